Background: an optimization exercise with open tools, aiming at small area, a short achievable clock period and few clock cycles per item. Do not read the settings as production practice. In this exercise RTL edits were held to simulation tests only and were not proved equivalent to the original. Order is by start time. A run may have started before the one above it ended, and the first run may already hold edits. The series may have gaps, and a smaller design here may also do less where the tests do not look. Power figures rest on the tool's default switching activity, not on a simulated workload.

## design.v

```verilog
package hpt_pkg;
  localparam int TABLE_DEPTH = 64;
  localparam int IDX_W       = $clog2(TABLE_DEPTH);
  localparam int CNT_W       = IDX_W + 1;
  localparam int MAC_W       = 48;
  localparam int RCNT_W      = 7;
  localparam int RINGS       = 8;                   
  localparam int RING_LEN    = TABLE_DEPTH / RINGS;  
  localparam int PEND        = 4;                   
  localparam logic CMD_REPORT = 1'b0;
  localparam logic CMD_SWEEP  = 1'b1;
  typedef struct packed {
    logic             cmd;
    logic [MAC_W-1:0] mac;
  } in_t;
  typedef struct packed {
    logic              is_new;
    logic              table_full;
    logic [RCNT_W-1:0] removed_count;
  } out_t;
endpackage
module hpt_ram #(
  parameter int R = 8,
  parameter int L = 8,
  parameter int W = 48
) (
  input  logic             clk,
  input  logic [R-1:0]     ins,
  input  logic [W-1:0]     ins_data,
  input  logic [W-1:0]     key,
  output logic [R*L-1:0]   match
);
  logic [R*L-1:0][W-1:0] pos;
  always_ff @(posedge clk) begin
    for (int r = 0; r < R; r++) begin
      pos[r*L] <= ins[r] ? ins_data : pos[r*L+L-1];
      for (int k = 1; k < L; k++) begin
        pos[r*L+k] <= pos[r*L+k-1];
      end
    end
  end
  always_comb begin
    for (int e = 0; e < R*L; e++) begin
      match[e] = (pos[e] == key);
    end
  end
endmodule
module hpt_ctrl
(
  input  logic                            clk,
  input  logic                            rst_n,     
  input  logic                            tbl_rst,   
  input  logic                            acc,       
  input  logic                            acc_cmd,   
  input  logic                            s1_v,
  input  logic                            s1_cmd,
  input  logic [hpt_pkg::MAC_W-1:0]       s1_mac,
  input  logic [hpt_pkg::TABLE_DEPTH-1:0] cam_match,
  output logic [hpt_pkg::RINGS-1:0]       cam_ins,
  output logic [hpt_pkg::MAC_W-1:0]       cam_ins_data,
  output logic                            pend_room,  
  output logic                            res_v,
  output hpt_pkg::out_t                   res
);
  localparam int D = hpt_pkg::TABLE_DEPTH;
  localparam int R = hpt_pkg::RINGS;
  localparam int L = hpt_pkg::RING_LEN;
  localparam int P = hpt_pkg::PEND;
  localparam int W = hpt_pkg::MAC_W;
  logic                       s2_v, s2_cmd;
  logic [W-1:0]               s2_mac;
  logic [D-1:0]               m2;         
  logic [P-1:0]               m2p;        
  logic [D-1:0]               v_r, s_r;
  logic [P-1:0]               pv_r, ps_r, pfree_r;
  logic [P-1:0][W-1:0]        pmac;
  logic [hpt_pkg::RCNT_W-1:0] nseen_r, nunseen_r;
  logic                       full_r;
  logic                       eq_r, ins_q;
  logic [R-1:0] hole, mv;
  logic [P-1:0] psel;
  logic         any_mv;
  logic [W-1:0] mv_mac;
  always_comb begin
    for (int r = 0; r < R; r++) begin
      hole[r] = !v_r[r*L+L-1];
    end
    mv = hole;
    for (int s = 1; s < R; s++) begin
      mv = mv & ~(hole << s);
    end
    if (pv_r == '0) begin
      mv = '0;
    end
    psel = pv_r;
    for (int s = 1; s < P; s++) begin
      psel = psel & ~(pv_r << s);
    end
    mv_mac = '0;
    for (int i = 0; i < P; i++) begin
      mv_mac = mv_mac | ({W{psel[i]}} & pmac[i]);
    end
  end
  assign any_mv       = |mv;
  assign cam_ins      = mv;
  assign cam_ins_data = mv_mac;
  logic         eq, m1p_sel;
  logic         hit, hit_unseen, ins;
  logic [P-1:0] m1p;
  logic [D-1:0] m1;
  assign eq = (s1_mac == s2_mac);
  always_comb begin
    for (int i = 0; i < P; i++) begin
      m1p[i] = !pfree_r[i] && (pmac[i] == s1_mac);
    end
    m1p_sel = |(psel & m1p);
    for (int r = 0; r < R; r++) begin
      m1[r*L] = mv[r] ? m1p_sel : cam_match[r*L+L-1];
      for (int k = 1; k < L; k++) begin
        m1[r*L+k] = cam_match[r*L+k-1];
      end
    end
  end
  always_ff @(posedge clk) begin
    if (!rst_n) begin
      s2_v <= 1'b0;
    end else begin
      s2_v <= s1_v;
    end
    s2_cmd <= s1_cmd;
    s2_mac <= s1_mac;
    m2     <= m1;
    m2p    <= m1p;
    eq_r   <= eq;
    ins_q  <= ins;
  end
  always_ff @(posedge clk) begin
    for (int i = 0; i < P; i++) begin
      if (pfree_r[i]) begin
        pmac[i] <= s2_mac;
      end
    end
  end
  logic         rep, swp;
  logic [D-1:0] hit_r;
  logic [P-1:0] hit_p;
  assign rep        = s2_v && (s2_cmd == hpt_pkg::CMD_REPORT);
  assign swp        = s2_v && (s2_cmd == hpt_pkg::CMD_SWEEP);
  assign hit_r      = m2 & v_r;
  assign hit_p      = m2p & pv_r;
  assign hit        = (|hit_r) || (|hit_p) || (eq_r && ins_q);
  assign hit_unseen = (|(hit_r & ~s_r)) || (|(hit_p & ~ps_r));
  assign ins        = rep && !hit && !full_r;
  logic [D-1:0] vu, su;
  logic [P-1:0] pvu, psu, pvk;
  logic         mv_v, mv_s;
  always_comb begin
    if (swp) begin
      vu  = v_r & s_r;
      su  = '0;
      pvk = pv_r & ps_r;
      psu = '0;
    end else begin
      vu  = v_r;
      su  = rep ? (s_r | m2) : s_r;
      pvk = pv_r;
      psu = rep ? (ps_r | m2p | pfree_r) : ps_r;
    end
    pvu  = pvk | (ins ? pfree_r : '0);
    mv_v = |(psel & pvk);
    mv_s = |(psel & psu);
  end
  logic [D-1:0] v_n, s_n;
  logic [P-1:0] pv_n, pfree_n;
  always_comb begin
    for (int r = 0; r < R; r++) begin
      v_n[r*L] = mv[r] ? mv_v : vu[r*L+L-1];
      s_n[r*L] = mv[r] ? mv_s : su[r*L+L-1];
      for (int k = 1; k < L; k++) begin
        v_n[r*L+k] = vu[r*L+k-1];
        s_n[r*L+k] = su[r*L+k-1];
      end
    end
    pv_n    = pvu & ~(any_mv ? psel : '0);
    pfree_n = ~pv_n;
    for (int s = 1; s < P; s++) begin
      pfree_n = pfree_n & ~((~pv_n) << s);
    end
  end
  logic [2:0] pcnt_r;
  logic       ring_ok, ring_ok_q, swp_q, ring_full;
  always_comb begin
    pcnt_r = '0;
    for (int i = 0; i < P; i++) begin
      pcnt_r = pcnt_r + 3'(pv_r[i]);
    end
    ring_ok = 1'b0;
    for (int c = 0; c <= P; c++) begin
      if (pcnt_r == 3'(c) && nvalid_r >= hpt_pkg::RCNT_W'(D-P+c)) begin
        ring_ok = 1'b1;
      end
    end
  end
  assign ring_full = ring_ok_q && !swp_q && !swp &&
                     !(s1_v && s1_cmd == hpt_pkg::CMD_SWEEP) &&
                     !(acc && acc_cmd == hpt_pkg::CMD_SWEEP);
  logic [P+1:0] th0, th1, th2, th3;
  always_comb begin
    th0 = '0;
    th0[0] = 1'b1;
    for (int i = 0; i < P; i++) begin
      for (int j = P+1; j > 0; j--) begin
        th0[j] = th0[j] | (th0[j-1] & pv_r[i]);
      end
    end
    th1 = th0;
    for (int j = P+1; j > 0; j--) th1[j] = th0[j] | (th0[j-1] & s1_v);
    th2 = th1;
    for (int j = P+1; j > 0; j--) th2[j] = th1[j] | (th1[j-1] & ins);
    th3 = th2;
    for (int j = P+1; j > 0; j--) th3[j] = th2[j] | (th2[j-1] & acc);
  end
  assign pend_room = tbl_rst || ring_full ||
                     !(any_mv ? th3[P+1] : th3[P]);   
  logic [hpt_pkg::RCNT_W-1:0] nseen_n, nunseen_n;
  logic                       full_n;
  logic [hpt_pkg::RCNT_W-1:0] nvalid_r, nvalid_n;
  logic                       one_left;
  assign one_left = (nvalid_r == hpt_pkg::RCNT_W'(D-1));
  always_comb begin
    nseen_n   = nseen_r;
    nunseen_n = nunseen_r;
    full_n    = full_r;
    nvalid_n  = nvalid_r;
    res       = '0;
    if (swp) begin
      nseen_n   = '0;
      nunseen_n = nseen_r;
      nvalid_n  = nseen_r;
      full_n    = full_r && (nunseen_r == '0);
      res.removed_count = nunseen_r;
    end else if (rep) begin
      if (hit) begin
        if (hit_unseen) begin
          nseen_n   = nseen_r + 1'b1;
          nunseen_n = nunseen_r - 1'b1;
        end
      end else if (!full_r) begin
        nseen_n    = nseen_r + 1'b1;
        full_n     = one_left;
        nvalid_n   = nvalid_r + 1'b1;
        res.is_new = 1'b1;
      end else begin
        res.table_full = 1'b1;
      end
    end
  end
  always_ff @(posedge clk) begin
    if (tbl_rst) begin
      v_r       <= '0;
      pv_r      <= '0;
      pfree_r   <= P'(1);
      nseen_r   <= '0;
      nunseen_r <= '0;
      full_r    <= 1'b0;
      ring_ok_q <= 1'b0;
      swp_q     <= 1'b0;
      nvalid_r  <= '0;
    end else begin
      v_r       <= v_n;
      pv_r      <= pv_n;
      pfree_r   <= pfree_n;
      nseen_r   <= nseen_n;
      nunseen_r <= nunseen_n;
      full_r    <= full_n;
      ring_ok_q <= ring_ok;
      swp_q     <= swp;
      nvalid_r  <= nvalid_n;
    end
    s_r  <= s_n;
    ps_r <= psu;
  end
  assign res_v = s2_v;
endmodule
module new_host_presence_table_core
(
  input  logic clk,
  input  logic rst_n,
  input  logic in_valid,
  output logic in_ready,
  input  logic [48:0] in_data,
  output logic out_valid,
  input  logic out_ready,
  output logic [8:0]  out_data
);
  localparam int OUTST = 4;    
  hpt_pkg::in_t req;
  assign req = hpt_pkg::in_t'(in_data);
  logic rst_q;
  always_ff @(posedge clk) begin
    rst_q <= rst_n;
  end
  logic                      in_ready_r;
  logic                      s1_v, s1_cmd;
  logic [hpt_pkg::MAC_W-1:0] s1_mac;
  logic                      acc;
  assign acc = in_valid && in_ready_r;
  always_ff @(posedge clk) begin
    if (!rst_n) begin
      s1_v <= 1'b0;
    end else begin
      s1_v <= acc;
    end
    s1_cmd <= req.cmd;
    s1_mac <= req.mac;
  end
  logic [hpt_pkg::TABLE_DEPTH-1:0] cam_match;
  logic [hpt_pkg::RINGS-1:0]       cam_ins;
  logic [hpt_pkg::MAC_W-1:0]       cam_ins_data;
  logic                            pend_room;
  logic                            res_v;
  hpt_pkg::out_t                   res;
  hpt_ram #(
    .R (hpt_pkg::RINGS),
    .L (hpt_pkg::RING_LEN),
    .W (hpt_pkg::MAC_W)
  ) u_cam (
    .clk      (clk),
    .ins      (cam_ins),
    .ins_data (cam_ins_data),
    .key      (s1_mac),
    .match    (cam_match)
  );
  hpt_ctrl u_ctrl (
    .clk         (clk),
    .rst_n       (rst_n),
    .tbl_rst     (!rst_q),
    .acc         (acc),
    .acc_cmd     (req.cmd),
    .s1_v        (s1_v),
    .s1_cmd      (s1_cmd),
    .s1_mac      (s1_mac),
    .cam_match   (cam_match),
    .cam_ins      (cam_ins),
    .cam_ins_data (cam_ins_data),
    .pend_room   (pend_room),
    .res_v       (res_v),
    .res         (res)
  );
  logic          hv;
  hpt_pkg::out_t hd;
  logic [3:0][8:0] tq;
  logic [1:0]    rd_r, wr_r;
  logic [2:0]    tt_r;       
  logic [3:0]    ct_r;       
  logic          pop, head_free, tail_empty, to_tail, deq, up, dn;
  logic [3:0]    ct_n;
  assign pop        = hv && out_ready;
  assign head_free  = !hv || out_ready;
  assign tail_empty = !tt_r[0];
  assign to_tail    = res_v && !(head_free && tail_empty);
  assign deq        = head_free && !tail_empty;
  assign up         = acc && !pop;
  assign dn         = pop && !acc;
  always_comb begin
    for (int i = 0; i < 4; i++) begin
      ct_n[i] = up ? ((i == 0) ? 1'b1 : ct_r[i-1])
              : dn ? ((i == 3) ? 1'b0 : ct_r[i+1])
              : ct_r[i];
    end
  end
  always_ff @(posedge clk) begin
    if (res_v) begin
      tq[wr_r] <= res;
    end
  end
  always_ff @(posedge clk) begin
    if (!rst_n) begin
      hv         <= 1'b0;
      rd_r       <= '0;
      wr_r       <= '0;
      tt_r       <= '0;
      ct_r       <= '0;
      in_ready_r <= 1'b1;
    end else begin
      if (head_free) begin
        hv <= deq || res_v;
      end
      if (deq) begin
        rd_r <= rd_r + 2'd1;
      end
      if (to_tail) begin
        wr_r <= wr_r + 2'd1;
      end
      if (to_tail && !deq) begin
        tt_r <= {tt_r[1:0], 1'b1};
      end else if (deq && !to_tail) begin
        tt_r <= {1'b0, tt_r[2:1]};
      end
      ct_r       <= ct_n;
      in_ready_r <= !ct_n[OUTST-1] && pend_room;
    end
  end
  always_ff @(posedge clk) begin
    if (head_free) begin
      if (!tail_empty) begin
        hd <= tq[rd_r];
      end else begin
        hd <= res;
      end
    end
  end
  assign in_ready  = in_ready_r;
  assign out_valid = hv;
  assign out_data  = hd;
endmodule
```

## run.sh

```bash
#!/bin/bash
# synth_recipe.tcl (not shown) runs the flow's synth.tcl, then flattens the netlist and writes it again
# the make line also repeats each setting of config.mk as NAME=value (left out here)
make -C /OpenROAD-flow-scripts/flow DESIGN_CONFIG=/design/flow/config.mk WORK_HOME=/design/flow/orfs CLKGATE_MAP_FILE= SYNTH_SCRIPT=/design/flow/synth_recipe.tcl finish
```

## config.mk

```make
export PLATFORM = sky130hd
export DESIGN_NAME = new_host_presence_table_core
export DESIGN_NICKNAME = new_host_presence_table_core
export VERILOG_FILES = /design/flow/design.v
export SDC_FILE = /design/flow/constraint.sdc
export NUM_CORES = 4
export LEC_CHECK = 0
export CAP_MARGIN = 20
export CORE_MARGIN = 2
export CORE_UTILIZATION = 50
export SETUP_SLACK_MARGIN = 2.4
export SLEW_MARGIN = 20
export SYNTH_MEMORY_MAX_BITS = 4096
```

## constraint.sdc

```tcl
create_clock -name core_clock -period 5.0 [get_ports {clk}]
set_input_delay 1.0000 -clock core_clock [delete_from_list [all_inputs] [get_ports {clk}]]
set_output_delay 1.0000 -clock core_clock [all_outputs]
set_load 0.01 [all_outputs]
```

==> results_dict.tcl, run 1 <==
set metrics [dict create \
    end_kind "flip-flop" \
    htree_levels 5 \
    wl_met1_mm 215 \
    final-setup-viol-count 0 \
    crit_required_ns 5.84 \
    die_x_um 499 \
    cp.arrival_ns 3.59 \
    synth.area.mux_share_pct 0.259 \
    dp_hpwl_mm 385 \
    wl_per_cell_um 39.3 \
    numCtsBuffers 379 \
    drv_slew 0 \
    num_vias 86869 \
    finalHoldViolations 0 \
    dieArea_um2 249000 \
    routed_wl_mm 565 \
    powerDensity_nw_per_um2 439 \
    leakagePower_nw 61.4 \
    synth_edf_count 237 \
    yosysMostFrequentCell "dfxtp_1" \
    gp_congestion 0.995 \
    clk_latency_ns 1.01 \
    cts_sinks 3657 \
    grt_start_max_net_pins 99 \
    synth_area_per_cell_um2 11.9 \
    period_share_pct 54.9 \
    status "finished clean" \
    rows 181 \
    io_buffers 63 \
    synth_top_area_cell "dfxtp_1" \
    max_freq_mhz 364 \
    top_layer "met5" \
    fin_tns_setup_ns 0 \
    multiInputGateArea_um2 46300 \
    die_h_um 499 \
    cp_max_fo 13 \
    synth-simple-area-share_pct 8.02 \
    yosys_most_used_dff "dfxtp_1" \
    ys_warn_count 3 \
    via_per_inst 6.04 \
    maxSlewHeadroom_pct 29.2 \
    postSynthNetCount 10334 \
    tritoncts "built" \
    syn_inst 10265 \
    seq_area_um2 75800 \
    grt_antenna_before_repair 71 \
    skew_ns 0.0775 \
    grt_pass1_wl_mm 738 \
    clockBufferDepth 4 \
    nets 10909 \
    period_needed_ns 2.75 \
    dr_wl_met3_mm 63.1 \
    area_growth_pct 20.3 \
    drt_iter0_drc 13034 \
    met2_wirelength_mm 236 \
    synthTopCellsByCount "dfxtp_1 (3420), xor2_1 (2873), nor4_1 (746)" \
    maxCapViolCount 0 \
    grt-ovfl-total 0 \
    postCtsHoldBufs 0 \
    ios 64 \
    synth_area_leaders "dfxtp_1 (56%), xor2_1 (21%), edfxtp_1 (5.8%)" \
    peakVddDrop_mv 0.341 \
    antenna_left 0 \
    coreArea_um2 243000 \
    netlist_area_um2 122000 \
    tightest_slew_ns 1.05 \
    synth_compound_area_share_pct 4.13 \
    cts_root_buffer "clkbuf_16" \
    grt_pass1_vias 83352 \
    clk_pin_slew_worst_paths_ns 0.07 \
    hp-class "flip-flop to flip-flop" \
    route.detailed.drc 0 \
    async_reset_ff_share_pct 0 \
    drt_pass1_iterations 9 \
    start_util_pct 50.3 \
    critPathKind "flip-flop to flip-flop" \
    layout_setup_ws_ns 2.25 \
    synthDistinctLibCells 72 \
    pre_cts_ws_ns 1.61 \
    ff2ff_setup_slack_ns 2.25 \
    ys_ff_latch 3657 \
    fill_cells 19638 \
    rsz0062_at_grt "true" \
    synth_comb_area_leader "XOR/XNOR gates" \
    track_usage_pct 44.0 \
    ys_seq_area_share_pct 61.7 \
    synth_xor_area_share_pct 23.7 \
    synth_top_area_share_pct 55.9 \
    synthAdderAreaFrac_pct 0.170 \
    drive_above_1_share_pct 14.0 \
    startpoint_type "flip-flop" \
]
==> timing repair <==
action,in CTS,in global routing
setup buffers,270,65
setup endpoints to repair,474,209
gates cloned,10,3
gates resized for setup,183,82
pin swaps,40,26
==> report_power, final <==
part	total [mW]	internal (mW)	switching, mW
Sequential	31.0	30.2	0.846
Combinational	4.45	1.58	2.87
Clock	29.2	17.2	12.0
==> registers in the layout, indices dropped and copies added, names as in the netlist, 4 cells and up <==
signal and count:
u_cam.pos 3072, u_ctrl.pmac 192, u_ctrl.m2 64, u_ctrl.s_r 64, u_ctrl.v_r 64, s1_mac 48
u_ctrl.s2_mac 48, tq 36, hd 9, u_ctrl.nseen_r 7, u_ctrl.nunseen_r 7, u_ctrl.nvalid_r 7
ct_r 4, u_ctrl.m2p 4, u_ctrl.pfree_r 4, u_ctrl.ps_r 4, u_ctrl.pv_r 4
==> stage by stage <==
step	std cells	util (%)	hold slack (ns)	instance area [µm²]	power, mW
floorplan	10265	-	0.326	122000	33.4
global placement	13266	53.0	0.339	129000	35.4
detailed placement	13313	53.2	0.347	130000	35.4
CTS	14265	60.0	0.316	146000	64.3
global route	14355	60.5	0.325	147000	65.9
finish	14389	60.5	0.324	147000	64.7
==> worst paths after layout <==
path | startpoint | end | cells after the start
worst max-delay path | s1_mac[14] | u_ctrl.m2[33] | 8
worst min register to register | u_cam.pos[2729] | u_cam.pos[2777] | 0
worst min-delay path | u_cam.pos[2729] | u_cam.pos[2777] | 0
worst max register to register | s1_mac[14] | u_ctrl.m2[33] | 8
==> worst max-delay path, cell delays in order, from the launching register on <==
cell and delay, ns:
dfxtp_4 0.35, buf_12 0.22, buf_4 0.25, buf_4 0.28, buf_12 0.28, xor2_1 0.11
nor4_1 0.53, nand4_1 0.23, nor3_1 0.29
==> logic make-up (layout without fill, tap and decap cells) <==
| logic type | after synthesis | in the layout |
|---|---|---|
| flops | 3657 | 3657 |
| xor+xnor | 3318 | 3318 |
| simple gates | 1824 | 1827 |
| compound gates | 820 | 820 |
| buf+inv | 610 | 1473 |
| mux | 20 | 20 |
| fa+ha+maj | 16 | 16 |
| other cells | 0 | 56 |
==> layout by cell type (no fill, tap or decap), types with 10 or more instances in the layout <==
master,n
inv_1,66
nand4_1,311
buf_8,24
and2_1,11
xor2_1,2862
buf_4,445
dfxtp_1,3339
clkbuf_8,80
o211a_1,56
nor2_1,383
dfxtp_4,54
o22ai_1,72
buf_6,48
clkdlybuf4s50_1,52
dfxtp_2,27
nand3_1,13
clkbuf_16,395
nand2_1,222
a21oi_1,385
ha_1,13
nor3_4,12
clkinvlp_4,10
buf_16,15
clkinv_2,61
a221oi_4,49
diode_2,56
nor3_1,35
nor4_1,708
xnor2_1,442
nor4_2,34
clkbuf_1,76
a22o_1,51
buf_12,128
o21ai_0,132
nor3_2,26
edfxtp_1,237
bufinv_16,33
==> cell type report <==
type,count,area share (%)
repair buffers,731,5.46
clock inverters,124,1.07
inverters,70,0.182
diodes,56,0.0951
flip-flops and latches,3657,51.5
well taps,3202,2.72
clock buffers,548,7.60
multi-input cells,6001,31.4
==> routing by layer <==
layer	track usage (%)	vias up
li1	-	35770
met1	55.6	43238
met2	63.8	5978
met3	12.1	1833
met4	33.6	50
met5	0	-
Testbench counts, summed over its fixed seeds: cycles 3,588, requests 3,486.
==> run 2: changes to the inputs <==
--- a/design.v
+++ b/design.v
@@ -53,5 +53,5 @@
   input  logic                            acc,       
   input  logic                            acc_cmd,   
-  input  logic                            s1_v,
+  input  logic                            s1_v,      
   input  logic                            s1_cmd,
   input  logic [hpt_pkg::MAC_W-1:0]       s1_mac,
@@ -203,7 +203,6 @@
   end
   assign ring_full = ring_ok_q && !swp_q && !swp &&
-                     !(s1_v && s1_cmd == hpt_pkg::CMD_SWEEP) &&
                      !(acc && acc_cmd == hpt_pkg::CMD_SWEEP);
-  logic [P+1:0] th0, th1, th2, th3;
+  logic [P+1:0] th0, th2, th3;
   always_comb begin
     th0 = '0;
@@ -214,8 +213,6 @@
       end
     end
-    th1 = th0;
-    for (int j = P+1; j > 0; j--) th1[j] = th0[j] | (th0[j-1] & s1_v);
-    th2 = th1;
-    for (int j = P+1; j > 0; j--) th2[j] = th1[j] | (th1[j-1] & ins);
+    th2 = th0;
+    for (int j = P+1; j > 0; j--) th2[j] = th0[j] | (th0[j-1] & ins);
     th3 = th2;
     for (int j = P+1; j > 0; j--) th3[j] = th2[j] | (th2[j-1] & acc);
@@ -294,5 +291,5 @@
   output logic [8:0]  out_data
 );
-  localparam int OUTST = 4;    
+  localparam int OUTST = 3;    
   hpt_pkg::in_t req;
   assign req = hpt_pkg::in_t'(in_data);
@@ -305,14 +302,8 @@
   logic [hpt_pkg::MAC_W-1:0] s1_mac;
   logic                      acc;
-  assign acc = in_valid && in_ready_r;
-  always_ff @(posedge clk) begin
-    if (!rst_n) begin
-      s1_v <= 1'b0;
-    end else begin
-      s1_v <= acc;
-    end
-    s1_cmd <= req.cmd;
-    s1_mac <= req.mac;
-  end
+  assign acc    = in_valid && in_ready_r;
+  assign s1_v   = acc;
+  assign s1_cmd = req.cmd;
+  assign s1_mac = req.mac;
   logic [hpt_pkg::TABLE_DEPTH-1:0] cam_match;
   logic [hpt_pkg::RINGS-1:0]       cam_ins;
--- a/config.mk
+++ b/config.mk
@@ -9,4 +9,6 @@
 export CORE_MARGIN = 2
 export CORE_UTILIZATION = 50
+export CTS_CLUSTER_DIAMETER = 100
+export CTS_CLUSTER_SIZE = 25
 export SETUP_SLACK_MARGIN = 2.4
 export SLEW_MARGIN = 20
==> run 2 against run 1 <==
Compared with the run above: still clean on timing, DRC and antenna; core utilization down 5.1 points; first-iteration DRC count down 12%; register-to-register slack better by 0.07 ns; synthesized cell count down 0.54%; sequential power about the same; fmax up 1.5%; sequential cell count down 50; die area down 0.83%; sequential share of layout area up 4.4 points; critical path type is now input port to flip-flop; critical endpoint is now u_ctrl.m2[42]; largest cell class unchanged.
==> results_dict.tcl, run 2 <==
set metrics [dict create \
    regMostFlops "u_cam.pos" \
    stdcell_count 13481 \
    routed_wl_mm 511 \
    cts_root_buffer "clkbuf_16" \
    ys_seq_area_share_pct 61.4 \
    final_area_um2 133000 \
    grt_antenna_before_repair 55 \
    via_per_inst 6.01 \
    slowest_delay_ns 0.75 \
    gr-usage-met3_pct 8.30 \
    path_cells "buf_6 -> buf_4 -> buf_6 -> xor2_1 -> nor4_1 -> nand4_1 -> nor3_1" \
    tightest_slew_ns 1.05 \
    ys_warn_count 3 \
    area_growth_pct 9.94 \
    max_freq_mhz 370 \
    synth_area_leaders "dfxtp_1 (56%), xor2_1 (21%), edfxtp_1 (5.9%)" \
    critPathKind "input port to flip-flop" \
    num_vias 80957 \
    grt-ovfl-total 0 \
    io_buffers 63 \
    crit_required_ns 5.81 \
    clk_pin_slew_worst_paths_ns 0.10 \
    synth_edf_count 237 \
    synthTopCellsByCount "dfxtp_1 (3370), xor2_1 (2843), nor4_1 (738)" \
    final_cell_mix "dfxtp_1 (3328), xor2_1 (2843), nor4_1 (725)" \
    hp-class "flip-flop to flip-flop" \
    synth_top_area_cell "dfxtp_1" \
    fin_tns_setup_ns 0 \
    dpl_cell_area_um2 127000 \
    synth_area_per_cell_um2 11.9 \
    startpoint_type "input port" \
    p_clk_share_pct 30.6 \
    dp_hpwl_mm 372 \
    yosys_most_used_dff "dfxtp_1" \
    start_util_pct 50.4 \
    clk_latency_ns 0.90 \
    rsz0062_at_grt "true" \
    crit_path_frequent_cell "buf_6" \
    swShare_pct 25.9 \
    ys_ff_latch 3607 \
    cp.arrival_ns 3.52 \
    p_comb_share_pct 8.6 \
    p_int_mw 37.5 \
    finalHoldViolations 0 \
    grt_util_met1_pct 53.4 \
    wl_per_cell_um 37.9 \
    period_share_pct 54.1 \
    postSynthNetCount 10279 \
    fin_util_pct 55.4 \
    gr-max-usage-layer "met2" \
    tritoncts "built" \
    peakVddDrop_mv 0.302 \
    cts_sinks 3607 \
    status "finished clean" \
    antenna_left 0 \
    nets 10304 \
    dieArea_um2 247000 \
    post-place-cells 13145 \
    grt_start_max_net_pins 100 \
    track_usage_pct 39.9 \
    powerDensity_nw_per_um2 379 \
    maxCapViolCount 0 \
    largest_reg_flops 3072 \
    end_kind "flip-flop" \
    numCtsBuffers 164 \
    drt_pass1_iterations 6 \
    gp_congestion 1.01 \
    met2_usage_pct 59.6 \
    synthDistinctLibCells 71 \
    coreArea_um2 241000 \
    grt_pass1_wl_mm 672 \
    drive_above_1_share_pct 7.51 \
    top_regs "u_cam.pos: 3072 flops, u_ctrl.pmac: 192 flops" \
    maxSlewHeadroom_pct 29.9 \
    postCtsHoldBufs 0 \
    drt_iter0_drc 11483 \
    leakagePower_nw 54.5 \
    path_buf_inv 3 \
    crit_family "simple AND/OR/NAND/NOR gates" \
    period_needed_ns 2.70 \
    switching_power_mw 13.1 \
    pwr-share-seq_pct 60.8 \
    layout_commonest_cell "dfxtp_1" \
    syn_inst 10210 \
    final-setup-viol-count 0 \
    clockBufferDepth 3 \
    htree_levels 4 \
    yosysMostFrequentCell "dfxtp_1" \
    drv_slew 0 \
    slowest_stage "nor4_1" \
    synth_top_area_share_pct 55.6 \
    async_reset_ff_share_pct 0 \
    skew_ns 0.0325 \
    cp_max_fo 18 \
    grt_pass1_vias 77386 \
    ios 64 \
    route.detailed.drc 0 \
    die_h_um 497 \
    rows 180 \
    netlist_area_um2 121000 \
    die_x_um 497 \
]
[run 2: cell type report]
type                       count  area, µm²
antenna                       20       50.0
clock buffer                 190       4280
clock inverter                17        238
fill                       20505     107000
inverter                      83        312
multi-input combinational   5986      45800
sequential                  3607      74600
tap                         3185       3990
timing repair buffer         393       4200
[run 2: per-layer routing]
metal	routed length (µm)	vias up	part of all wire [%]
li1	-	34159	-
met3	52300	1082	10
met5	61	-	0.012
met4	35300	10	6.9
met2	218000	4938	43
met1	205000	40768	40
[run 2: path summary, 6_finish.rpt]
kind                   from        endpoint  slack (ns)  cells past startpoint
max             in_data[41]   u_ctrl.m2[42]        2.30                      7
min reg2reg  u_cam.pos[152]  u_cam.pos[200]        0.35                      0
max reg2reg  u_ctrl.pv_r[0]  u_cam.pos[810]        2.32                     10
min          u_cam.pos[152]  u_cam.pos[200]        0.35                      0
[run 2: cells by family (layout without fill, tap and decap cells)]
family	Yosys count	after routing	share of synthesized area, %
buffers and inverters	623	683	2.04
other	0	20	0
adders and majority gates	16	16	0.171
and+or+nand+nor	1820	1826	8.11
muxes	21	21	0.268
DFF	3607	3607	61.4
AOI/OAI and AO/OA	815	815	4.13
xor gates and xnor gates	3308	3308	23.9
[run 2: worst register-to-register path: cells and delay by family, from the launching register on]
kind / cells / cell delay, ns
compound gates: 1 / 0.55
fa+ha+maj: 1 / 0.24
buf+inv: 5 / 0.75
flops: 1 / 0.38
simple gates: 3 / 0.59
[run 2: repair_timing]
action / 4_1_cts / 5_1_grt
resized for setup: 162 / 80
setup buffers: 70 / 26
setup endpoints to repair: 415 / 199
gates cloned: 9 / 4
pin swaps: 30 / 24
[run 2: power groups by stage]
stage / Clock, mW / Sequential, mW / Combinational [mW]
final: 15.5 / 30.8 / 4.35
after CTS: 15.5 / 30.7 / 4.20
after floorplan: 0 / 31.0 / 2.41
after global placement: 0 / 31.4 / 4.14
after global routing: 16.4 / 30.8 / 4.46
after detailed placement: 0 / 31.4 / 4.12
[run 2: per-stage QoR]
step | setup slack, ns | hold WS, ns | total power [mW]
5_1_grt | 2.35 | 0.350 | 51.7
3_3_place_gp | 1.01 | 0.350 | 35.5
3_5_place_dp | 1.02 | 0.353 | 35.5
4_1_cts | 2.40 | 0.315 | 50.4
2_1_floorplan | 2.40 | 0.349 | 33.4
6_report | 2.30 | 0.347 | 50.6
Testbench counts for the RTL of run 2, summed over its fixed seeds: cycles 3,538, requests 3,486.
==> run 3: changes to the inputs <==
--- a/design.v
+++ b/design.v
@@ -341,10 +341,10 @@
   logic          hv;
   hpt_pkg::out_t hd;
-  logic [3:0][8:0] tq;
-  logic [1:0]    rd_r, wr_r;
-  logic [2:0]    tt_r;       
-  logic [3:0]    ct_r;       
+  logic [1:0][8:0] tq;
+  logic          rd_r, wr_r;
+  logic [1:0]    tt_r;       
+  logic [2:0]    ct_r;       
   logic          pop, head_free, tail_empty, to_tail, deq, up, dn;
-  logic [3:0]    ct_n;
+  logic [2:0]    ct_n;
   assign pop        = hv && out_ready;
   assign head_free  = !hv || out_ready;
@@ -355,7 +355,7 @@
   assign dn         = pop && !acc;
   always_comb begin
-    for (int i = 0; i < 4; i++) begin
+    for (int i = 0; i < OUTST; i++) begin
       ct_n[i] = up ? ((i == 0) ? 1'b1 : ct_r[i-1])
-              : dn ? ((i == 3) ? 1'b0 : ct_r[i+1])
+              : dn ? ((i == OUTST-1) ? 1'b0 : ct_r[i+1])
               : ct_r[i];
     end
@@ -379,13 +379,13 @@
       end
       if (deq) begin
-        rd_r <= rd_r + 2'd1;
+        rd_r <= !rd_r;
       end
       if (to_tail) begin
-        wr_r <= wr_r + 2'd1;
+        wr_r <= !wr_r;
       end
       if (to_tail && !deq) begin
-        tt_r <= {tt_r[1:0], 1'b1};
+        tt_r <= {tt_r[0], 1'b1};
       end else if (deq && !to_tail) begin
-        tt_r <= {1'b0, tt_r[2:1]};
+        tt_r <= {1'b0, tt_r[1]};
       end
       ct_r       <= ct_n;
--- a/config.mk
+++ b/config.mk
@@ -8,5 +8,5 @@
 export CAP_MARGIN = 20
 export CORE_MARGIN = 2
-export CORE_UTILIZATION = 50
+export CORE_UTILIZATION = 60
 export CTS_CLUSTER_DIAMETER = 100
 export CTS_CLUSTER_SIZE = 25
==> run 3 against run 2 <==
Compared with the run above: core utilization grew 10 points; combinational power shrank 15%; critical path type unchanged; sequential share of layout area grew 0.35 points; sequential power shrank 5%; largest power group unchanged; cell count shrank 4.7%; critical endpoint is now u_ctrl.m2[11]; wire length shrank 6.1%; still clean; worst setup slack lost 0.095 ns; clock skew grew 0.012 ns.
==> results_dict.tcl, run 3 <==
set metrics [dict create \
    top_regs "u_cam.pos: 3072 flops, u_ctrl.pmac: 192 flops" \
    cp.arrival_ns 3.52 \
    drt_pass1_iterations 6 \
    stdcell_count 12849 \
    drt_iter0_drc 12342 \
    ys_warn_count 3 \
    postSynthNetCount 10145 \
    status "finished clean" \
    tritoncts "built" \
    cts_root_buffer "clkbuf_16" \
    synth_top_area_share_pct 56.0 \
    async_reset_ff_share_pct 0 \
    yosys_most_used_dff "dfxtp_1" \
    antenna_left 0 \
    synth_area_per_cell_um2 11.9 \
    htree_levels 4 \
    gp_congestion 1.03 \
    synth_edf_count 219 \
    synthTopCellsByCount "dfxtp_1 (3366), xor2_1 (2838), nor4_1 (740)" \
    clk_latency_ns 0.89 \
    skew_ns 0.0442 \
    ys_seq_area_share_pct 61.4 \
    ios 64 \
    grt_util_met1_pct 59.6 \
    power_mw 48.4 \
    peakVddDrop_mv 0.370 \
    die_h_um 452 \
    coreArea_um2 200000 \
    finalHoldViolations 0 \
    clk_pin_slew_worst_paths_ns 0.10 \
    synth_area_leaders "dfxtp_1 (56%), xor2_1 (21%), edfxtp_1 (5.5%)" \
    dpl_cell_area_um2 126000 \
    netlist_area_um2 120000 \
    crit_required_ns 5.72 \
    maxCapViolCount 0 \
    wl_per_cell_um 37.4 \
    leakagePower_nw 53.9 \
    max_freq_mhz 357 \
    synth-simple-area-share_pct 8.27 \
    period_share_pct 56.0 \
    critPathKind "input port to flip-flop" \
    area_growth_pct 9.21 \
    tightest_slew_ns 1.24 \
    grt_pass1_vias 77586 \
    startpoint_type "input port" \
    dieArea_um2 204000 \
    synthAdderAreaFrac_pct 0.131 \
    start_util_pct 60.3 \
    drive_above_1_share_pct 7.00 \
    grt-ovfl-total 0 \
    yosysMostFrequentCell "dfxtp_1" \
    ff2ff_setup_slack_ns 2.31 \
    largest_reg_flops 3072 \
    met2_usage_pct 67.2 \
    powerDensity_nw_per_um2 368 \
    cp_max_fo 48 \
    clockBufferDepth 3 \
    route.detailed.drc 0 \
    track_usage_pct 46.0 \
    hp-class "flip-flop to flip-flop" \
    ys_ff_latch 3585 \
    layout_commonest_cell "dfxtp_1" \
    regMostFlops "u_cam.pos" \
    grt_antenna_before_repair 62 \
    grt_pass1_wl_mm 643 \
    end_kind "flip-flop" \
    fill_cells 15312 \
    rows 164 \
    synth_comb_area_leader "XOR/XNOR gates" \
    routed_wl_mm 480 \
    rsz0062_at_grt "true" \
    grt_start_max_net_pins 69 \
    synth_xor_area_share_pct 24.1 \
    synth_top_area_cell "dfxtp_1" \
    post-place-cells 12510 \
    via_per_inst 6.29 \
    synthDistinctLibCells 70 \
    gr-usage-met3_pct 12.6 \
    syn_inst 10080 \
    drv_slew 0 \
    final-setup-viol-count 0 \
    nets 10164 \
    period_needed_ns 2.80 \
    final_cell_mix "dfxtp_1 (3346), xor2_1 (2838), nor4_1 (727)" \
    numCtsBuffers 162 \
    io_buffers 63 \
    synth_compound_area_share_pct 4.06 \
    cts_sinks 3585 \
    num_vias 80767 \
    die_x_um 452 \
    maxSlewHeadroom_pct 16.7 \
    synth.area.mux_share_pct 0.0914 \
    final_area_um2 132000 \
    gr-max-usage-layer "met2" \
    dp_hpwl_mm 351 \
    fin_util_pct 65.9 \
]
## run 3: changes by cell type after synthesis, moves of 38 or more
cell and delta:
o21ai_0 +42, inv_1 -51, nor2_1 -50, a21oi_1 -38
buf_2 +64, buf_1 -39, o22ai_1 -46
## run 3: path summary, 6_finish.rpt
check,start,to,cells after the start
hold / removal,u_cam.pos[2908],u_cam.pos[2956],0
setup reg to reg,u_ctrl.pv_r[0],u_cam.pos[1922],6
setup / recovery,in_data[43],u_ctrl.m2[11],6
hold reg to reg,u_cam.pos[2908],u_cam.pos[2956],0
## run 3: cell families (layout without fill, tap and decap cells)
group / count (synthesis) / count (layout)
xor gates and xnor gates: 3309 / 3309
DFF: 3585 / 3585
AOI/OAI and AO/OA: 785 / 785
muxes: 11 / 11
other: 0 / 55
buffers and inverters: 569 / 622
and+or+nand+nor: 1809 / 1814
adders and majority gates: 12 / 12
## run 3: timing repair
action | 4_1_cts | 5_1_grt
pin swaps | 12 | 7
gates cloned | 8 | 0
gates resized for setup | 79 | 58
setup buffers | 62 | 11
hold buffers | 0 | 0
hold endpoints to repair | 0 | 0
setup endpoints to repair | 444 | 176
## run 3: final cells by class
class	count	area, µm²	area share, %
Sequential cell	3585	74000	56.3
Multi-Input combinational cell	5931	45300	34.5
Clock buffer	191	4310	3.28
Timing Repair Buffer	384	4090	3.11
Tap cell	2656	3320	2.53
Clock inverter	12	175	0.133
Antenna cell	55	138	0.105
Inverter	35	135	0.103
## run 3: power by group
part / internal [mW] / total, mW / switching, mW
clock: 6.18 / 15.3 / 9.09
combinational: 1.13 / 3.71 / 2.58
sequential: 29.1 / 29.4 / 0.321
total: 36.4 / 48.4 / 12.0
## run 3: per-layer routing
| metal | part of all wire (%) | vias to the layer above |
|---|---|---|
| met5 | 0.13 | - |
| met4 | 7.8 | 56 |
| met3 | 11 | 1424 |
| met2 | 42 | 5481 |
| met1 | 39 | 40026 |
| li1 | - | 33780 |
## run 3: metrics by stage
stage	setup slack, ns	hold slack, ns	TNS [ns]
4_1_cts	2.39	0.354	0
6_report	2.20	0.353	0
2_1_floorplan	2.40	0.349	0
3_5_place_dp	1.09	0.353	0
3_3_place_gp	-0.0383	0.350	-0.0467
5_1_grt	2.35	0.354	0
## run 3: worst max-delay path, cell delays in order
cell and delay (ns):
buf_6 0.32, buf_12 0.40, xor2_1 0.15, nor4_1 0.78
nand4_1 0.19, nor3_1 0.41
Testbench counts for the RTL of run 3, summed over its fixed seeds: cycles 3,538, requests 3,486.
==> run 4: changes to the inputs <==
--- a/design.v
+++ b/design.v
@@ -5,6 +5,7 @@
   localparam int MAC_W       = 48;
   localparam int RCNT_W      = 7;
-  localparam int RINGS       = 8;                   
-  localparam int RING_LEN    = TABLE_DEPTH / RINGS;  
+  localparam int RINGS       = 10;                  
+  localparam int RING_LEN    = 6;                   
+  localparam int RING_N      = RINGS * RING_LEN;    
   localparam int PEND        = 4;                   
   localparam logic CMD_REPORT = 1'b0;
@@ -56,5 +57,5 @@
   input  logic                            s1_cmd,
   input  logic [hpt_pkg::MAC_W-1:0]       s1_mac,
-  input  logic [hpt_pkg::TABLE_DEPTH-1:0] cam_match,
+  input  logic [hpt_pkg::RING_N-1:0]      cam_match,
   output logic [hpt_pkg::RINGS-1:0]       cam_ins,
   output logic [hpt_pkg::MAC_W-1:0]       cam_ins_data,
@@ -66,11 +67,12 @@
   localparam int R = hpt_pkg::RINGS;
   localparam int L = hpt_pkg::RING_LEN;
+  localparam int N = hpt_pkg::RING_N;
   localparam int P = hpt_pkg::PEND;
   localparam int W = hpt_pkg::MAC_W;
   logic                       s2_v, s2_cmd;
   logic [W-1:0]               s2_mac;
-  logic [D-1:0]               m2;         
+  logic [N-1:0]               m2;         
   logic [P-1:0]               m2p;        
-  logic [D-1:0]               v_r, s_r;
+  logic [N-1:0]               v_r, s_r;
   logic [P-1:0]               pv_r, ps_r, pfree_r;
   logic [P-1:0][W-1:0]        pmac;
@@ -108,5 +110,5 @@
   logic         hit, hit_unseen, ins;
   logic [P-1:0] m1p;
-  logic [D-1:0] m1;
+  logic [N-1:0] m1;
   assign eq = (s1_mac == s2_mac);
   always_comb begin
@@ -143,5 +145,5 @@
   end
   logic         rep, swp;
-  logic [D-1:0] hit_r;
+  logic [N-1:0] hit_r;
   logic [P-1:0] hit_p;
   assign rep        = s2_v && (s2_cmd == hpt_pkg::CMD_REPORT);
@@ -152,5 +154,5 @@
   assign hit_unseen = (|(hit_r & ~s_r)) || (|(hit_p & ~ps_r));
   assign ins        = rep && !hit && !full_r;
-  logic [D-1:0] vu, su;
+  logic [N-1:0] vu, su;
   logic [P-1:0] pvu, psu, pvk;
   logic         mv_v, mv_s;
@@ -171,5 +173,5 @@
     mv_s = |(psel & psu);
   end
-  logic [D-1:0] v_n, s_n;
+  logic [N-1:0] v_n, s_n;
   logic [P-1:0] pv_n, pfree_n;
   always_comb begin
@@ -306,5 +308,5 @@
   assign s1_cmd = req.cmd;
   assign s1_mac = req.mac;
-  logic [hpt_pkg::TABLE_DEPTH-1:0] cam_match;
+  logic [hpt_pkg::RING_N-1:0]      cam_match;
   logic [hpt_pkg::RINGS-1:0]       cam_ins;
   logic [hpt_pkg::MAC_W-1:0]       cam_ins_data;
--- a/config.mk
+++ b/config.mk
@@ -8,5 +8,5 @@
 export CAP_MARGIN = 20
 export CORE_MARGIN = 2
-export CORE_UTILIZATION = 60
+export CORE_UTILIZATION = 50
 export CTS_CLUSTER_DIAMETER = 100
 export CTS_CLUSTER_SIZE = 25
==> run 4 against run 3 <==
Compared with the run above: design area shrank 3.9%; critical path type is now flip-flop to flip-flop; critical path depth grew 5; global-route usage shrank 8.0 points; non-clock buffer count shrank 13; clock power shrank 6%; largest power group unchanged; via count shrank 4.7%; count of clock-buffer cells in the layout shrank 20; power shrank 5.3%; hold slack lost 0.0061 ns; die area grew 15%; synthesized cell count shrank 2.6%.
==> results_dict.tcl, run 4 <==
set metrics [dict create \
    slowest_delay_ns 0.53 \
    via_per_inst 5.95 \
    netlist_area_um2 115000 \
    rows 176 \
    drive_above_1_share_pct 6.87 \
    synth_top_area_cell "dfxtp_1" \
    r2r_end "u_ctrl.m2[54]" \
    critPathKind "flip-flop to flip-flop" \
    hold_path_depth 0 \
    layout_commonest_cell "dfxtp_1" \
    ys_seq_area_share_pct 60.7 \
    clockBufferDepth 3 \
    final_cell_mix "dfxtp_1 (3141), xor2_1 (2553), nor4_1 (672)" \
    synthDistinctLibCells 66 \
    period_needed_ns 2.70 \
    cts_sinks 3381 \
    synth_edf_count 219 \
    ff2ff_setup_slack_ns 2.30 \
    dp_hpwl_mm 326 \
    ys_ff_latch 3381 \
    wl_per_cell_um 35.6 \
    worstSetupStartpoint "u_ctrl.pv_r[1]" \
    die_h_um 484 \
    layout_setup_ws_ns 2.30 \
    drv_slew 0 \
    routed_wl_mm 460 \
    htree_levels 4 \
    final-setup-viol-count 0 \
    yosysMostFrequentCell "dfxtp_1" \
    tightest_slew_ns 1.09 \
    top_regs "u_cam.pos: 2880 flops, u_ctrl.pmac: 192 flops" \
    leakagePower_nw 51.0 \
    area_growth_pct 9.69 \
    powerDensity_nw_per_um2 363 \
    drt_iter0_drc 10949 \
    path_buf_inv 3 \
    postSynthNetCount 9879 \
    io_buffers 63 \
    async_reset_ff_share_pct 0 \
    tritoncts "built" \
    hp-class "flip-flop to flip-flop" \
    antenna_left 0 \
    gp_congestion 1.02 \
    grt-ovfl-total 0 \
    coreArea_um2 229000 \
    fin_tns_setup_ns 0 \
    numCtsBuffers 153 \
    maxCapViolCount 0 \
    final_area_um2 126000 \
    regMostFlops "u_cam.pos" \
    ff2ff_path_depth 11 \
    postCtsHoldBufs 0 \
    dieArea_um2 234000 \
    hold_ws_ns 0.346 \
    clk_pin_slew_worst_paths_ns 0.10 \
    critPathCapture "u_ctrl.m2[54]" \
    clk_latency_ns 0.89 \
    grt_start_max_net_pins 100 \
    synth_top_area_share_pct 55.0 \
    slowest_stage "or3b_4" \
    cts_root_buffer "clkbuf_16" \
    period_share_pct 54.0 \
    grt_pass1_wl_mm 613 \
    reg2reg_from "u_ctrl.pv_r[1]" \
    crit_path_frequent_cell "nor3b_4" \
    synth_area_per_cell_um2 11.7 \
    rsz0062_at_grt "true" \
    skew_ns 0.0383 \
    dpl_cell_area_um2 121000 \
    end_kind "flip-flop" \
    largest_reg_flops 2880 \
    drt_pass1_iterations 6 \
    grt_antenna_before_repair 49 \
    ios 64 \
    start_util_pct 50.2 \
    die_x_um 484 \
    startpoint_type "flip-flop" \
    path_cells "inv_4 -> ha_4 -> nor3b_4 -> buf_12 -> nor3b_4 -> and3_4 -> nand3_4 -> or3b_4 -> buf_6 -> nand4_1 -> o21ai_1" \
    synthTopCellsByCount "dfxtp_1 (3162), xor2_1 (2553), nor4_1 (686)" \
    maxSlewHeadroom_pct 26.9 \
    syn_inst 9814 \
    peakVddDrop_mv 0.318 \
    yosys_most_used_dff "dfxtp_1" \
    grt_pass1_vias 73017 \
    cp.arrival_ns 3.45 \
    nets 9904 \
    crit_family "simple AND/OR/NAND/NOR gates" \
    num_vias 76996 \
    track_usage_pct 38.0 \
    crit_required_ns 5.75 \
    ys_warn_count 3 \
    finalHoldViolations 0 \
    route.detailed.drc 0 \
    max_freq_mhz 371 \
    crit_cells 11 \
    synth_area_leaders "dfxtp_1 (55%), xor2_1 (19%), edfxtp_1 (5.7%)" \
    pre_cts_ws_ns 1.14 \
    cp_max_fo 5 \
    status "finished clean" \
    power_mw 45.9 \
]
==> run 4: repair_timing <==
action	CTS	global route
hold endpoints to repair	0	0
setup endpoints to repair	570	204
gates resized for setup	109	87
pin swaps	12	7
setup buffers	36	11
gates cloned	10	7
==> run 4: worst register-to-register path, cell delays in order (launching register included) <==
cell	delay (ns)
dfxtp_4	0.45
inv_4	0.06
ha_4	0.15
nor3b_4	0.15
buf_12	0.15
nor3b_4	0.20
and3_4	0.23
nand3_4	0.09
or3b_4	0.53
buf_6	0.19
nand4_1	0.24
o21ai_1	0.13
==> run 4: layer usage <==
metal / global-route usage (%) / wire length, µm / up-vias
li1: - / - / 32964
met1: 54.9 / 199000 / 38882
met2: 54.8 / 194000 / 4395
met3: 6.97 / 45700 / 747
met4: 17.7 / 22000 / 8
met5: 0 / 67 / -
==> run 4: area by class of cell <==
type | count | area, µm²
multi-input cells | 5871 | 44100
repair buffers | 371 | 4060
flip-flops and latches | 3381 | 69900
well taps | 3026 | 3790
inverters | 61 | 235
clock buffers | 171 | 3970
clock inverters | 11 | 129
diodes | 47 | 118
fillers | 19799 | 103000
==> run 4: metrics by stage <==
stage	cells	util, %
final	12939	55.1
after global routing	12900	55.0
after CTS	12873	54.8
after detailed placement	12645	52.6
after global placement	12641	52.6
after floorplan	9814	-
==> run 4: worst min-delay path by stage <==
stage                  endpoint  slack (ns)             from
2_1_floorplan   u_cam.pos[1000]        0.35   u_cam.pos[952]
3_3_place_gp     u_cam.pos[238]        0.35   u_cam.pos[190]
3_5_place_dp     u_cam.pos[394]        0.35   u_cam.pos[346]
4_1_cts        u_ctrl.s2_mac[9]        0.33       in_data[9]
5_1_grt         u_cam.pos[2360]        0.35  u_cam.pos[2312]
6_report        u_cam.pos[2205]        0.35  u_cam.pos[2157]
==> run 4: kinds of logic (layout without fill, tap and decap cells) <==
logic type,after synthesis,in the layout,synth area share (%)
AO/OA/AOI/OAI,891,891,4.91
XOR/XNOR,3088,3088,23.5
adder cells (fa/ha/maj),12,12,0.137
buffers and inverters,570,614,1.94
flip-flops,3381,3381,60.7
multiplexers,21,21,0.192
other,0,47,0
AND/OR/NAND/NOR,1851,1859,8.67
==> run 4: power by group <==
part / internal [mW] / switching, mW
Sequential: 27.5 / 0.276
Combinational: 1.09 / 2.62
Clock: 5.71 / 8.67
Testbench counts for the RTL of run 4, summed over its fixed seeds: cycles 3,582, requests 3,486.
==> run 5: changes to the inputs <==
--- a/design.v
+++ b/design.v
@@ -70,5 +70,5 @@
   localparam int P = hpt_pkg::PEND;
   localparam int W = hpt_pkg::MAC_W;
-  logic                       s2_v, s2_cmd;
+  logic                       s2_v;
   logic [W-1:0]               s2_mac;
   logic [N-1:0]               m2;         
@@ -80,23 +80,31 @@
   logic                       full_r;
   logic                       eq_r, ins_q;
-  logic [R-1:0] hole, mv;
-  logic [P-1:0] psel;
+  logic                       s2_rep, s2_swp;
+  logic [P-1:0]               pselq_r;
+  logic         hit, hit_unseen, ins;
+  logic [N-1:0] vu, su;
+  logic [P-1:0] pvu, psu, pvk;
+  logic [R-1:0] hole_nx, hole_lo, mv_nx, mvq_r, mv;
+  logic [P-1:0] pv_kp, pkp_lo, psel_nx, psel;
   logic         any_mv;
   logic [W-1:0] mv_mac;
+  assign psel   = pselq_r;
+  assign mv     = (|(pselq_r & pv_r)) ? mvq_r : '0;
+  assign any_mv = |mv;
   always_comb begin
     for (int r = 0; r < R; r++) begin
-      hole[r] = !v_r[r*L+L-1];
+      hole_nx[r] = !vu[r*L+L-2];
     end
-    mv = hole;
+    hole_lo = hole_nx;
     for (int s = 1; s < R; s++) begin
-      mv = mv & ~(hole << s);
-    end
-    if (pv_r == '0) begin
-      mv = '0;
+      hole_lo = hole_lo & ~(hole_nx << s);
     end
-    psel = pv_r;
+    pv_kp  = pvk & ~(any_mv ? psel : '0);
+    pkp_lo = pv_kp;
     for (int s = 1; s < P; s++) begin
-      psel = psel & ~(pv_r << s);
+      pkp_lo = pkp_lo & ~(pv_kp << s);
     end
+    psel_nx = (pv_kp != '0) ? pkp_lo : (ins ? pfree_r : '0);
+    mv_nx   = ((pv_kp != '0) || ins) ? hole_lo : '0;
     mv_mac = '0;
     for (int i = 0; i < P; i++) begin
@@ -104,9 +112,7 @@
     end
   end
-  assign any_mv       = |mv;
   assign cam_ins      = mv;
   assign cam_ins_data = mv_mac;
   logic         eq, m1p_sel;
-  logic         hit, hit_unseen, ins;
   logic [P-1:0] m1p;
   logic [N-1:0] m1;
@@ -126,9 +132,12 @@
   always_ff @(posedge clk) begin
     if (!rst_n) begin
-      s2_v <= 1'b0;
+      s2_v   <= 1'b0;
+      s2_rep <= 1'b0;
+      s2_swp <= 1'b0;
     end else begin
-      s2_v <= s1_v;
+      s2_v   <= s1_v;
+      s2_rep <= s1_v && (s1_cmd == hpt_pkg::CMD_REPORT);
+      s2_swp <= s1_v && (s1_cmd == hpt_pkg::CMD_SWEEP);
     end
-    s2_cmd <= s1_cmd;
     s2_mac <= s1_mac;
     m2     <= m1;
@@ -147,6 +156,6 @@
   logic [N-1:0] hit_r;
   logic [P-1:0] hit_p;
-  assign rep        = s2_v && (s2_cmd == hpt_pkg::CMD_REPORT);
-  assign swp        = s2_v && (s2_cmd == hpt_pkg::CMD_SWEEP);
+  assign rep        = s2_rep;
+  assign swp        = s2_swp;
   assign hit_r      = m2 & v_r;
   assign hit_p      = m2p & pv_r;
@@ -154,6 +163,4 @@
   assign hit_unseen = (|(hit_r & ~s_r)) || (|(hit_p & ~ps_r));
   assign ins        = rep && !hit && !full_r;
-  logic [N-1:0] vu, su;
-  logic [P-1:0] pvu, psu, pvk;
   logic         mv_v, mv_s;
   always_comb begin
@@ -264,4 +271,6 @@
       full_r    <= 1'b0;
       ring_ok_q <= 1'b0;
+      mvq_r     <= '0;
+      pselq_r   <= '0;
       swp_q     <= 1'b0;
       nvalid_r  <= '0;
@@ -274,4 +283,6 @@
       full_r    <= full_n;
       ring_ok_q <= ring_ok;
+      mvq_r     <= mv_nx;
+      pselq_r   <= psel_nx;
       swp_q     <= swp;
       nvalid_r  <= nvalid_n;
--- a/config.mk
+++ b/config.mk
@@ -11,5 +11,5 @@
 export CTS_CLUSTER_DIAMETER = 100
 export CTS_CLUSTER_SIZE = 25
-export SETUP_SLACK_MARGIN = 2.4
+export SETUP_SLACK_MARGIN = 2.6
 export SLEW_MARGIN = 20
 export SYNTH_MEMORY_MAX_BITS = 4096
==> run 5 against run 4 <==
Compared with the run above: still clean; die area increased by 0.10%; clock skew increased by 0.011 ns; worst setup slack got worse by 0.051 ns; critical endpoint is now u_ctrl.m2[48]; largest power group unchanged.
==> results_dict.tcl, run 5 <==
set metrics [dict create \
    status "finished clean" \
    crit_required_ns 5.78 \
    slowest_stage "or4_4" \
    tightest_slew_ns 1.10 \
    cts_root_buffer "clkbuf_16" \
    numCtsBuffers 154 \
    ys_seq_area_share_pct 60.9 \
    multiInputGateArea_um2 44700 \
    drive_above_1_share_pct 7.37 \
    rsz0062_at_grt "true" \
    skew_ns 0.0493 \
    postSynthNetCount 9932 \
    area_growth_pct 10.1 \
    layout_setup_ws_ns 2.25 \
    via_per_inst 5.99 \
    grt_antenna_before_repair 53 \
    maxSlewHeadroom_pct 25.9 \
    clk_latency_ns 0.89 \
    maxCapViolCount 0 \
    grt-ovfl-total 0 \
    synth_area_leaders "dfxtp_1 (55%), xor2_1 (20%), edfxtp_1 (5.7%)" \
    cp.arrival_ns 3.53 \
    final-setup-viol-count 0 \
    htree_levels 4 \
    fill_cells 19698 \
    finalHoldViolations 0 \
    swShare_pct 24.9 \
    synth_area_per_cell_um2 11.7 \
    syn_inst 9868 \
    track_usage_pct 37.9 \
    path_buf_inv 1 \
    ios 64 \
    period_share_pct 55.0 \
    critPathKind "flip-flop to flip-flop" \
    pre_cts_ws_ns 0.611 \
    dieArea_um2 234000 \
    layout_commonest_cell "dfxtp_1" \
    synth_top_area_cell "dfxtp_1" \
    synth_top_area_share_pct 55.2 \
    wl_per_cell_um 35.8 \
    final_cell_mix "dfxtp_1 (3122), xor2_1 (2576), nor4_1 (641)" \
    fin_tns_setup_ns 0 \
    synthDistinctLibCells 64 \
    die_h_um 484 \
    powerDensity_nw_per_um2 358 \
    clk_pin_slew_worst_paths_ns 0.11 \
    hold_path_depth 1 \
    coreArea_um2 230000 \
    leakagePower_nw 50.3 \
    ff2ff_path_depth 8 \
    seq_area_um2 70300 \
    tritoncts "built" \
    reg2reg_from "u_ctrl.pmac[27]" \
    startpoint_type "flip-flop" \
    slowest_delay_ns 0.56 \
    holdPathEnd "u_ctrl.s2_mac[2]" \
    end_kind "flip-flop" \
    switching_power_mw 11.3 \
    netlist_area_um2 115000 \
    p_clk_share_pct 32.1 \
    hold_ws_ns 0.332 \
    grt_start_max_net_pins 102 \
    max_freq_mhz 364 \
    ys_ff_latch 3396 \
    synth_edf_count 219 \
    async_reset_ff_share_pct 0 \
    period_needed_ns 2.75 \
    r2r_end "u_ctrl.m2[48]" \
    crit_family "simple AND/OR/NAND/NOR gates" \
    drt_iter0_drc 9478 \
    yosys_most_used_dff "dfxtp_1" \
    synthTopCellsByCount "dfxtp_1 (3177), xor2_1 (2576), nor4_1 (685)" \
    p_int_mw 34.1 \
    die_x_um 484 \
    rows 176 \
    start_util_pct 50.2 \
    hold_path_startpoint "in_data[2]" \
    clockBufferDepth 3 \
    io_buffers 63 \
    peakVddDrop_mv 0.274 \
    grt_pass1_wl_mm 615 \
    hp-class "input port to flip-flop" \
    yosysMostFrequentCell "dfxtp_1" \
    regMostFlops "u_cam.pos" \
    p_comb_share_pct 7.4 \
    drv_slew 0 \
    cp_max_fo 11 \
    route.detailed.drc 0 \
    drt_pass1_iterations 7 \
    dp_hpwl_mm 326 \
    num_vias 78089 \
    largest_reg_flops 2880 \
    antenna_left 0 \
    path_cells "xor2_1 -> nor4_4 -> nand4_1 -> or4_4 -> nor3_4 -> a221oi_4 -> buf_12 -> o21ai_0" \
    nets 9899 \
    ff2ff_setup_slack_ns 2.25 \
    top_regs "u_cam.pos: 2880 flops, u_ctrl.pmac: 192 flops" \
    pwr-share-seq_pct 60.5 \
    ys_warn_count 3 \
    routed_wl_mm 467 \
    gp_congestion 1.03 \
    grt_pass1_vias 73961 \
    cts_sinks 3396 \
]
run 5: changes by cell type in the layout (fill, tap and decap cells not counted), moves of 19 or more:
cell | before | now
o21ai_0 | 247 | 524
nand2_1 | 302 | 543
a21oi_1 | 345 | 108
nor2_1 | 330 | 105
diode_2 | 47 | 144
buf_4 | 210 | 160
buf_6 | 58 | 90
nor4_1 | 672 | 641
nor4_2 | 11 | 41
buf_12 | 55 | 27
dfxtp_2 | 16 | 40
xor2_1 | 2553 | 2576
o21ai_1 | 30 | 9
dfxtp_1 | 3141 | 3122
run 5: repair_timing:
action	in CTS	in global routing
gates cloned	1	9
pin swaps	30	29
setup buffers	38	9
setup endpoints to repair	587	279
resized for setup	249	111
hold buffers	0	0
run 5: logic make-up after synthesis:
family / after synthesis / share of synthesized area (%)
buf+inv: 560 / 1.85
simple gates: 1887 / 8.78
xor+xnor: 3113 / 23.6
flops: 3396 / 60.9
compound gates: 889 / 4.62
mux: 12 / 0.106
fa+ha+maj: 11 / 0.126
run 5: worst max path at each step:
stage / endpoint / slack (ns) / startpoint / cells after the start
floorplan: u_ctrl.m2[0] / 2.50 / in_data[14] / 7
global placement: u_ctrl.m2[55] / 0.61 / in_data[36] / 7
detailed placement: u_ctrl.m2[55] / 0.61 / in_data[36] / 7
CTS: u_ctrl.m2[48] / 2.39 / u_ctrl.pmac[29] / 8
global route: u_ctrl.mvq_r[9] / 2.31 / u_ctrl.mvq_r[6] / 8
finish: u_ctrl.m2[48] / 2.25 / u_ctrl.pmac[27] / 8
run 5: per-stage QoR:
stage	utilization, %	instances	power, mW	area, µm²
global route	55.2	12928	46.4	127000
global placement	52.5	12643	31.3	121000
finish	55.3	13038	45.4	127000
CTS	54.8	12876	45.2	126000
detailed placement	52.5	12648	31.2	121000
floorplan	-	9868	29.7	115000
run 5: per-layer routing:
layer	vias up	part of all wire, %	track usage, %	wire, µm
met5	-	0.023	0	106
met4	14	5.7	19.3	26500
met1	39231	41	51.1	190000
met3	1049	9.9	7.77	46300
li1	33191	-	-	-
met2	4604	44	57.7	204000
run 5: worst register-to-register path, stage by stage, from the launching register on:
cell and delay, ns:
edfxtp_1 0.48, xor2_1 0.21, nor4_4 0.42, nand4_1 0.15
or4_4 0.56, nor3_4 0.26, a221oi_4 0.11, buf_12 0.21
o21ai_0 0.26
run 5: cell type report:
| class | count | share of cell area [%] |
|---|---|---|
| flip-flops and latches | 3396 | 55.4 |
| multi-input cells | 5915 | 35.2 |
| clock buffers | 177 | 3.19 |
| well taps | 3026 | 2.98 |
| repair buffers | 321 | 2.72 |
| diodes | 144 | 0.284 |
| inverters | 47 | 0.148 |
| clock inverters | 12 | 0.0956 |
run 5: power by group through the flow:
stage | combinational (mW) | clock [mW] | sequential [mW]
floorplan | 1.61 | 0 | 28.1
global placement | 3.14 | 0 | 28.1
detailed placement | 3.11 | 0 | 28.1
CTS | 3.17 | 14.6 | 27.5
global route | 3.37 | 15.5 | 27.5
finish | 3.36 | 14.6 | 27.5
Testbench counts for the RTL of run 5, summed over its fixed seeds: cycles 3,582, requests 3,486.
==> run 6: changes to the inputs <==
--- a/config.mk
+++ b/config.mk
@@ -8,5 +8,5 @@
 export CAP_MARGIN = 20
 export CORE_MARGIN = 2
-export CORE_UTILIZATION = 50
+export CORE_UTILIZATION = 45
 export CTS_CLUSTER_DIAMETER = 100
 export CTS_CLUSTER_SIZE = 25
==> run 6 against run 5 <==
Compared with the run above: global-route usage is 2.1 points lower; via count is 0.55% lower; area after synthesis stayed put; critical path type is now input port to flip-flop.
==> results_dict.tcl, run 6 <==
set metrics [dict create \
    status "finished clean" \
    fin_util_pct 50.4 \
    drive_above_1_share_pct 7.96 \
    cts_root_buffer "clkbuf_16" \
    die_x_um 510 \
    dp_hpwl_mm 337 \
    tritoncts "built" \
    critPathCapture "u_ctrl.m2[30]" \
    reg2reg_from "u_ctrl.pmac[37]" \
    ff2ff_setup_slack_ns 2.34 \
    top_regs "u_cam.pos: 2880 flops, u_ctrl.pmac: 192 flops" \
    slowest_stage "nor4_1" \
    maxSlewHeadroom_pct 16.3 \
    final-setup-viol-count 0 \
    die_h_um 510 \
    largest_reg_flops 2880 \
    syn_inst 9868 \
    worstSetupStartpoint "in_data[37]" \
    regMostFlops "u_cam.pos" \
    via_per_inst 5.82 \
    post-place-cells 12979 \
    final_cell_mix "dfxtp_1 (3143), xor2_1 (2574), nor4_1 (595)" \
    period_needed_ns 2.72 \
    synthAdderAreaFrac_pct 0.126 \
    period_share_pct 54.4 \
    slowest_delay_ns 0.70 \
    end_kind "flip-flop" \
    clk_pin_slew_worst_paths_ns 0.11 \
    track_usage_pct 35.8 \
    synth.area.mux_share_pct 0.106 \
    ys_seq_area_share_pct 60.9 \
    netlist_area_um2 115000 \
    rsz0062_at_grt "true" \
    cp_max_fo 19 \
    drt_iter0_drc 10476 \
    crit_family "simple AND/OR/NAND/NOR gates" \
    fin_tns_setup_ns 0 \
    coreArea_um2 254000 \
    crit_cells 9 \
    dpl_cell_area_um2 121000 \
    synthTopCellsByCount "dfxtp_1 (3177), xor2_1 (2576), nor4_1 (685)" \
    layout_commonest_cell "dfxtp_1" \
    critPathKind "input port to flip-flop" \
    postSynthNetCount 9932 \
    clk_latency_ns 0.86 \
    antenna_left 0 \
    drt_pass1_iterations 7 \
    htree_levels 4 \
    yosys_most_used_dff "dfxtp_1" \
    synth_xor_area_share_pct 23.6 \
    cp.arrival_ns 3.51 \
    wl_per_cell_um 36.3 \
    drv_slew 0 \
    crit_required_ns 5.79 \
    area_growth_pct 11.3 \
    maxCapViolCount 0 \
    synth_comb_area_leader "XOR/XNOR gates" \
    grt-ovfl-total 0 \
    synth_area_per_cell_um2 11.7 \
    stdcell_count 13334 \
    cts_sinks 3396 \
    path_cells "buf_6 -> xor2_1 -> nor4_1 -> nand4_1 -> nor3_4 -> a221oi_4 -> buf_12 -> buf_16 -> o21ai_1" \
    io_buffers 63 \
    tightest_slew_ns 1.24 \
    ys_ff_latch 3396 \
    route.detailed.drc 0 \
    num_vias 77660 \
    r2r_end "u_ctrl.m2[30]" \
    dieArea_um2 260000 \
    seq_area_um2 70200 \
    multiInputGateArea_um2 45400 \
    ios 64 \
    skew_ns 0.0438 \
    routed_wl_mm 484 \
    clockBufferDepth 3 \
    powerDensity_nw_per_um2 356 \
    rows 185 \
    peakVddDrop_mv 0.388 \
    fill_cells 22517 \
    hp-class "input port to flip-flop" \
    nets 9897 \
    synth_compound_area_share_pct 4.62 \
    async_reset_ff_share_pct 0 \
    ff2ff_path_depth 8 \
    grt_pass1_wl_mm 636 \
    start_util_pct 45.3 \
    gp_congestion 1.03 \
    synth-simple-area-share_pct 8.78 \
    finalHoldViolations 0 \
    yosysMostFrequentCell "dfxtp_1" \
    synth_top_area_share_pct 55.2 \
    grt_antenna_before_repair 53 \
    synth_edf_count 219 \
    ys_warn_count 3 \
    final_area_um2 128000 \
    path_buf_inv 3 \
    grt_pass1_vias 74246 \
    numCtsBuffers 156 \
    grt_start_max_net_pins 102 \
    startpoint_type "input port" \
    synth_top_area_cell "dfxtp_1" \
    synthDistinctLibCells 64 \
    leakagePower_nw 50.8 \
    max_freq_mhz 368 \
    synth_area_leaders "dfxtp_1 (55%), xor2_1 (20%), edfxtp_1 (5.7%)" \
]
[run 6: worst min path at each step]
stage | endpoint | startpoint | depth (start not counted) | slack [ns]
2_1_floorplan | u_cam.pos[1000] | u_cam.pos[952] | 0 | 0.35
3_3_place_gp | u_cam.pos[2798] | u_cam.pos[2750] | 0 | 0.35
3_5_place_dp | u_cam.pos[237] | u_cam.pos[189] | 0 | 0.35
4_1_cts | u_ctrl.s2_mac[7] | in_data[7] | 1 | 0.24
5_1_grt | u_ctrl.s2_mac[7] | in_data[7] | 1 | 0.26
6_report | u_ctrl.s2_mac[7] | in_data[7] | 1 | 0.29
[run 6: final cells by class]
class	count	area share, %
repair buffers	314	2.96
clock inverters	16	0.144
multi-input cells	5918	35.4
inverters	47	0.140
well taps	3366	3.28
diodes	98	0.191
clock buffers	179	3.19
flip-flops and latches	3396	54.7
[run 6: logic make-up after synthesis]
group                      after synthesis
buffers and inverters                  560
and+or+nand+nor                       1887
xor gates and xnor gates              3113
adders and majority gates               11
AOI/OAI and AO/OA                      889
muxes                                   12
DFF                                   3396
[run 6: timing repair]
action	4_1_cts	5_1_grt
hold buffers	0	0
gates resized for setup	395	132
pin swaps	39	39
setup buffers	42	7
gates cloned	6	7
endpoints found under the setup margin	618	207
[run 6: routing by layer]
layer / GRT usage (%) / part of all wire [%] / vias to the layer above
met5: 0 / 0.021 / -
met4: 18.3 / 5.6 / 14
met3: 7.52 / 9.6 / 975
met2: 53.8 / 44 / 4416
met1: 48.6 / 41 / 39109
li1: - / - / 33146
[run 6: per-stage QoR]
step | power, mW | hold slack, ns | setup slack (ns)
3_3_place_gp | 31.3 | 0.349 | 0.427
5_1_grt | 46.7 | 0.265 | 2.29
3_5_place_dp | 31.2 | 0.353 | 0.656
6_report | 45.7 | 0.288 | 2.28
2_1_floorplan | 29.7 | 0.349 | 2.50
4_1_cts | 45.6 | 0.241 | 2.48
[run 6: power breakdown]
part	switching, mW	total (mW)	internal [mW]
registers	0.108	27.5	27.4
clock network	8.88	14.8	5.91
logic	2.49	3.42	0.935
==> run 7: changes to the inputs <==
--- a/design.v
+++ b/design.v
@@ -88,5 +88,5 @@
   logic [P-1:0] pv_kp, pkp_lo, psel_nx, psel;
   logic         any_mv;
-  logic [W-1:0] mv_mac;
+  logic [W-1:0] mv_mac, mv_mac_nx;
   assign psel   = pselq_r;
   assign mv     = (|(pselq_r & pv_r)) ? mvq_r : '0;
@@ -105,9 +105,9 @@
       pkp_lo = pkp_lo & ~(pv_kp << s);
     end
-    psel_nx = (pv_kp != '0) ? pkp_lo : (ins ? pfree_r : '0);
-    mv_nx   = ((pv_kp != '0) || ins) ? hole_lo : '0;
-    mv_mac = '0;
+    psel_nx = pkp_lo;
+    mv_nx   = (pv_kp != '0) ? hole_lo : '0;
+    mv_mac_nx = '0;
     for (int i = 0; i < P; i++) begin
-      mv_mac = mv_mac | ({W{psel[i]}} & pmac[i]);
+      mv_mac_nx = mv_mac_nx | ({W{pkp_lo[i]}} & pmac[i]);
     end
   end
@@ -122,5 +122,5 @@
       m1p[i] = !pfree_r[i] && (pmac[i] == s1_mac);
     end
-    m1p_sel = |(psel & m1p);
+    m1p_sel = (mv_mac == s1_mac);
     for (int r = 0; r < R; r++) begin
       m1[r*L] = mv[r] ? m1p_sel : cam_match[r*L+L-1];
@@ -141,4 +141,5 @@
     end
     s2_mac <= s1_mac;
+    mv_mac <= mv_mac_nx;
     m2     <= m1;
     m2p    <= m1p;
--- a/config.mk
+++ b/config.mk
@@ -8,5 +8,5 @@
 export CAP_MARGIN = 20
 export CORE_MARGIN = 2
-export CORE_UTILIZATION = 45
+export CORE_UTILIZATION = 50
 export CTS_CLUSTER_DIAMETER = 100
 export CTS_CLUSTER_SIZE = 25
==> run 7 against run 6 <==
Compared with the run above: sequential share of layout area rose by 0.51 points; critical path depth is 3 lower; first-iteration DRC count is 7.9% lower; critical path type unchanged; critical endpoint is now u_ctrl.m2[44]; largest power group unchanged.
==> results_dict.tcl, run 7 <==
set metrics [dict create \
    status "finished clean" \
    fill_cells 20267 \
    netlist_area_um2 118000 \
    tightest_slew_ns 1.13 \
    crit_required_ns 5.72 \
    synthTopCellsByCount "dfxtp_1 (3225), xor2_1 (2575), nor4_1 (694)" \
    synth-simple-area-share_pct 7.22 \
    cp.arrival_ns 3.31 \
    htree_levels 4 \
    synth_top_area_cell "dfxtp_1" \
    synth_area_per_cell_um2 12.3 \
    max_freq_mhz 386 \
    ios 64 \
    final_area_um2 129000 \
    synthDistinctLibCells 64 \
    clk_latency_ns 0.88 \
    dieArea_um2 241000 \
    synth_area_leaders "dfxtp_1 (55%), xor2_1 (19%), edfxtp_1 (5.6%)" \
    start_util_pct 50.3 \
    clk_pin_slew_worst_paths_ns 0.10 \
    yosys_most_used_dff "dfxtp_1" \
    synth_comb_area_leader "XOR/XNOR gates" \
    yosysMostFrequentCell "dfxtp_1" \
    ys_ff_latch 3444 \
    period_share_pct 51.8 \
    cp_max_fo 25 \
    stdcell_count 12812 \
    critPathKind "input port to flip-flop" \
    grt_pass1_wl_mm 617 \
    gr-usage-met3_pct 7.63 \
    post-place-cells 12496 \
    die_h_um 491 \
    synthAdderAreaFrac_pct 0.123 \
    maxCapViolCount 0 \
    slowest_stage "nor4_1" \
    leakagePower_nw 52.8 \
    synth.area.mux_share_pct 4.67 \
    async_reset_ff_share_pct 0 \
    clockBufferDepth 3 \
    die_x_um 491 \
    path_cells "buf_8 -> buf_4 -> xor2_1 -> nor4_1 -> nand4_1 -> nor3_1" \
    peakVddDrop_mv 0.309 \
    fin_tns_setup_ns 0 \
    grt_antenna_before_repair 62 \
    antenna_left 0 \
    wl_per_cell_um 36.0 \
    area_growth_pct 9.03 \
    powerDensity_nw_per_um2 358 \
    via_per_inst 5.93 \
    drt_iter0_drc 9646 \
    gp_congestion 0.993 \
    drv_slew 0 \
    coreArea_um2 235000 \
    layout_commonest_cell "dfxtp_1" \
    rsz0062_at_grt "true" \
    numCtsBuffers 157 \
    drt_pass1_iterations 6 \
    gr-max-usage-layer "met2" \
    grt_pass1_vias 73561 \
    synth_compound_area_share_pct 2.68 \
    dpl_cell_area_um2 123000 \
    dp_hpwl_mm 323 \
    top_regs "u_cam.pos: 2880 flops, u_ctrl.pmac: 192 flops" \
    fin_util_pct 54.9 \
    met2_usage_pct 55.2 \
    grt-ovfl-total 0 \
    final_cell_mix "dfxtp_1 (3114), xor2_1 (2575), nor4_1 (652)" \
    hp-class "flip-flop to flip-flop" \
    io_buffers 63 \
    hold_ws_ns 0.338 \
    startpoint_type "input port" \
    drive_above_1_share_pct 12.4 \
    nets 9610 \
    grt_start_max_net_pins 75 \
    route.detailed.drc 0 \
    final-setup-viol-count 0 \
    grt_util_met1_pct 51.8 \
    period_needed_ns 2.59 \
    finalHoldViolations 0 \
    rows 178 \
    postSynthNetCount 9682 \
    routed_wl_mm 462 \
    num_vias 76020 \
    end_kind "flip-flop" \
    skew_ns 0.0447 \
    track_usage_pct 37.1 \
    maxSlewHeadroom_pct 24.9 \
    cts_sinks 3444 \
    tritoncts "built" \
    synth_xor_area_share_pct 23.3 \
    regMostFlops "u_cam.pos" \
    largest_reg_flops 2880 \
    synth_edf_count 219 \
    ys_seq_area_share_pct 60.1 \
    slowest_delay_ns 0.54 \
    synth_top_area_share_pct 54.5 \
    cts_root_buffer "clkbuf_16" \
    syn_inst 9618 \
    ys_warn_count 3 \
]
run 7: changes by cell type in the layout (fill, tap and decap cells not counted), sizes merged, moves of 10 or more:
cell,previous run,this run
nor4,686,696
dfxtp,3177,3225
xnor2,537,578
a22oi,32,120
inv,51,64
nand4,328,343
nand2,564,103
o21ai,533,100
mux2,2,480
diode,98,83
a221oi,52,3
a22o,46,9
run 7: final timing paths:
path	from	to	slack [ns]	depth (start not counted)
max	in_data[11]	u_ctrl.m2[44]	2.41	6
min reg2reg	u_cam.pos[1835]	u_cam.pos[1883]	0.34	0
min	u_cam.pos[1835]	u_cam.pos[1883]	0.34	0
max reg2reg	u_ctrl.m2[42]	u_ctrl.nseen_r[3]	2.53	7
run 7: power by group:
group          switching (mW)  internal, mW
Sequential              0.188          27.8
Clock                    8.91          5.89
Combinational            2.44         0.998
run 7: layer usage:
metal | wire length (µm) | vias up
met2 | 200000 | 4257
li1 | - | 32327
met3 | 45000 | 884
met4 | 21600 | 14
met1 | 195000 | 38538
met5 | 185 | -
run 7: repair_timing:
action                     CTS  global route
hold endpoints to repair     0             0
pin swaps                   16            24
setup buffers               20            15
setup endpoints to repair  597           309
gates cloned                 4             2
hold buffers                 0             0
resized for setup          225           114
run 7: kinds of logic (layout without fill, tap and decap cells):
logic type / after synthesis / count (layout)
DFF: 3444 / 3444
and+or+nand+nor: 1451 / 1451
muxes: 493 / 493
AOI/OAI and AO/OA: 469 / 470
adders and majority gates: 11 / 11
buffers and inverters: 597 / 557
xor gates and xnor gates: 3153 / 3153
other: 0 / 83
run 7: cell type report:
cell class,count,area (µm²),area share [%]
Sequential cell,3444,71300,55.3
Multi-Input combinational cell,5578,45800,35.4
Clock buffer,177,4090,3.17
Tap cell,3150,3940,3.05
Timing Repair Buffer,314,3460,2.68
Antenna cell,83,208,0.161
Inverter,51,194,0.150
Clock inverter,15,140,0.109
run 7: through the flow:
stage,power [mW],worst slack (ns)
3_5_place_dp,32.0,1.03
5_1_grt,47.2,2.53
6_report,46.3,2.41
2_1_floorplan,30.4,2.60
3_3_place_gp,32.0,1.00
4_1_cts,46.1,2.57
run 7: worst max-delay path: cells and delay by family:
kind / cells / cell delay, ns
buf+inv: 2 / 0.91
simple gates: 3 / 1.03
xor+xnor: 1 / 0.24
Testbench counts for the RTL of run 7, summed over its fixed seeds: cycles 3,598, requests 3,486.
==> run 8: changes to the inputs <==
--- a/config.mk
+++ b/config.mk
@@ -11,5 +11,5 @@
 export CTS_CLUSTER_DIAMETER = 100
 export CTS_CLUSTER_SIZE = 25
-export SETUP_SLACK_MARGIN = 2.6
+export SETUP_SLACK_MARGIN = 2.8
 export SLEW_MARGIN = 20
 export SYNTH_MEMORY_MAX_BITS = 4096
==> run 8 against run 7 <==
Compared with the run above: still clean on timing, DRC and antenna; fmax increased by 4.3%; global-route usage grew 3.3 points; register-to-register slack about the same; die area unchanged; via count grew 4.0%; area after synthesis stayed put; clock power hardly changed; combinational power is 18% higher; hold slack better by 0.0062 ns.
==> results_dict.tcl, run 8 <==
set metrics [dict create \
    status "finished clean" \
    die_h_um 491 \
    final_cell_mix "dfxtp_1 (3117), xor2_1 (2574), nor4_1 (627)" \
    largest_reg_flops 2880 \
    crit_required_ns 5.77 \
    leakagePower_nw 54.6 \
    num_vias 79065 \
    dr_wl_met3_mm 49.6 \
    coreArea_um2 235000 \
    die_x_um 491 \
    p_int_mw 35.1 \
    synth_area_per_cell_um2 12.3 \
    synthDistinctLibCells 64 \
    cp_max_fo 3 \
    grt_start_max_net_pins 67 \
    wl_per_cell_um 40.0 \
    slowest_delay_ns 0.41 \
    grt_pass1_wl_mm 660 \
    crit_path_frequent_cell "buf_4" \
    max_freq_mhz 402 \
    area_growth_pct 12.5 \
    startpoint_type "flip-flop" \
    met2_wirelength_mm 225 \
    async_reset_ff_share_pct 0 \
    postSynthNetCount 9682 \
    ios 64 \
    drv_slew 0 \
    final-setup-viol-count 0 \
    period_share_pct 49.7 \
    pwr-share-seq_pct 59.5 \
    synth_top_area_share_pct 54.5 \
    clk_pin_slew_worst_paths_ns 0.10 \
    synthTopCellsByCount "dfxtp_1 (3225), xor2_1 (2575), nor4_1 (694)" \
    dieArea_um2 241000 \
    track_usage_pct 40.3 \
    antenna_left 0 \
    period_needed_ns 2.48 \
    clockBufferDepth 3 \
    yosysMostFrequentCell "dfxtp_1" \
    syn_inst 9618 \
    path_buf_inv 3 \
    synth_area_leaders "dfxtp_1 (55%), xor2_1 (19%), edfxtp_1 (5.6%)" \
    synth_top_area_cell "dfxtp_1" \
    layout_commonest_cell "dfxtp_1" \
    powerDensity_nw_per_um2 354 \
    grt_antenna_before_repair 62 \
    gp_congestion 1.01 \
    switching_power_mw 12.0 \
    drive_above_1_share_pct 14.8 \
    start_util_pct 50.3 \
    slowest_stage "dfxtp_4" \
    clk_latency_ns 0.88 \
    rsz0062_at_grt "true" \
    cts_sinks 3444 \
    dpl_cell_area_um2 123000 \
    drt_iter0_drc 10079 \
    drt_pass1_iterations 5 \
    maxSlewHeadroom_pct 20.9 \
    peakVddDrop_mv 0.343 \
    finalHoldViolations 0 \
    synth_edf_count 219 \
    numCtsBuffers 157 \
    yosys_most_used_dff "dfxtp_1" \
    stdcell_count 13025 \
    tritoncts "built" \
    post-place-cells 12522 \
    ys_seq_area_share_pct 60.1 \
    hp-class "flip-flop to flip-flop" \
    fin_tns_setup_ns 0 \
    regMostFlops "u_cam.pos" \
    final_area_um2 133000 \
    grt_pass1_vias 74340 \
    grt-ovfl-total 0 \
    ys_ff_latch 3444 \
    htree_levels 4 \
    io_buffers 63 \
    end_kind "flip-flop" \
    routed_wl_mm 520 \
    critPathKind "flip-flop to flip-flop" \
    p_clk_share_pct 31.9 \
    rows 178 \
    tightest_slew_ns 1.18 \
    ys_warn_count 3 \
    nets 9781 \
    swShare_pct 25.5 \
    top_layer "met5" \
    netlist_area_um2 118000 \
    route.detailed.drc 0 \
    via_per_inst 6.07 \
    maxCapViolCount 0 \
    top_regs "u_cam.pos: 2880 flops, u_ctrl.pmac: 192 flops" \
    crit_family "compound AO/OA/AOI/OAI gates" \
    wl_met1_mm 212 \
    skew_ns 0.0481 \
    postCtsHoldBufs 0 \
    dp_hpwl_mm 345 \
    cp.arrival_ns 3.25 \
    cts_root_buffer "clkbuf_16" \
    p_comb_share_pct 8.6 \
    path_cells "buf_12 -> a21boi_4 -> a2111oi_4 -> buf_4 -> nor3b_4 -> o41ai_2 -> buf_4 -> a211o_1 -> or2_4 -> a211oi_2" \
]
run 8: changes by cell type in the layout (fill, tap and decap cells not counted), sizes merged, moves of 5 or more:
cell	previous run	this run
buf	296	438
inv	64	59
bufbuf	3	15
clkbuf	188	215
diode	83	119
run 8: cells by family (layout without fill, tap and decap cells):
| family | after synthesis | in the layout | synth area share, % |
|---|---|---|---|
| flops | 3444 | 3444 | 60.1 |
| xor+xnor | 3153 | 3153 | 23.3 |
| simple gates | 1451 | 1452 | 7.22 |
| buf+inv | 597 | 733 | 1.92 |
| mux | 493 | 493 | 4.67 |
| compound gates | 469 | 470 | 2.68 |
| fa+ha+maj | 11 | 11 | 0.123 |
| other cells | 0 | 119 | 0 |
run 8: metrics by stage:
stage                     hold WS (ns)  setup WS, ns  utilization (%)  total power [mW]
after detailed placement         0.353          1.05             52.4              32.1
after global placement           0.349         0.519             52.4              32.2
after floorplan                  0.349          2.76                -              30.5
final                            0.344          2.52             56.6              47.1
after CTS                        0.346          2.47             55.4              46.7
after global routing             0.340          2.48             56.5              48.0
run 8: cell type report:
class	instances	area, µm²
inverter	51	199
tap	3150	3940
fill	19781	102000
clock buffer	188	4200
timing repair buffer	484	6680
sequential	3444	71300
antenna	119	298
multi-input combinational	5579	46500
clock inverter	10	121
run 8: routing by layer:
layer  GRT usage (%)  up-vias
li1                -    32738
met1            55.0    40338
met2            60.3     4848
met3            7.35     1119
met4            22.6       22
met5               0        -
run 8: worst paths after layout:
| path | start | end | slack, ns | cells past startpoint |
|---|---|---|---|---|
| setup / recovery | u_ctrl.s2_swp | u_ctrl.mvq_r[9] | 2.52 | 10 |
| hold / removal | u_cam.pos[1836] | u_cam.pos[1884] | 0.34 | 0 |
| setup reg to reg | u_ctrl.s2_swp | u_ctrl.mvq_r[9] | 2.52 | 10 |
| hold reg to reg | u_cam.pos[1836] | u_cam.pos[1884] | 0.34 | 0 |
run 8: power by group through the flow:
| stage | clock network [mW] | registers (mW) | logic [mW] |
|---|---|---|---|
| 3_3_place_gp | 0 | 28.7 | 3.48 |
| 2_1_floorplan | 0 | 28.6 | 1.90 |
| 6_report | 15.0 | 28.0 | 4.06 |
| 3_5_place_dp | 0 | 28.7 | 3.45 |
| 5_1_grt | 15.9 | 28.1 | 4.05 |
| 4_1_cts | 15.0 | 28.0 | 3.68 |
run 8: repair_timing:
item,in CTS,in global routing
resized for setup,493,244
setup buffers,57,89
pin swaps,45,51
endpoints found under the hold margin,0,0
setup endpoints to repair,666,348
cloned,17,23
==> run 9: changes to the inputs <==
--- a/design.v
+++ b/design.v
@@ -9,4 +9,5 @@
   localparam int RING_N      = RINGS * RING_LEN;    
   localparam int PEND        = 4;                   
+  localparam int CHUNKS      = 3;                   
   localparam logic CMD_REPORT = 1'b0;
   localparam logic CMD_SWEEP  = 1'b1;
@@ -24,5 +25,6 @@
   parameter int R = 8,
   parameter int L = 8,
-  parameter int W = 48
+  parameter int W = 48,
+  parameter int C = 3        
 ) (
   input  logic             clk,
@@ -30,5 +32,5 @@
   input  logic [W-1:0]     ins_data,
   input  logic [W-1:0]     key,
-  output logic [R*L-1:0]   match
+  output logic [C-1:0][R*L-1:0] match
 );
   logic [R*L-1:0][W-1:0] pos;
@@ -42,6 +44,8 @@
   end
   always_comb begin
-    for (int e = 0; e < R*L; e++) begin
-      match[e] = (pos[e] == key);
+    for (int c = 0; c < C; c++) begin
+      for (int e = 0; e < R*L; e++) begin
+        match[c][e] = (pos[e][c*(W/C) +: W/C] == key[c*(W/C) +: W/C]);
+      end
     end
   end
@@ -57,5 +61,5 @@
   input  logic                            s1_cmd,
   input  logic [hpt_pkg::MAC_W-1:0]       s1_mac,
-  input  logic [hpt_pkg::RING_N-1:0]      cam_match,
+  input  logic [hpt_pkg::CHUNKS-1:0][hpt_pkg::RING_N-1:0] cam_match,
   output logic [hpt_pkg::RINGS-1:0]       cam_ins,
   output logic [hpt_pkg::MAC_W-1:0]       cam_ins_data,
@@ -68,10 +72,14 @@
   localparam int L = hpt_pkg::RING_LEN;
   localparam int N = hpt_pkg::RING_N;
+  localparam int C = hpt_pkg::CHUNKS;
+  localparam int B = hpt_pkg::MAC_W / C;
   localparam int P = hpt_pkg::PEND;
   localparam int W = hpt_pkg::MAC_W;
   logic                       s2_v;
   logic [W-1:0]               s2_mac;
-  logic [N-1:0]               m2;         
-  logic [P-1:0]               m2p;        
+  logic [C-1:0][N-1:0]        m2c;        
+  logic [N-1:0]               m2;
+  logic [C-1:0][P-1:0]        m2pc;       
+  logic [P-1:0]               m2p;
   logic [N-1:0]               v_r, s_r;
   logic [P-1:0]               pv_r, ps_r, pfree_r;
@@ -79,5 +87,6 @@
   logic [hpt_pkg::RCNT_W-1:0] nseen_r, nunseen_r;
   logic                       full_r;
-  logic                       eq_r, ins_q;
+  logic [C-1:0]               eq_r;
+  logic                       ins_q;
   logic                       s2_rep, s2_swp;
   logic [P-1:0]               pselq_r;
@@ -114,17 +123,19 @@
   assign cam_ins      = mv;
   assign cam_ins_data = mv_mac;
-  logic         eq, m1p_sel;
-  logic [P-1:0] m1p;
-  logic [N-1:0] m1;
-  assign eq = (s1_mac == s2_mac);
+  logic [C-1:0]        eq, m1p_sel;
+  logic [C-1:0][P-1:0] m1p;
+  logic [C-1:0][N-1:0] m1;
   always_comb begin
-    for (int i = 0; i < P; i++) begin
-      m1p[i] = !pfree_r[i] && (pmac[i] == s1_mac);
-    end
-    m1p_sel = (mv_mac == s1_mac);
-    for (int r = 0; r < R; r++) begin
-      m1[r*L] = mv[r] ? m1p_sel : cam_match[r*L+L-1];
-      for (int k = 1; k < L; k++) begin
-        m1[r*L+k] = cam_match[r*L+k-1];
+    for (int c = 0; c < C; c++) begin
+      eq[c] = (s1_mac[c*B +: B] == s2_mac[c*B +: B]);
+      for (int i = 0; i < P; i++) begin
+        m1p[c][i] = !pfree_r[i] && (pmac[i][c*B +: B] == s1_mac[c*B +: B]);
+      end
+      m1p_sel[c] = (mv_mac[c*B +: B] == s1_mac[c*B +: B]);
+      for (int r = 0; r < R; r++) begin
+        m1[c][r*L] = mv[r] ? m1p_sel[c] : cam_match[c][r*L+L-1];
+        for (int k = 1; k < L; k++) begin
+          m1[c][r*L+k] = cam_match[c][r*L+k-1];
+        end
       end
     end
@@ -142,6 +153,6 @@
     s2_mac <= s1_mac;
     mv_mac <= mv_mac_nx;
-    m2     <= m1;
-    m2p    <= m1p;
+    m2c    <= m1;
+    m2pc   <= m1p;
     eq_r   <= eq;
     ins_q  <= ins;
@@ -159,7 +170,15 @@
   assign rep        = s2_rep;
   assign swp        = s2_swp;
+  always_comb begin
+    m2  = '1;
+    m2p = '1;
+    for (int c = 0; c < C; c++) begin
+      m2  = m2 & m2c[c];
+      m2p = m2p & m2pc[c];
+    end
+  end
   assign hit_r      = m2 & v_r;
   assign hit_p      = m2p & pv_r;
-  assign hit        = (|hit_r) || (|hit_p) || (eq_r && ins_q);
+  assign hit        = (|hit_r) || (|hit_p) || ((&eq_r) && ins_q);
   assign hit_unseen = (|(hit_r & ~s_r)) || (|(hit_p & ~ps_r));
   assign ins        = rep && !hit && !full_r;
@@ -320,5 +339,5 @@
   assign s1_cmd = req.cmd;
   assign s1_mac = req.mac;
-  logic [hpt_pkg::RING_N-1:0]      cam_match;
+  logic [hpt_pkg::CHUNKS-1:0][hpt_pkg::RING_N-1:0] cam_match;
   logic [hpt_pkg::RINGS-1:0]       cam_ins;
   logic [hpt_pkg::MAC_W-1:0]       cam_ins_data;
@@ -329,5 +348,6 @@
     .R (hpt_pkg::RINGS),
     .L (hpt_pkg::RING_LEN),
-    .W (hpt_pkg::MAC_W)
+    .W (hpt_pkg::MAC_W),
+    .C (hpt_pkg::CHUNKS)
   ) u_cam (
     .clk      (clk),
--- a/config.mk
+++ b/config.mk
@@ -11,5 +11,5 @@
 export CTS_CLUSTER_DIAMETER = 100
 export CTS_CLUSTER_SIZE = 25
-export SETUP_SLACK_MARGIN = 2.8
+export SETUP_SLACK_MARGIN = 2.6
 export SLEW_MARGIN = 20
 export SYNTH_MEMORY_MAX_BITS = 4096
==> run 9 against run 8 <==
Compared with the run above: critical path depth is 3 lower; design area is 0.94% lower; power hardly changed; global-route usage is 12 points lower; wire length is 31% lower; still clean on timing, DRC and antenna; largest cell class unchanged; combinational power is 25% lower.
==> results_dict.tcl, run 9 <==
set metrics [dict create \
    postSynthNetCount 9813 \
    rows 180 \
    layout_commonest_cell "dfxtp_1" \
    synthDistinctLibCells 63 \
    netlist_area_um2 121000 \
    synthTopCellsByCount "dfxtp_1 (3355), xnor2_1 (2936), nand4_1 (878)" \
    dp_hpwl_mm 254 \
    synth_area_leaders "dfxtp_1 (56%), xnor2_1 (21%), edfxtp_1 (5.4%)" \
    grt_pass1_wl_mm 512 \
    period_needed_ns 2.65 \
    syn_inst 9749 \
    status "finished clean" \
    leakagePower_nw 44.1 \
    yosys_most_used_dff "dfxtp_1" \
    crit_family "simple AND/OR/NAND/NOR gates" \
    rsz0062_at_grt "true" \
    slowest_delay_ns 0.45 \
    crit_path_frequent_cell "nand4_1" \
    synth_top_area_share_pct 55.5 \
    async_reset_ff_share_pct 0 \
    die_x_um 496 \
    ff2ff_setup_slack_ns 2.35 \
    cp.arrival_ns 3.39 \
    nets 9816 \
    maxSlewHeadroom_pct 37.1 \
    coreArea_um2 241000 \
    grt_pass1_vias 71959 \
    maxCapViolCount 0 \
    grt-ovfl-total 0 \
    r2r_end "u_ctrl.nseen_r[4]" \
    reg2reg_from "u_ctrl.m2c[43]" \
    skew_ns 0.0372 \
    gp_congestion 0.965 \
    p_int_mw 36.2 \
    clk_pin_slew_worst_paths_ns 0.10 \
    final-setup-viol-count 0 \
    ff2ff_path_depth 7 \
    p_comb_share_pct 6.5 \
    drive_above_1_share_pct 13.1 \
    drt_pass1_iterations 6 \
    cts_sinks 3574 \
    postCtsHoldBufs 0 \
    synth_area_per_cell_um2 12.4 \
    track_usage_pct 28.7 \
    p_clk_share_pct 31.9 \
    ios 64 \
    ys_ff_latch 3574 \
    hold_ws_ns 0.346 \
    hold_path_depth 0 \
    grt_antenna_before_repair 33 \
    finalHoldViolations 0 \
    drt_iter0_drc 6158 \
    ys_warn_count 3 \
    holdPathEnd "u_cam.pos[973]" \
    path_buf_inv 0 \
    critPathKind "flip-flop to flip-flop" \
    hp-class "flip-flop to flip-flop" \
    fin_tns_setup_ns 0 \
    swShare_pct 23.1 \
    pwr-share-seq_pct 61.6 \
    tritoncts "built" \
    ys_seq_area_share_pct 61.0 \
    cp_max_fo 5 \
    synth_top_area_cell "dfxtp_1" \
    wl_per_cell_um 27.7 \
    clockBufferDepth 3 \
    die_h_um 496 \
    num_vias 71245 \
    drv_slew 0 \
    regMostFlops "u_cam.pos" \
    start_util_pct 50.3 \
    path_cells "nand4_1 -> nand4_1 -> nor4_4 -> nand4_4 -> or2_4 -> and4_1 -> or4_1" \
    htree_levels 4 \
    peakVddDrop_mv 0.336 \
    worstSetupStartpoint "u_ctrl.m2c[43]" \
    clk_latency_ns 0.88 \
    numCtsBuffers 161 \
    startpoint_type "flip-flop" \
    hold_path_startpoint "u_cam.pos[925]" \
    final_cell_mix "dfxtp_1 (3262), xnor2_1 (2934), nand4_1 (878)" \
    synth_edf_count 219 \
    largest_reg_flops 2880 \
    cts_root_buffer "clkbuf_16" \
    grt_start_max_net_pins 73 \
    crit_required_ns 5.74 \
    period_share_pct 53.0 \
    antenna_left 0 \
    routed_wl_mm 360 \
    dieArea_um2 246000 \
    route.detailed.drc 0 \
    tightest_slew_ns 0.943 \
    top_regs "u_cam.pos: 2880 flops, u_ctrl.pmac: 192 flops, u_ctrl.m2c: 180 flops" \
    yosysMostFrequentCell "dfxtp_1" \
    slowest_stage "or4_1" \
    end_kind "flip-flop" \
    area_growth_pct 9.11 \
    max_freq_mhz 377 \
    io_buffers 63 \
    switching_power_mw 10.9 \
    powerDensity_nw_per_um2 357 \
    via_per_inst 5.49 \
]
-- run 9: cell types whose count changed after synthesis, sizes merged, moves of 25 or more --
cell    delta
a221o     +46
a22oi     -69
buf       +45
clkbuf    -29
dfxtp    +130
nand3b    -46
nand4    +536
nor3      -36
nor4     -446
o211a     -40
o21ai     -36
o22ai     +25
xnor2   +2358
xor2    -2334
-- run 9: metrics by stage --
stage	setup slack (ns)	instance area [µm²]	utilization, %	cells	total power [mW]
5_1_grt	2.36	132000	54.9	12983	48.5
3_5_place_dp	0.825	126000	52.3	12706	32.7
3_3_place_gp	0.337	126000	52.3	12699	32.7
4_1_cts	2.31	131000	54.6	12955	47.3
2_1_floorplan	2.60	121000	-	9749	31.6
6_report	2.35	132000	54.9	12986	47.1
-- run 9: worst max path at each step --
stage / endpoint / slack [ns] / cells after the start
2_1_floorplan: u_ctrl.m2c[21] / 2.60 / 6
3_3_place_gp: u_ctrl.m2c[50] / 0.34 / 6
3_5_place_dp: u_ctrl.m2c[54] / 0.83 / 6
4_1_cts: u_ctrl.m2c[0] / 2.31 / 7
5_1_grt: out_data[8] / 2.36 / 1
6_report: u_ctrl.nseen_r[4] / 2.35 / 7
-- run 9: cell type report --
cell class | count | area (µm²)
Timing Repair Buffer | 398 | 3580
Antenna cell | 6 | 15.0
Clock inverter | 8 | 98.8
Fill cell | 20294 | 109000
Tap cell | 3185 | 3990
Inverter | 68 | 265
Sequential cell | 3574 | 73900
Multi-Input combinational cell | 5549 | 45800
Clock buffer | 198 | 4310
-- run 9: kinds of logic after synthesis --
logic type                 after synthesis  synth area share, %
DFF                                   3574                 61.0
xor gates and xnor gates              3177                 23.0
and+or+nand+nor                       1469                 7.15
buffers and inverters                  630                 1.99
muxes                                  491                 4.56
AOI/OAI and AO/OA                      397                 2.22
adders and majority gates               11                0.120
-- run 9: repair_timing --
action | in CTS | in global routing
endpoints found under the setup margin | 625 | 204
pin swaps | 53 | 50
gates resized for setup | 242 | 116
setup buffers | 36 | 24
gates cloned | 7 | 1
-- run 9: power groups by stage --
stage	Combinational, mW	Sequential, mW	Clock, mW
2_1_floorplan	1.99	29.7	0
3_3_place_gp	3.03	29.7	0
3_5_place_dp	3.01	29.7	0
4_1_cts	3.03	29.0	15.3
5_1_grt	3.22	29.0	16.2
6_report	3.05	29.0	15.0
-- run 9: routing by layer --
layer  wire length [µm]  vias to the layer above  track usage (%)
met4              11200                        4             8.51
met2             163000                     2042             45.5
met5                 26                        -                0
met1             167000                    35940             41.0
met3              19600                      458             3.70
li1                   -                    32801                -
Testbench counts for the RTL of run 9, summed over its fixed seeds: cycles 3,598, requests 3,486.
==> run 10: changes to the inputs <==
==> design.v: back to that of run 7 <==
--- a/config.mk
+++ b/config.mk
@@ -11,5 +11,5 @@
 export CTS_CLUSTER_DIAMETER = 100
 export CTS_CLUSTER_SIZE = 25
-export SETUP_SLACK_MARGIN = 2.6
+export SETUP_SLACK_MARGIN = 3.0
 export SLEW_MARGIN = 20
 export SYNTH_MEMORY_MAX_BITS = 4096
==> run 10 against run 9 <==
Compared with the run above: the layout now fails its checks (antenna rules); worst setup slack better by 0.14 ns; area after synthesis is 2.1% lower; power grew 1.0%; sequential power decreased by 3%; critical path depth up 2; hold slack got worse by 0.0059 ns; register-to-register slack improved by 0.14 ns; first-iteration DRC count is 91% higher; cell count increased by 2.0%; via count grew 15%; critical path type unchanged; critical endpoint unchanged; largest power group unchanged; highest routed layer unchanged.
==> results_dict.tcl, run 10 <==
set metrics [dict create \
    reg2reg_from "u_ctrl.m2p[1]" \
    die_h_um 491 \
    grt_antenna_before_repair 78 \
    period_share_pct 50.3 \
    startpoint_type "flip-flop" \
    grt-ovfl-total 0 \
    rows 178 \
    clockBufferDepth 3 \
    finalHoldViolations 0 \
    wl_per_cell_um 41.3 \
    die_x_um 491 \
    drt_iter0_drc 11756 \
    netlist_area_um2 118000 \
    rsz0062_at_grt "true" \
    dieArea_um2 241000 \
    postCtsHoldBufs 0 \
    ys_warn_count 3 \
    maxCapViolCount 0 \
    synthTopCellsByCount "dfxtp_1 (3225), xor2_1 (2575), nor4_1 (694)" \
    synth_top_area_cell "dfxtp_1" \
    coreArea_um2 235000 \
    period_needed_ns 2.52 \
    drive_above_1_share_pct 18.6 \
    async_reset_ff_share_pct 0 \
    numCtsBuffers 158 \
    peakVddDrop_mv 0.310 \
    cts_sinks 3444 \
    layout_setup_ws_ns 2.48 \
    so.violations "antenna rules" \
    gp_congestion 0.977 \
    synth_edf_count 219 \
    tightest_slew_ns 1.10 \
    track_usage_pct 42.6 \
    crit_required_ns 5.81 \
    grt_pass1_wl_mm 691 \
    yosys_most_used_dff "dfxtp_1" \
    end_kind "flip-flop" \
    yosysMostFrequentCell "dfxtp_1" \
    synth_area_leaders "dfxtp_1 (55%), xor2_1 (19%), edfxtp_1 (5.6%)" \
    clk_pin_slew_worst_paths_ns 0.12 \
    final_cell_mix "dfxtp_1 (3116), xor2_1 (2569), xnor2_1 (564)" \
    status "complete, but fails checks" \
    grt_start_max_net_pins 65 \
    fin_util_pct 58.7 \
    ys_ff_latch 3444 \
    synth_area_per_cell_um2 12.3 \
    ys_seq_area_share_pct 60.1 \
    synthDistinctLibCells 64 \
    leakagePower_nw 56.7 \
    htree_levels 4 \
    final-setup-viol-count 0 \
    start_util_pct 50.3 \
    drv_slew 0 \
    p_int_mw 35.3 \
    postSynthNetCount 9682 \
    synth_top_area_share_pct 54.5 \
    tritoncts "built" \
    layout_commonest_cell "dfxtp_1" \
    area_growth_pct 16.6 \
    swShare_pct 25.7 \
    switching_power_mw 12.2 \
    skew_ns 0.0480 \
    drt_pass1_iterations 6 \
    dp_hpwl_mm 335 \
    critPathKind "flip-flop to flip-flop" \
    syn_inst 9618 \
    grt_pass1_vias 75938 \
    largest_reg_flops 2880 \
    cp_max_fo 5 \
    p_comb_share_pct 9.3 \
    cp.arrival_ns 3.32 \
    hold_path_startpoint "u_cam.pos[2537]" \
    antenna_left 1 \
    worstSetupStartpoint "u_ctrl.m2p[1]" \
    powerDensity_nw_per_um2 344 \
    max_freq_mhz 398 \
    via_per_inst 6.20 \
    maxSlewHeadroom_pct 25.8 \
    clk_latency_ns 0.88 \
    ios 64 \
    routed_wl_mm 547 \
    cts_root_buffer "clkbuf_16" \
    nets 9963 \
    regMostFlops "u_cam.pos" \
    fin_tns_setup_ns 0 \
    pre_cts_ws_ns 0.739 \
    pwr-share-seq_pct 58.9 \
    route.detailed.drc 0 \
    hp-class "flip-flop to flip-flop" \
    p_clk_share_pct 31.8 \
    io_buffers 63 \
    num_vias 82075 \
    top_regs "u_cam.pos: 2880 flops, u_ctrl.pmac: 192 flops" \
]
run 10: changes by cell type after synthesis, sizes merged, moves of 46 or more:
cell    previous run  this run
xnor2           2936       578
xor2             241      2575
nand4            879       343
nor4             250       696
dfxtp           3355      3225
a22oi             51       120
a221o             48         2
nand3b             3        49
run 10: critical path, stage by stage (launching register included):
cell     delay (ns)
dfxtp_2        0.43
nand2_2        0.23
nand4_1        0.12
nor3_1         0.32
nand3_2        0.14
buf_12         0.17
o31a_1         0.27
buf_6          0.14
or4_4          0.47
a21oi_2        0.12
run 10: through the flow:
step	hold WS [ns]	instance area [µm²]	instances	power [mW]
global route	0.356	138000	13156	48.4
global placement	0.349	123000	12491	32.1
floorplan	0.349	122000	9618	30.6
detailed placement	0.353	123000	12493	32.1
finish	0.340	138000	13248	47.6
CTS	0.350	134000	12875	47.1
run 10: power by group through the flow:
stage	logic [mW]	clock network (mW)	registers [mW]
2_1_floorplan	2.03	0	28.6
3_3_place_gp	3.42	0	28.7
3_5_place_dp	3.39	0	28.7
4_1_cts	4.02	15.1	28.0
5_1_grt	4.37	16.0	28.0
6_report	4.41	15.1	28.0
run 10: final cells by class:
| cell class | instances | area (µm²) |
|---|---|---|
| fillers | 19339 | 97300 |
| flip-flops and latches | 3444 | 71300 |
| multi-input cells | 5586 | 48100 |
| repair buffers | 658 | 9790 |
| clock buffers | 184 | 4230 |
| well taps | 3150 | 3940 |
| diodes | 161 | 403 |
| inverters | 51 | 205 |
| clock inverters | 14 | 153 |
run 10: final timing paths:
path / endpoint / slack [ns] / cells after the start
worst max register to register: u_ctrl.nseen_r[4] / 2.48 / 9
worst min-delay path: u_cam.pos[2585] / 0.34 / 0
worst max-delay path: u_ctrl.nseen_r[4] / 2.48 / 9
worst min register to register: u_cam.pos[2585] / 0.34 / 0
run 10: what timing repair did:
action | CTS | global route
hold endpoints to repair | 0 | 0
resized for setup | 856 | 264
setup buffers | 125 | 184
setup endpoints to repair | 683 | 478
pin swaps | 102 | 109
gates cloned | 59 | 28
run 10: metal layers:
metal / track usage [%] / wire [µm] / share of wire [%]
met1: 57.6 / 217000 / 40
met2: 61.5 / 231000 / 42
met3: 11.1 / 64300 / 12
met4: 24.6 / 34000 / 6.2
met5: 0 / 200 / 0.037
run 10: logic make-up after synthesis:
kind of cell    count (synthesis)  share of synthesized area [%]
buf+inv                       597                           1.92
fa+ha+maj                      11                          0.123
flops                        3444                           60.1
mux                           493                           4.67
simple gates                 1451                           7.22
xor+xnor                     3153                           23.3
compound gates                469                           2.68
Testbench counts for the RTL of run 10, summed over its fixed seeds: cycles 3,598, requests 3,486.
==> run 11: changes to the inputs <==
==> design.v: back to that of run 9 <==
--- a/config.mk
+++ b/config.mk
@@ -11,5 +11,5 @@
 export CTS_CLUSTER_DIAMETER = 100
 export CTS_CLUSTER_SIZE = 25
-export SETUP_SLACK_MARGIN = 3.0
+export SETUP_SLACK_MARGIN = 2.8
 export SLEW_MARGIN = 20
 export SYNTH_MEMORY_MAX_BITS = 4096
==> run 11 against run 10 <==
Compared with the run above: the run now finishes clean; sequential cell count grew 130; combinational power down about 30%; register-to-register slack lost 0.11 ns; hold slack about the same; clock skew down 0.0057 ns; fmax shrank 4.1%; critical path depth unchanged; design area decreased by 3.5%; wire length is 33% lower; critical endpoint is now u_ctrl.nseen_r[5]; largest cell class unchanged; highest routed layer unchanged.
==> results_dict.tcl, run 11 <==
set metrics [dict create \
    status "finished clean" \
    numCtsBuffers 161 \
    final-setup-viol-count 0 \
    rows 180 \
    die_x_um 496 \
    tritoncts "built" \
    ys_warn_count 3 \
    die_h_um 496 \
    routed_wl_mm 366 \
    cp.arrival_ns 3.33 \
    cp_max_fo 7 \
    netlist_area_um2 121000 \
    clk_latency_ns 0.85 \
    leakagePower_nw 44.4 \
    htree_levels 4 \
    tightest_slew_ns 1.37 \
    clockBufferDepth 3 \
    synthTopCellsByCount "dfxtp_1 (3355), xnor2_1 (2936), nand4_1 (878)" \
    regMostFlops "u_cam.pos" \
    synth_area_per_cell_um2 12.4 \
    critPathKind "flip-flop to flip-flop" \
    postCtsHoldBufs 0 \
    ys_seq_area_share_pct 61.0 \
    synth_area_leaders "dfxtp_1 (56%), xnor2_1 (21%), edfxtp_1 (5.4%)" \
    synth_edf_count 219 \
    postSynthNetCount 9813 \
    maxSlewHeadroom_pct 7.94 \
    fin_tns_setup_ns 0 \
    num_vias 71528 \
    start_util_pct 50.3 \
    grt_antenna_before_repair 45 \
    coreArea_um2 241000 \
    skew_ns 0.0423 \
    startpoint_type "flip-flop" \
    stdcell_count 12972 \
    hold_path_depth 0 \
    via_per_inst 5.51 \
    post-place-cells 12663 \
    synthDistinctLibCells 63 \
    end_kind "flip-flop" \
    swShare_pct 23.1 \
    gp_congestion 0.968 \
    yosysMostFrequentCell "dfxtp_1" \
    rsz0062_at_grt "true" \
    dp_hpwl_mm 253 \
    powerDensity_nw_per_um2 355 \
    yosys_most_used_dff "dfxtp_1" \
    ios 64 \
    max_freq_mhz 381 \
    clk_pin_slew_worst_paths_ns 0.10 \
    synth_top_area_cell "dfxtp_1" \
    pwr-share-seq_pct 61.4 \
    cts_root_buffer "clkbuf_16" \
    period_share_pct 52.5 \
    drt_iter0_drc 6373 \
    maxCapViolCount 0 \
    grt_start_max_net_pins 76 \
    ff2ff_path_depth 9 \
    cts_sinks 3574 \
    nets 9801 \
    p_comb_share_pct 6.6 \
    top_regs "u_cam.pos: 2880 flops, u_ctrl.pmac: 192 flops, u_ctrl.m2c: 180 flops" \
    dieArea_um2 246000 \
    io_buffers 63 \
    power_mw 47.3 \
    area_growth_pct 10.2 \
    drv_slew 0 \
    crit_required_ns 5.71 \
    grt_pass1_wl_mm 515 \
    p_clk_share_pct 32.0 \
    finalHoldViolations 0 \
    multiInputGateArea_um2 46200 \
    track_usage_pct 28.9 \
    antenna_left 0 \
    fin_util_pct 55.4 \
    layout_commonest_cell "dfxtp_1" \
    synth_top_area_share_pct 55.5 \
    syn_inst 9749 \
    grt-ovfl-total 0 \
    route.detailed.drc 0 \
    p_int_mw 36.4 \
    pre_cts_ws_ns 0.970 \
    peakVddDrop_mv 0.309 \
    hp-class "flip-flop to flip-flop" \
    switching_power_mw 10.9 \
    drt_pass1_iterations 6 \
    final_cell_mix "dfxtp_1 (3254), xnor2_1 (2935), nand4_1 (878)" \
    ys_ff_latch 3574 \
    seq_area_um2 73900 \
    largest_reg_flops 2880 \
    wl_per_cell_um 28.2 \
    grt_pass1_vias 72088 \
    period_needed_ns 2.62 \
    async_reset_ff_share_pct 0 \
    fill_cells 20075 \
    drive_above_1_share_pct 13.8 \
    layout_setup_ws_ns 2.38 \
]
[run 11: path summary, 6_finish.rpt]
check             startpoint           endpoint  slack [ns]
max           u_ctrl.m2c[80]  u_ctrl.nseen_r[5]        2.38
min          u_cam.pos[1378]    u_cam.pos[1426]        0.34
max reg2reg   u_ctrl.m2c[80]  u_ctrl.nseen_r[5]        2.38
min reg2reg  u_cam.pos[1378]    u_cam.pos[1426]        0.34
[run 11: worst max-delay path: stages, from the launching register on]
cell,delay [ns]
dfxtp_2,0.46
nand4_1,0.31
buf_4,0.25
o22ai_2,0.18
nor4_2,0.09
nand4_1,0.18
o21ai_4,0.15
buf_4,0.23
and4_1,0.19
or4_1,0.45
[run 11: power by group through the flow]
stage	registers [mW]	logic, mW	clock network [mW]
after floorplan	29.7	2.01	0
after global placement	29.7	3.03	0
after detailed placement	29.7	3.01	0
after CTS	29.0	3.05	15.4
after global routing	29.0	3.29	16.4
final	29.0	3.10	15.1
[run 11: logic make-up (layout without fill, tap and decap cells)]
family | Yosys count | after routing | share of synthesized area [%]
buffers and inverters | 630 | 661 | 1.99
other | 0 | 7 | 0
and+or+nand+nor | 1469 | 1469 | 7.15
adders and majority gates | 11 | 11 | 0.120
AOI/OAI and AO/OA | 397 | 397 | 2.22
DFF | 3574 | 3574 | 61.0
muxes | 491 | 491 | 4.56
xor gates and xnor gates | 3177 | 3177 | 23.0
[run 11: final cells by class]
| cell class | instances | share of cell area, % |
|---|---|---|
| sequential | 3574 | 55.5 |
| clock inverter | 6 | 0.0629 |
| timing repair buffer | 387 | 3.28 |
| inverter | 68 | 0.203 |
| tap | 3185 | 2.99 |
| clock buffer | 200 | 3.29 |
| antenna | 7 | 0.0131 |
| multi-input combinational | 5545 | 34.7 |
[run 11: through the flow]
step | area [µm²] | hold slack (ns)
after floorplan | 121000 | 0.350
after global placement | 126000 | 0.351
after detailed placement | 126000 | 0.355
after CTS | 132000 | 0.351
after global routing | 133000 | 0.362
final | 133000 | 0.340
[run 11: per-layer routing]
metal	GRT usage [%]	up-vias	part of all wire, %
met1	40.6	35987	45
li1	-	32815	-
met4	9.21	6	3.5
met5	0	-	0.011
met2	46.1	2226	46
met3	3.88	494	6.2
[run 11: timing repair]
action                     in CTS  in global routing
setup endpoints to repair     574                232
cloned                          8                  9
gates resized for setup       360                153
pin swaps                      85                 65
setup buffers                  59                 20
Testbench counts for the RTL of run 11, summed over its fixed seeds: cycles 3,598, requests 3,486.

[what the ideal ports hide]
How much do the figures lean on ideal ports? The routed layouts below were timed once more, with nothing changed but the port constraints. Step 1 sets driving cells, clkbuf_16 on the clock port and buf_2 on the other inputs (assumed; they add their load-dependent delay and slew). Step 2 also shifts input and output timing later by t, the mid clock arrival at the registers, as if the neighbouring blocks saw the same clock. a / b / c = ideal / step 1 / step 2; a / b = the first two.
| run | t, ns | slack for setup (ns) | clock arrival spread, ns | worst register clock-pin slew, ns |
|---|---|---|---|---|
| run 1 | 1.071 | 2.255 / 2.255 / 2.023 | 0.079 / 0.079 | 0.07 / 0.07 |
| run 2 | 0.984 | 2.295 / 2.316 / 1.354 | 0.036 / 0.036 | 0.11 / 0.11 |
| run 3 | 0.960 | 2.200 / 2.258 / 1.298 | 0.045 / 0.046 | 0.11 / 0.11 |
| run 4 | 0.964 | 2.301 / 2.301 / 1.397 | 0.039 / 0.039 | 0.11 / 0.11 |
| run 5 | 0.959 | 2.250 / 2.250 / 1.414 | 0.055 / 0.055 | 0.12 / 0.12 |
| run 6 | 0.941 | 2.281 / 2.336 / 1.395 | 0.055 / 0.056 | 0.11 / 0.11 |
| run 7 | 0.948 | 2.409 / 2.452 / 1.505 | 0.047 / 0.047 | 0.11 / 0.11 |
| run 8 | 0.953 | 2.515 / 2.499 / 1.546 | 0.049 / 0.050 | 0.11 / 0.11 |
| run 9 | 0.939 | 2.349 / 2.326 / 1.567 | 0.041 / 0.041 | 0.11 / 0.11 |
| run 10 | 0.951 | 2.485 / 2.485 / 1.557 | 0.053 / 0.053 | 0.12 / 0.12 |
| run 11 | 0.922 | 2.376 / 2.376 / 1.769 | 0.046 / 0.045 | 0.11 / 0.11 |
The setup slack of run 8, which loses most, moves by -0.016 ns with the drivers and by -0.969 ns with both steps.
